Context: an optimization exercise on an open-source flow, tuned for small area, a short achievable clock period and few clock cycles per item. The choices shown serve that exercise and are no tape-out recipe.
RTL that was checked went through simulation tests only; none was proved equivalent to the original.
Runs are listed by start time; runs that overlapped did not see each other's results, and the first one shown may already differ from the original design.
Some runs may be left out. An edit can pass the tests and still lose a function that they never use.
The RTL of run 2 was laid out without a check of its function.
Power figures rest on the tool's default switching activity, not on a simulated workload.

$ cat run.sh
#!/bin/bash
# synth_recipe.tcl (not shown) runs the flow's synth.tcl, then flattens the netlist and writes it again
# the make line also repeats each setting of config.mk as NAME=value (left out here)
make -C /OpenROAD-flow-scripts/flow DESIGN_CONFIG=/design/flow/config.mk WORK_HOME=/design/flow/orfs CLKGATE_MAP_FILE= SYNTH_SCRIPT=/design/flow/synth_recipe.tcl finish
$ cat config.mk
export PLATFORM = sky130hd
export DESIGN_NAME = node_health_monitor_table_core
export DESIGN_NICKNAME = node_health_monitor_table_core
export VERILOG_FILES = /design/flow/design.v
export SDC_FILE = /design/flow/constraint.sdc
export NUM_CORES = 4
export LEC_CHECK = 0
export CAP_MARGIN = 20
export CORE_MARGIN = 2
export CORE_UTILIZATION = 40
export SLEW_MARGIN = 20
$ cat constraint.sdc
create_clock -name core_clock -period 8.0 [get_ports {clock}]
set_input_delay 1.6000 -clock core_clock [delete_from_list [all_inputs] [get_ports {clock}]]
set_output_delay 1.6000 -clock core_clock [all_outputs]
set_load 0.01 [all_outputs]
$ cat design.v
package nhm_pkg;
   localparam int unsigned SLOTS_DEF = 16;
   localparam logic [1:0] OP_HEARTBEAT = 2'd0;
   localparam logic [1:0] OP_SILENCE   = 2'd1;
   localparam logic [1:0] OP_QUERY     = 2'd2;
   localparam logic [1:0] OP_RESERVED  = 2'd3;
   localparam logic [2:0] KIND_QUERY     = 3'd0;
   localparam logic [2:0] KIND_ONLINE    = 3'd1;
   localparam logic [2:0] KIND_RECOVERED = 3'd5;
   localparam logic [2:0] KIND_REBOOT    = 3'd6;
   localparam logic [2:0] KIND_SILENT    = 3'd7;
   localparam logic [2:0] CSR_HIBERNATE = 3'd0;
   localparam logic [2:0] CSR_CRITICAL  = 3'd1;
   localparam logic [2:0] CSR_WARNING   = 3'd2;
   localparam logic [2:0] CSR_HYST      = 3'd3;
   localparam logic [2:0] CSR_RB_LIMIT  = 3'd4;
   localparam logic [2:0] CSR_RB_WINDOW = 3'd5;
   localparam logic [2:0] CSR_SILENCE   = 3'd6;
   localparam logic [15:0] HIBERNATE_RST = 16'd330;
   localparam logic [15:0] CRITICAL_RST  = 16'd340;
   localparam logic [15:0] WARNING_RST   = 16'd360;
   localparam logic [15:0] HYST_RST      = 16'd10;
   localparam logic [15:0] RB_LIMIT_RST  = 16'd5;
   localparam logic [31:0] RB_WINDOW_RST = 32'd86400000;
   localparam logic [31:0] SILENCE_RST   = 32'd600000;
   localparam logic [2:0] CS_HIB       = 3'd0;
   localparam logic [2:0] CS_CRIT      = 3'd1;
   localparam logic [2:0] CS_WARN      = 3'd2;
   localparam logic [2:0] CS_WARN_UP   = 3'd3;
   localparam logic [2:0] CS_CRIT_UP   = 3'd4;
   localparam logic [2:0] CS_WINDOW    = 3'd5;
   localparam logic [2:0] CS_REBOOT    = 3'd6;
   localparam logic [2:0] CS_SILENCE   = 3'd7;
   typedef struct packed {
      logic [15:0] hibernate;
      logic [15:0] critical;
      logic [15:0] warning;
      logic [15:0] hyst;
      logic [15:0] rb_limit;
      logic [31:0] rb_window;
      logic [31:0] silence;
   } cfg_type;
   typedef struct packed {
      logic [31:0] node;
      logic [31:0] heard;
      logic [1:0]  level;
      logic        silent;
      logic        seen;
      logic [31:0] win_start;
      logic [15:0] rb_base;
      logic        anom;
   } entry_type;
   typedef enum logic [2:0] {
      ST_IDLE,
      ST_SCAN_RD,
      ST_SCAN_CMP,
      ST_FETCH,
      ST_CMP,
      ST_EVAL,
      ST_EMIT
   } state_type;
endpackage
import nhm_pkg::*;
module nhm_cmp (
   input  logic [2:0]         step,
   input  nhm_pkg::cfg_type   cfg,
   input  logic [15:0]        cv,
   input  logic [15:0]        rb,
   input  logic [31:0]        now,
   input  nhm_pkg::entry_type ent,
   output logic               lt
);
   logic [32:0] op_a;
   logic [32:0] op_b;
   logic [31:0] diff;
   always_comb begin
      diff = 32'd0;
      op_a = {17'd0, cv};
      op_b = 33'd0;
      case (step)
         CS_HIB:     op_b = {17'd0, cfg.hibernate};
         CS_CRIT:    op_b = {17'd0, cfg.critical};
         CS_WARN:    op_b = {17'd0, cfg.warning};
         CS_WARN_UP: op_b = {16'd0, {1'b0, cfg.warning} + {1'b0, cfg.hyst}};
         CS_CRIT_UP: op_b = {16'd0, {1'b0, cfg.critical} + {1'b0, cfg.hyst}};
         CS_WINDOW: begin
            diff = now - ent.win_start;
            op_a = {1'b0, cfg.rb_window};
            op_b = {1'b0, diff};
         end
         CS_REBOOT: begin
            op_a = {17'd0, cfg.rb_limit};
            op_b = {17'd0, rb - ent.rb_base};
         end
         default: begin
            diff = now - ent.heard;
            op_a = {1'b0, cfg.silence};
            op_b = {1'b0, diff};
         end
      endcase
   end
   assign lt = op_a < op_b;
endmodule
import nhm_pkg::*;
module node_health_monitor_table_core #(
   parameter int unsigned SLOTS = SLOTS_DEF
)(
   input  logic        clock,
   input  logic        reset,
   input  logic        req_valid,
   output logic        req_ready,
   input  logic [1:0]  req_opcode,
   input  logic [31:0] req_node_id,
   input  logic [15:0] req_battery_cv,
   input  logic [15:0] req_reboot_total,
   input  logic [31:0] req_now_ms,
   output logic        rsp_valid,
   input  logic        rsp_ready,
   output logic [2:0]  rsp_alert_kind,
   output logic [31:0] rsp_alert_node,
   output logic [15:0] rsp_alert_arg,
   output logic [31:0] rsp_alert_time_ms,
   output logic [31:0] rsp_heard_ms,
   output logic        rsp_last_of_run,
   input  logic        csr_wen,
   input  logic [2:0]  csr_index,
   input  logic [31:0] csr_wdata
);
   localparam int unsigned IW = (SLOTS > 1) ? $clog2(SLOTS) : 1;
   localparam logic [IW-1:0] LAST_IDX = IW'(SLOTS - 1);
   nhm_pkg::cfg_type   cfg_ff;
   nhm_pkg::state_type state_ff, state_in;
   logic [116:0] mem [SLOTS];   
   logic [SLOTS-1:0] vld_ff;
   nhm_pkg::entry_type rd_ff;
   logic      rdv_ff;
   logic [IW-1:0] addr;
   logic [1:0]  op_ff;
   logic [31:0] id_ff;
   logic [15:0] cv_ff;
   logic [15:0] rb_ff;
   logic [31:0] now_ff;
   logic [IW-1:0] idx_ff;
   logic [IW-1:0] fidx_ff, eidx_ff, slot_ff;
   logic          found_ff, empty_ff, claim_ff, hit_ff;
   logic [2:0]    cs_ff;
   logic [7:0]    lt_ff;
   logic          lt;
   logic [2:0][2:0]  kind_ff;
   logic [2:0][15:0] arg_ff;
   logic [1:0]  num_ff, oidx_ff;
   logic [31:0] heard_ff;
   nhm_pkg::entry_type ent, nent;
   logic      hit_now, emp_now, accept, wr_en;
   logic [2:0][2:0]  nkind;
   logic [2:0][15:0] narg;
   logic [1:0]  nnum;
   logic [1:0]  simple, lvl0;
   assign accept = req_valid && req_ready;
   always_ff @(posedge clock) begin
      if (reset) begin
         cfg_ff <= {HIBERNATE_RST, CRITICAL_RST, WARNING_RST, HYST_RST,
                    RB_LIMIT_RST, RB_WINDOW_RST, SILENCE_RST};
      end else if (csr_wen) begin
         unique case (csr_index)
            CSR_HIBERNATE: cfg_ff.hibernate <= csr_wdata[15:0];
            CSR_CRITICAL:  cfg_ff.critical  <= csr_wdata[15:0];
            CSR_WARNING:   cfg_ff.warning   <= csr_wdata[15:0];
            CSR_HYST:      cfg_ff.hyst      <= csr_wdata[15:0];
            CSR_RB_LIMIT:  cfg_ff.rb_limit  <= csr_wdata[15:0];
            CSR_RB_WINDOW: cfg_ff.rb_window <= csr_wdata;
            CSR_SILENCE:   cfg_ff.silence   <= csr_wdata;
            default: ;
         endcase
      end
   end
   assign addr = (state_ff == ST_SCAN_RD) ? idx_ff : slot_ff;
   always_ff @(posedge clock) begin
      rd_ff <= mem[addr];
      if (wr_en) begin
         mem[slot_ff] <= nent;
      end
   end
   always_ff @(posedge clock) begin
      if (reset) begin
         vld_ff <= '0;
         rdv_ff <= 1'b0;
      end else begin
         rdv_ff <= vld_ff[addr];
         if (wr_en) begin
            vld_ff[slot_ff] <= 1'b1;
         end
      end
   end
   always_comb begin
      ent = rdv_ff ? rd_ff : '0;
      if (claim_ff) begin
         ent      = '0;
         ent.node = id_ff;
      end
   end
   assign hit_now = rdv_ff && (rd_ff.node == id_ff);
   assign emp_now = !rdv_ff || (rd_ff.node == 32'd0);
   nhm_cmp u_cmp (
      .step (cs_ff),
      .cfg  (cfg_ff),
      .cv   (cv_ff),
      .rb   (rb_ff),
      .now  (now_ff),
      .ent  (ent),
      .lt   (lt)
   );
   always_comb begin
      nent = ent;
      nnum = 2'd0;
      wr_en = 1'b0;
      for (int k = 0; k < 3; k++) begin
         nkind[k] = KIND_QUERY;
         narg[k]  = 16'd0;
      end
      simple = lt_ff[CS_HIB] ? 2'd3 : lt_ff[CS_CRIT] ? 2'd2 : lt_ff[CS_WARN] ? 2'd1 : 2'd0;
      lvl0 = ent.seen ? ent.level : simple;
      if (state_ff == ST_EVAL) begin
         unique case (op_ff)
            OP_HEARTBEAT: begin
               wr_en = 1'b1;
               nent.heard  = now_ff;
               nent.seen   = 1'b1;
               nent.silent = 1'b0;
               nent.level  = lvl0;
               if (ent.seen && ent.silent) begin
                  nkind[nnum] = KIND_ONLINE;
                  nnum = nnum + 2'd1;
               end
               if (simple > lvl0) begin
                  nent.level = simple;
                  nkind[nnum] = 3'd1 + {1'b0, simple};
                  narg[nnum]  = cv_ff;
                  nnum = nnum + 2'd1;
               end else if (lvl0 != 2'd0) begin
                  if (!lt_ff[CS_WARN_UP]) begin
                     nent.level = 2'd0;
                     nkind[nnum] = KIND_RECOVERED;
                     narg[nnum]  = cv_ff;
                     nnum = nnum + 2'd1;
                  end else if (lvl0 >= 2'd2 && !lt_ff[CS_CRIT_UP]) begin
                     nent.level = lvl0 - 2'd1;
                  end
               end
               if (lt_ff[CS_WINDOW] || ent.rb_base == 16'd0) begin
                  nent.win_start = now_ff;
                  nent.rb_base   = rb_ff;
                  nent.anom      = 1'b0;
               end else if (lt_ff[CS_REBOOT] && !ent.anom) begin
                  nent.anom = 1'b1;
                  nkind[nnum] = KIND_REBOOT;
                  narg[nnum]  = rb_ff;
                  nnum = nnum + 2'd1;
               end
            end
            OP_SILENCE: begin
               if (ent.seen && !ent.silent && lt_ff[CS_SILENCE]) begin
                  wr_en = 1'b1;
                  nent.silent = 1'b1;
                  nkind[0] = KIND_SILENT;
                  nnum = 2'd1;
               end
            end
            OP_QUERY: begin
               nnum = 2'd1;
            end
            default: ;
         endcase
      end
   end
   always_ff @(posedge clock) begin
      if (reset) begin
         state_ff <= ST_IDLE;
      end else begin
         state_ff <= state_in;
      end
   end
   always_comb begin
      state_in  = state_ff;
      req_ready = 1'b0;
      rsp_valid = 1'b0;
      unique case (state_ff)
         ST_IDLE: begin
            req_ready = 1'b1;
            if (req_valid && req_node_id != 32'd0 &&
                (req_opcode == OP_HEARTBEAT || req_opcode == OP_SILENCE ||
                 req_opcode == OP_QUERY)) begin
               state_in = ST_SCAN_RD;
            end
         end
         ST_SCAN_RD: state_in = ST_SCAN_CMP;
         ST_SCAN_CMP: begin
            if (idx_ff != LAST_IDX) begin
               state_in = ST_SCAN_RD;
            end else if (found_ff || hit_now) begin
               state_in = ST_FETCH;
            end else if (op_ff == OP_QUERY) begin
               state_in = ST_EVAL;
            end else if (op_ff == OP_HEARTBEAT && (empty_ff || emp_now)) begin
               state_in = ST_FETCH;
            end else begin
               state_in = ST_IDLE;
            end
         end
         ST_FETCH: state_in = ST_CMP;
         ST_CMP: begin
            if (cs_ff == CS_SILENCE) begin
               state_in = ST_EVAL;
            end
         end
         ST_EVAL: state_in = (nnum != 2'd0) ? ST_EMIT : ST_IDLE;
         ST_EMIT: begin
            rsp_valid = 1'b1;
            if (rsp_ready && oidx_ff == num_ff - 2'd1) begin
               state_in = ST_IDLE;
            end
         end
         default: state_in = ST_IDLE;
      endcase
   end
   always_ff @(posedge clock) begin
      if (accept) begin
         op_ff    <= req_opcode;
         id_ff    <= req_node_id;
         cv_ff    <= req_battery_cv;
         rb_ff    <= req_reboot_total;
         now_ff   <= req_now_ms;
         idx_ff   <= '0;
         found_ff <= 1'b0;
         empty_ff <= 1'b0;
         claim_ff <= 1'b0;
         hit_ff   <= 1'b0;
      end
      if (state_ff == ST_SCAN_CMP) begin
         idx_ff <= idx_ff + IW'(1);
         if (hit_now && !found_ff) begin
            found_ff <= 1'b1;
            fidx_ff  <= idx_ff;
         end
         if (emp_now && !empty_ff) begin
            empty_ff <= 1'b1;
            eidx_ff  <= idx_ff;
         end
         if (idx_ff == LAST_IDX) begin
            if (found_ff) begin
               slot_ff <= fidx_ff;
               hit_ff  <= 1'b1;
            end else if (hit_now) begin
               slot_ff <= idx_ff;
               hit_ff  <= 1'b1;
            end else if (empty_ff) begin
               slot_ff  <= eidx_ff;
               claim_ff <= 1'b1;
            end else begin
               slot_ff  <= idx_ff;
               claim_ff <= 1'b1;
            end
         end
      end
      if (state_ff == ST_FETCH) begin
         cs_ff <= CS_HIB;
      end
      if (state_ff == ST_CMP) begin
         lt_ff[cs_ff] <= lt;
         cs_ff <= cs_ff + 3'd1;
      end
      if (state_ff == ST_EVAL) begin
         kind_ff  <= nkind;
         arg_ff   <= narg;
         num_ff   <= nnum;
         oidx_ff  <= 2'd0;
         heard_ff <= (op_ff == OP_QUERY && hit_ff) ? ent.heard : 32'd0;
      end
      if (state_ff == ST_EMIT && rsp_ready) begin
         oidx_ff <= oidx_ff + 2'd1;
      end
   end
   assign rsp_alert_kind    = kind_ff[oidx_ff];
   assign rsp_alert_node    = id_ff;
   assign rsp_alert_arg     = arg_ff[oidx_ff];
   assign rsp_alert_time_ms = now_ff;
   assign rsp_heard_ms      = heard_ff;
   assign rsp_last_of_run   = (oidx_ff == num_ff - 2'd1);
endmodule
==> results_dict.tcl, run 1 <==
set metrics [dict create \
    cp-start-kind "register" \
    finalWirelength_um 260000 \
    cp.arrival_ps 7310 \
    place_hpwl_um 143000 \
    portBuffers 255 \
    core_um2 238000 \
    yosysUniqueCellTypes 82 \
    overflow 0 \
    die_x_um 493 \
    seqPwrFrac 0.476 \
    die_h_um 493 \
    route.detailed.drc 0 \
    synth_cells 5776 \
    wl_per_cell_um 27.4 \
    cts-hold-fix-buffers 0 \
    clkPwrFrac 0.367 \
    grt_pass1_vias 54100 \
    cts_buffer_depth 3 \
    grt_max_degree 136 \
    swShare 0.268 \
    syn_area_um2 95800 \
    dp_slack_ps 1560 \
    slew_viol_final 0 \
    io_pins 256 \
    crit_fanout 15 \
    path_buf_inv 1 \
    ys_top_cells_by_count "2088 x edfxtp_1, 921 x nand2_1, 472 x mux4_2" \
    die_area_um2 243000 \
    cts_tree "done" \
    max_freq_ghz 0.152 \
    status "no timing/DRC/antenna violations" \
    dr.pass1.iters 8 \
    comb_power_share 0.158 \
    crit_family "compound AO/OA/AOI/OAI gates" \
    clk_pin_slew_ps 60 \
    fin_tns_setup_ps 0 \
    fin_crit_ps 6560 \
    synthArstFlopShare 0 \
    nNetsFinal 6369 \
    cts.htree.levels 4 \
    slowest_delay_ps 770 \
    rsz0062_at_grt "no" \
    crit_chain "inv_1 -> ha_1 -> ha_1 -> mux2_2 -> ha_1 -> nand3_1 -> o2111ai_1 -> o211ai_1 -> a21oi_1 -> a2111oi_2 -> xnor2_1 -> a22oi_1 -> a31o_2 -> ha_1 -> a21o_1 -> a21o_1 -> a21oi_1 -> o21ai_0 -> o21a_1 -> a211oi_1 -> o21a_1 -> a32o_1" \
    tightest_slew_ps 1130 \
    slowest_stage "ha_1" \
    grt_pass1_wl_um 377000 \
    crit_top_cell "ha_1" \
    drive_gt1_frac 0.172 \
    synth_area_per_cell_um2 16.6 \
    routed_via_density 5.73 \
    slew_headroom 0.240 \
    synthTopCellsByArea "edfxtp_1 65%, mux4_2 11%, dfxtp_1 6.0%" \
    cts.sinks 2373 \
    timing.final.hold_violations 0 \
    ys_ff_latch 2373 \
    power_mw 31.1 \
    start_util 0.402 \
    leakagePower_nw 36.5 \
    clk_latency_ps 890 \
    yosysTopAreaCell "edfxtp_1" \
    final_cells 9496 \
    hp-class "register to register" \
    yosys_warnings 2 \
    drt_iter0_markers 5987 \
    postCtsSetupBuffers 0 \
    cts_buffers 240 \
    critical_path_class "register to register" \
    p_int_mw 22.8 \
    ys_seq_area_frac 0.714 \
    clock-skew-final_ps 77.2 \
    grt_antenna_before_repair 5 \
    gr-usage-all-layers 0.210 \
    worst_ir_drop_vdd_mv 0.252 \
    powerDensity_nw_per_um2 281 \
    vias 54500 \
    netlist.area_leader.share 0.654 \
    setup_viol 0 \
    rows 179 \
    p_switching_mw 8.33 \
    synthToLayoutAreaGrowth_pct 15.6 \
    ctsResizeCount 0 \
    gp_congestion 0.936 \
    synth_edf_count 2088 \
    max-cap-violations 0 \
    fin_hold_ws_ps 455 \
    placed_cells 9033 \
    cp.required_ps 8750 \
    antenna_left 0 \
    ys.flop_type "edfxtp_1" \
    synth_most_common_cell "edfxtp_1" \
    end_kind "register" \
    fin_ws_ps 1440 \
    root_buffer "clkbuf_16" \
    fin_crit_sh 0.820 \
]
worst min-delay path, stage by stage, from the launching register on:
cell,delay (ps)
dfxtp_1,300
nand2_1,50
a21oi_1,50
path summary, 6_finish.rpt:
check,from,endpoint,slack (ps),cells after the start
hold / removal,cfg_ff[25]$_SDFFE_PP0P_,cfg_ff[25]$_SDFFE_PP0P_,450,2
hold reg to reg,cfg_ff[25]$_SDFFE_PP0P_,cfg_ff[25]$_SDFFE_PP0P_,450,2
setup / recovery,cs_ff[0]$_SDFFCE_PN0P_,lt_ff[3]$_DFFE_PP_,1440,22
setup reg to reg,cs_ff[0]$_SDFFCE_PN0P_,lt_ff[3]$_DFFE_PP_,1440,22
cell type report:
type / instances / area, um2
Sequential cell: 2373 / 68400
Clock inverter: 128 / 1490
Inverter: 36 / 140
Fill cell: 20200 / 127000
Tap cell: 3167 / 3960
Antenna cell: 2 / 5.00
Multi-Input combinational cell: 3046 / 25900
Clock buffer: 332 / 6690
Timing Repair Buffer: 412 / 4200
state kept, by name (all words and copies together) (netlist names), 2 cells and up:
register,count
mem,1872
oidx_ff,2
now_ff,32
idx_ff,4
cfg_ff,144
heard_ff,32
kind_ff,7
rd_ff,117
num_ff,2
cs_ff,3
cv_ff,16
arg_ff,48
op_ff,2
lt_ff,8
eidx_ff,4
rb_ff,16
slot_ff,4
state_ff,3
id_ff,32
vld_ff,16
fidx_ff,4
placed cells by master, fill, tap and decap left out, drive strengths merged, types with 23 or more instances in the layout:
cell	instances
inv	43
clkinv	90
a22o	75
and2	182
a211oi	127
mux2	25
a31oi	131
clkdlybuf4s50	254
a21o	32
dfxtp	285
ha	119
nand3b	38
mux4	472
xor2	25
edfxtp	2088
mux2i	35
nor2	131
a222oi	28
nand2	921
a21oi	212
nor4	23
o21ai	119
nand3	69
buf	157
nor3	29
clkbuf	333
xnor2	55
stage by stage:
step / instance area, um2 / utilization
2_1_floorplan: 95800 / -
3_3_place_gp: 103000 / 0.431
3_5_place_dp: 103000 / 0.431
4_1_cts: 111000 / 0.465
5_1_grt: 111000 / 0.465
6_report: 111000 / 0.465
power by group through the flow:
stage,clock [mW],sequential (mW),combinational (mW)
2_1_floorplan,0,14.6,3.47
3_3_place_gp,0,15.0,4.87
3_5_place_dp,0,15.0,4.91
4_1_cts,11.6,14.8,4.93
5_1_grt,12.1,14.8,5.32
6_report,11.4,14.8,4.90
metal layers:
layer  global-route usage  routed length, um  up-vias
met5                    0                  0        -
met4               0.0536               5920        0
met3               0.0297              18600      356
met2                0.328             120000     2120
met1                0.311             115000    28700
li1                     -                  -    23300
cell families (layout without fill, tap and decap cells):
logic type | Yosys count | in the layout | share of synthesized area
other | 0 | 2 | 0
AND/OR/NAND/NOR | 1483 | 1483 | 0.0690
XOR/XNOR | 80 | 80 | 0.00731
AO/OA/AOI/OAI | 829 | 829 | 0.0576
flip-flops | 2373 | 2373 | 0.714
multiplexers | 532 | 532 | 0.118
buffers and inverters | 357 | 908 | 0.0183
adder cells (fa/ha/maj) | 122 | 122 | 0.0162
Testbench counts, summed over its fixed seeds: cycles 108,330, items 2,560.
==> run 2, diff against run 1 <==
==> design.v (replaced) <==
package nhm_pkg;
   localparam int unsigned SLOTS_DEF = 16;
   localparam logic [1:0] OP_HEARTBEAT = 2'd0;
   localparam logic [1:0] OP_SILENCE   = 2'd1;
   localparam logic [1:0] OP_QUERY     = 2'd2;
   localparam logic [1:0] OP_RESERVED  = 2'd3;
   localparam logic [2:0] KIND_QUERY     = 3'd0;
   localparam logic [2:0] KIND_ONLINE    = 3'd1;
   localparam logic [2:0] KIND_RECOVERED = 3'd5;
   localparam logic [2:0] KIND_REBOOT    = 3'd6;
   localparam logic [2:0] KIND_SILENT    = 3'd7;
   localparam logic [2:0] CSR_HIBERNATE = 3'd0;
   localparam logic [2:0] CSR_CRITICAL  = 3'd1;
   localparam logic [2:0] CSR_WARNING   = 3'd2;
   localparam logic [2:0] CSR_HYST      = 3'd3;
   localparam logic [2:0] CSR_RB_LIMIT  = 3'd4;
   localparam logic [2:0] CSR_RB_WINDOW = 3'd5;
   localparam logic [2:0] CSR_SILENCE   = 3'd6;
   localparam logic [15:0] HIBERNATE_RST = 16'd330;
   localparam logic [15:0] CRITICAL_RST  = 16'd340;
   localparam logic [15:0] WARNING_RST   = 16'd360;
   localparam logic [15:0] HYST_RST      = 16'd10;
   localparam logic [15:0] RB_LIMIT_RST  = 16'd5;
   localparam logic [31:0] RB_WINDOW_RST = 32'd86400000;
   localparam logic [31:0] SILENCE_RST   = 32'd600000;
   localparam logic [2:0] CS_HIB       = 3'd0;
   localparam logic [2:0] CS_CRIT      = 3'd1;
   localparam logic [2:0] CS_WARN      = 3'd2;
   localparam logic [2:0] CS_WARN_UP   = 3'd3;
   localparam logic [2:0] CS_CRIT_UP   = 3'd4;
   localparam logic [2:0] CS_WINDOW    = 3'd5;
   localparam logic [2:0] CS_REBOOT    = 3'd6;
   localparam logic [2:0] CS_SILENCE   = 3'd7;
   typedef struct packed {
      logic [15:0] hibernate;
      logic [15:0] critical;
      logic [15:0] warning;
      logic [15:0] hyst;
      logic [15:0] rb_limit;
      logic [31:0] rb_window;
      logic [31:0] silence;
   } cfg_type;
   typedef struct packed {
      logic [31:0] node;
      logic [31:0] heard;
      logic [1:0]  level;
      logic        silent;
      logic        seen;
      logic [31:0] win_start;
      logic [15:0] rb_base;
      logic        anom;
   } entry_type;
   typedef enum logic [2:0] {
      ST_IDLE,
      ST_SCAN_RD,
      ST_SCAN_CMP,
      ST_FETCH,
      ST_CMP,
      ST_EVAL,
      ST_EMIT
   } state_type;
endpackage
module nhm_cmp #(
   parameter int W = 32
)(
   input  logic [W-1:0] now,
   input  logic [W-1:0] start,
   input  logic [W-1:0] limit,
   output logic         gt
);
   logic [W-1:0] diff;
   assign diff = now - start;
   assign gt   = diff > limit;
endmodule
import nhm_pkg::*;
module node_health_monitor_table_core #(
   parameter int unsigned SLOTS = SLOTS_DEF,
   parameter int unsigned QD    = 2           
)(
   input  logic        clock,
   input  logic        reset,
   input  logic        req_valid,
   output logic        req_ready,
   input  logic [1:0]  req_opcode,
   input  logic [31:0] req_node_id,
   input  logic [15:0] req_battery_cv,
   input  logic [15:0] req_reboot_total,
   input  logic [31:0] req_now_ms,
   output logic        rsp_valid,
   input  logic        rsp_ready,
   output logic [2:0]  rsp_alert_kind,
   output logic [31:0] rsp_alert_node,
   output logic [15:0] rsp_alert_arg,
   output logic [31:0] rsp_alert_time_ms,
   output logic [31:0] rsp_heard_ms,
   output logic        rsp_last_of_run,
   input  logic        csr_wen,
   input  logic [2:0]  csr_index,
   input  logic [31:0] csr_wdata
);
   localparam int unsigned CW = $clog2(SLOTS + 1);
   localparam int unsigned QW = $clog2(QD + 1);
   nhm_pkg::cfg_type cfg_ff;
   always_ff @(posedge clock) begin
      if (reset) begin
         cfg_ff <= {HIBERNATE_RST, CRITICAL_RST, WARNING_RST, HYST_RST,
                    RB_LIMIT_RST, RB_WINDOW_RST, SILENCE_RST};
      end else if (csr_wen) begin
         unique case (csr_index)
            CSR_HIBERNATE: cfg_ff.hibernate <= csr_wdata[15:0];
            CSR_CRITICAL:  cfg_ff.critical  <= csr_wdata[15:0];
            CSR_WARNING:   cfg_ff.warning   <= csr_wdata[15:0];
            CSR_HYST:      cfg_ff.hyst      <= csr_wdata[15:0];
            CSR_RB_LIMIT:  cfg_ff.rb_limit  <= csr_wdata[15:0];
            CSR_RB_WINDOW: cfg_ff.rb_window <= csr_wdata;
            CSR_SILENCE:   cfg_ff.silence   <= csr_wdata;
            default: ;
         endcase
      end
   end
   logic [31:0] m_node  [SLOTS];
   logic [31:0] m_heard [SLOTS];
   logic [1:0]  m_level [SLOTS];
   logic        m_silent[SLOTS];
   logic [31:0] m_wstart[SLOTS];
   logic [15:0] m_rbase [SLOTS];
   logic        m_anom  [SLOTS];
   logic [CW-1:0] used_ff;             
   logic        s_v;
   logic [1:0]  s_op;
   logic [31:0] s_id;
   logic [15:0] s_cv;
   logic [15:0] s_rb;
   logic [31:0] s_now;
   logic [1:0]  s_lvl;
   logic        s_warn_up, s_crit_up;
   logic [SLOTS-1:0] s_hit;
   logic accept, in_v;
   logic [SLOTS-1:0] cam, in_hit, s_wsel;
   logic s_claim, fwd, stall, s_go;
   logic [1:0] in_lvl;
   logic [16:0] warn_up, crit_up;
   assign accept = req_valid && req_ready;
   assign in_v   = accept && req_node_id != 32'd0 && req_opcode != OP_RESERVED;
   always_comb begin
      for (int i = 0; i < SLOTS; i++) begin
         cam[i] = (CW'(i) < used_ff) && (m_node[i] == req_node_id);
      end
   end
   assign fwd    = s_claim && (s_id == req_node_id);
   assign in_hit = fwd ? s_wsel : cam;
   assign warn_up = {1'b0, cfg_ff.warning}  + {1'b0, cfg_ff.hyst};
   assign crit_up = {1'b0, cfg_ff.critical} + {1'b0, cfg_ff.hyst};
   assign in_lvl  = (req_battery_cv < cfg_ff.hibernate) ? 2'd3 :
                    (req_battery_cv < cfg_ff.critical)  ? 2'd2 :
                    (req_battery_cv < cfg_ff.warning)   ? 2'd1 : 2'd0;
   always_ff @(posedge clock) begin
      if (reset) begin
         s_v <= 1'b0;
      end else if (!stall) begin
         s_v <= in_v;
      end
      if (accept) begin
         s_op      <= req_opcode;
         s_id      <= req_node_id;
         s_cv      <= req_battery_cv;
         s_rb      <= req_reboot_total;
         s_now     <= req_now_ms;
         s_lvl     <= in_lvl;
         s_warn_up <= {1'b0, req_battery_cv} >= warn_up;
         s_crit_up <= {1'b0, req_battery_cv} >= crit_up;
         s_hit     <= in_hit;
      end
   end
   logic        hitany, full;
   logic [31:0] e_heard, e_wstart;
   logic [15:0] e_rbase;
   logic [1:0]  e_level;
   logic        e_silent, e_anom;
   always_comb begin
      e_heard = '0; e_wstart = '0; e_rbase = '0; e_level = '0; e_silent = 1'b0; e_anom = 1'b0;
      for (int i = 0; i < SLOTS; i++) begin
         e_heard  = e_heard  | ({32{s_hit[i]}} & m_heard[i]);
         e_wstart = e_wstart | ({32{s_hit[i]}} & m_wstart[i]);
         e_rbase  = e_rbase  | ({16{s_hit[i]}} & m_rbase[i]);
         e_level  = e_level  | ({2{s_hit[i]}}  & m_level[i]);
         e_silent = e_silent | (s_hit[i] & m_silent[i]);
         e_anom   = e_anom   | (s_hit[i] & m_anom[i]);
      end
   end
   assign hitany  = |s_hit;
   assign full    = used_ff == CW'(SLOTS);
   assign s_go    = s_v && !stall;
   assign s_claim = s_go && s_op == OP_HEARTBEAT && !hitany && !full;
   always_comb begin
      for (int i = 0; i < SLOTS; i++) begin
         s_wsel[i] = s_hit[i] | (!hitany && used_ff == CW'(i));
      end
   end
   logic win_gt, sil_gt, rb_gt;
   nhm_cmp #(.W(32)) u_win (.now(s_now), .start(e_wstart), .limit(cfg_ff.rb_window), .gt(win_gt));
   nhm_cmp #(.W(32)) u_sil (.now(s_now), .start(e_heard),  .limit(cfg_ff.silence),   .gt(sil_gt));
   nhm_cmp #(.W(16)) u_rb  (.now(s_rb),  .start(e_rbase),  .limit(cfg_ff.rb_limit),  .gt(rb_gt));
   logic       do_hb, do_sil, do_qry;
   logic [1:0] lvl0, n_level;
   logic       ev_on, ev_rb, ev_sil;
   logic [2:0] ev_lk;
   logic       restart, n_anom;
   always_comb begin
      do_hb  = s_go && s_op == OP_HEARTBEAT && (hitany || !full);
      do_qry = s_go && s_op == OP_QUERY;
      do_sil = s_go && s_op == OP_SILENCE && hitany && !e_silent && sil_gt;
      ev_on  = hitany && e_silent;
      lvl0   = hitany ? e_level : s_lvl;
      n_level = lvl0;
      ev_lk  = 3'd0;
      if (s_lvl > lvl0) begin
         n_level = s_lvl;
         ev_lk   = 3'd1 + {1'b0, s_lvl};
      end else if (lvl0 != 2'd0) begin
         if (s_warn_up) begin
            n_level = 2'd0;
            ev_lk   = KIND_RECOVERED;
         end else if (lvl0 >= 2'd2 && s_crit_up) begin
            n_level = lvl0 - 2'd1;
         end
      end
      restart = win_gt || e_rbase == 16'd0;
      ev_rb   = !restart && rb_gt && !e_anom;
      n_anom  = !restart && (e_anom || rb_gt);
   end
   always_ff @(posedge clock) begin
      for (int i = 0; i < SLOTS; i++) begin
         if (s_wsel[i] && s_claim) begin
            m_node[i] <= s_id;
         end
         if (s_wsel[i] && do_hb) begin
            m_heard[i] <= s_now;
            m_level[i] <= n_level;
            m_anom[i]  <= n_anom;
         end
         if (s_wsel[i] && (do_hb || do_sil)) begin
            m_silent[i] <= do_sil;
         end
         if (s_wsel[i] && do_hb && restart) begin
            m_wstart[i] <= s_now;
            m_rbase[i]  <= s_rb;
         end
      end
   end
   always_ff @(posedge clock) begin
      if (reset) begin
         used_ff <= '0;
      end else if (s_claim) begin
         used_ff <= used_ff + CW'(1);
      end
   end
   typedef struct packed {
      logic [31:0] node;
      logic [31:0] at;
      logic [31:0] data;      
      logic        q;
      logic        on;
      logic [2:0]  lk;
      logic        rb;
      logic        sl;
   } rec_type;
   rec_type q_ff [QD];
   rec_type n_rec;
   logic [QW-1:0] qn_ff;
   logic push, pop, beat;
   logic n_last;
   logic [QW:0] occ_nx;
   always_comb begin
      n_rec.node = s_id;
      n_rec.at   = s_now;
      n_rec.data = do_qry ? e_heard : {s_cv, s_rb};
      n_rec.q    = do_qry;
      n_rec.on   = do_hb && ev_on;
      n_rec.lk   = do_hb ? ev_lk : 3'd0;
      n_rec.rb   = do_hb && ev_rb;
      n_rec.sl   = do_sil;
   end
   assign push = do_qry || do_sil || (do_hb && (ev_on || ev_lk != 3'd0 || ev_rb));
   rec_type h;
   assign h = q_ff[0];
   assign rsp_valid = qn_ff != '0;
   assign beat = rsp_valid && rsp_ready;
   assign n_last = ({1'b0, h.on} + {1'b0, h.lk != 3'd0} + {1'b0, h.rb}) <= 2'd1;
   assign pop = beat && n_last;
   assign stall = s_v && qn_ff == QW'(QD) && !pop;
   assign rsp_alert_kind    = h.on ? KIND_ONLINE : (h.lk != 3'd0) ? h.lk :
                              h.rb ? KIND_REBOOT : h.sl ? KIND_SILENT : KIND_QUERY;
   assign rsp_alert_arg     = h.on ? 16'd0 : (h.lk != 3'd0) ? h.data[31:16] :
                              h.rb ? h.data[15:0] : 16'd0;
   assign rsp_alert_node    = h.node;
   assign rsp_alert_time_ms = h.at;
   assign rsp_heard_ms      = h.q ? h.data : 32'd0;
   assign rsp_last_of_run   = n_last;
   always_ff @(posedge clock) begin
      for (int i = 0; i < QD; i++) begin
         if (pop) begin
            if (i + 1 < QD && QW'(i + 1) < qn_ff) begin
               q_ff[i] <= q_ff[(i + 1 < QD) ? i + 1 : i];
            end else if (push && QW'(i + 1) == qn_ff) begin
               q_ff[i] <= n_rec;
            end
         end else if (push && QW'(i) == qn_ff) begin
            q_ff[i] <= n_rec;
         end else if (i == 0 && beat) begin
            if (h.on)              q_ff[0].on <= 1'b0;
            else if (h.lk != 3'd0) q_ff[0].lk <= 3'd0;
            else                   q_ff[0].rb <= 1'b0;
         end
      end
   end
   assign occ_nx = {1'b0, qn_ff} + (QW+1)'(push) - (QW+1)'(pop);
   always_ff @(posedge clock) begin
      if (reset) begin
         qn_ff     <= '0;
         req_ready <= 1'b0;
      end else begin
         qn_ff     <= occ_nx[QW-1:0];
         req_ready <= !(stall ? s_v : in_v) || occ_nx < (QW+1)'(QD);
      end
   end
endmodule
==> run 2 against run 1 <==
  * Fmax decreased by 11%
  * Final area decreased by 8.5%
  * Via count increased by 2.5%
  * Count of clock-buffer cells in the layout fell by 59
  * Clock power shrank 16%
  * Setup slack got worse by 840 ps
  * Core utilization down 0.38 points
  * Combinational power fell by 57%
  * Critical path depth grew 10
  * Sequential power is 16% lower
  * Global-route usage increased by 3.7 points
  * Critical path type unchanged
  * Largest cell class unchanged
==> results_dict.tcl, run 2 <==
set metrics [dict create \
    status "no timing/DRC/antenna violations" \
    rows 172 \
    cts_buffer_depth 3 \
    cts.htree.levels 4 \
    vias 55800 \
    wl_per_cell_um 29.9 \
    layout_common_cells "1960 x edfxtp_1, 423 x a22oi_1, 377 x xnor2_1" \
    core_um2 220000 \
    crit_family "compound AO/OA/AOI/OAI gates" \
    clock-skew-final_ps 71.1 \
    nNetsFinal 6751 \
    cp.required_ps 8780 \
    grt_antenna_before_repair 14 \
    synth_area_per_cell_um2 14.7 \
    dr.pass1.iters 8 \
    max_freq_ghz 0.135 \
    place_hpwl_um 170000 \
    antenna_left 0 \
    tightest_slew_ps 1140 \
    synth_edf_count 1960 \
    crit_fanout 17 \
    synth_cells 5997 \
    powerDensity_nw_per_um2 239 \
    path_buf_inv 3 \
    io_pins 256 \
    cts.sinks 2113 \
    rsz0062_at_grt "no" \
    drt_iter0_markers 6832 \
    min_from "cfg_ff[130]$_SDFFE_PP0P_" \
    die_area_um2 225000 \
    ys_seq_area_frac 0.701 \
    synth_most_common_cell "edfxtp_1" \
    clk_pin_slew_ps 60 \
    root_buffer "clkbuf_16" \
    reg2regPathDepth 32 \
    placed_cell_area_um2 94700 \
    synthToLayoutAreaGrowth_pct 14.7 \
    end_kind "register" \
    slew_viol_final 0 \
    yosysTopAreaCell "edfxtp_1" \
    overflow 0 \
    dp_slack_ps 672 \
    r2r_setup_slack_ps 590 \
    fin_crit_ps 7410 \
    cp.arrival_ps 8190 \
    start_util 0.402 \
    yosys_warnings 17 \
    fin_tns_setup_ps 0 \
    final_cells 9472 \
    whs_path_depth 2 \
    gp_congestion 0.893 \
    cts_buffers 211 \
    multi_input_area_um2 24600 \
    leakagePower_nw 33.8 \
    r2r_start "s_hit[2]$_DFFE_PP_" \
    syn_area_um2 88400 \
    route.detailed.drc 0 \
    die_x_um 474 \
    timing.final.hold_violations 0 \
    max-cap-violations 0 \
    nFillCells 18900 \
    fin_crit_sh 0.926 \
    placed_cells 9075 \
    largestRegisters "m_heard x512, m_node x512, m_wstart x512" \
    postCtsSetupBuffers 0 \
    gr-usage-all-layers 0.247 \
    netlist.area_leader.share 0.666 \
    setup_viol 0 \
    cts-hold-fix-buffers 0 \
    hold_end "cfg_ff[130]$_SDFFE_PP0P_" \
    grt_pass1_vias 53500 \
    final_common_cell "edfxtp_1" \
    grt_max_degree 93 \
    ys_top_cells_by_count "1960 x edfxtp_1, 423 x a22oi_1, 377 x xnor2_1" \
    postLayoutCellArea_um2 101000 \
    fin_ws_ps 595 \
    drive_gt1_frac 0.0940 \
    synthTopCellsByArea "edfxtp_1 67%, ha_1 3.9%, xnor2_1 3.7%" \
    portBuffers 142 \
    slowest_delay_ps 540 \
    ys.flop_type "edfxtp_1" \
    critical_path_class "register to register" \
    die_h_um 474 \
    worst_ir_drop_vdd_mv 0.249 \
    r2r_end "req_ready$_SDFF_PP0_" \
    yosysUniqueCellTypes 78 \
    seq_area_um2 61900 \
    fin_hold_ws_ps 452 \
    ys_ff_latch 2113 \
    cts_tree "done" \
    grt_pass1_wl_um 397000 \
    routed_via_density 5.89 \
    slew_headroom 0.239 \
    hp-class "register to register" \
    slowest_stage "or4b_1" \
    synthArstFlopShare 0 \
    finalWirelength_um 283000 \
    clk_latency_ps 870 \
    cp-start-kind "register" \
]
-- run 2: cell families after synthesis --
family                   count (synthesis)  synth area share
adder cells (fa/ha/maj)                281            0.0403
XOR/XNOR                               644            0.0638
AO/OA/AOI/OAI                         1199            0.0984
multiplexers                            17           0.00195
flip-flops                            2113             0.701
other                                    2         0.0000850
buffers and inverters                  552            0.0290
AND/OR/NAND/NOR                       1189            0.0658
-- run 2: worst max-delay path by stage --
| stage | start | end | slack, ps | cells past startpoint |
|---|---|---|---|---|
| floorplan | s_hit[12]$_DFFE_PP_ | m_rbase[10][0]$_DFFE_PP_ | 240 | 26 |
| global placement | s_hit[0]$_DFFE_PP_ | req_ready$_SDFF_PP0_ | 640 | 32 |
| detailed placement | s_hit[0]$_DFFE_PP_ | req_ready$_SDFF_PP0_ | 670 | 32 |
| CTS | s_hit[0]$_DFFE_PP_ | req_ready$_SDFF_PP0_ | 620 | 32 |
| global route | s_hit[2]$_DFFE_PP_ | req_ready$_SDFF_PP0_ | 50 | 33 |
| finish | s_hit[2]$_DFFE_PP_ | req_ready$_SDFF_PP0_ | 590 | 32 |
-- run 2: layout make-up --
class | instances | share of cell area
sequential | 2113 | 0.611
multi-input combinational | 3443 | 0.243
clock buffer | 273 | 0.0552
timing repair buffer | 392 | 0.0380
tap | 2958 | 0.0365
clock inverter | 118 | 0.0103
inverter | 171 | 0.00633
antenna | 4 | 0.0000987
-- run 2: power breakdown --
part / switching (mW) / internal (mW)
combinational: 1.46 / 0.667
sequential: 0.167 / 12.3
clock: 4.32 / 5.28
total: 5.95 / 18.3
-- run 2: timing repair --
action | in CTS | in global routing
hold endpoints to repair | 0 | 0
setup endpoints to repair | 0 | 1
resized for setup | 0 | 1
-- run 2: worst register-to-register path, delay by kind of cell (launching register included) --
family	cells	cell delay (ps)
xor+xnor	2	300
buf+inv	3	380
compound gates	15	3160
flops	1	440
simple gates	7	1670
fa+ha+maj	5	1380
-- run 2: per-stage QoR --
stage                     utilization  power (mW)
after global routing            0.461        24.9
final                           0.462        24.2
after detailed placement        0.431        14.8
after CTS                       0.461        24.3
after floorplan                     -        13.8
after global placement          0.431        14.8
-- run 2: per-layer routing --
metal / GRT usage / vias up / routed length, um / share of wire
met3: 0.0484 / 476 / 29300 / 0.10
met4: 0.0672 / 12 / 8010 / 0.028
li1: - / 23500 / - / -
met5: 0 / - / 89 / 0.00031
met2: 0.397 / 3181 / 131000 / 0.46
met1: 0.343 / 28600 / 114000 / 0.40
==> run 3, diff against run 2 <==
==> design.v (replaced) <==
package nhm_pkg;
   localparam int unsigned SLOTS_DEF = 16;
   localparam logic [1:0] OP_HEARTBEAT = 2'd0;
   localparam logic [1:0] OP_SILENCE   = 2'd1;
   localparam logic [1:0] OP_QUERY     = 2'd2;
   localparam logic [1:0] OP_RESERVED  = 2'd3;
   localparam logic [2:0] KIND_QUERY     = 3'd0;
   localparam logic [2:0] KIND_ONLINE    = 3'd1;
   localparam logic [2:0] KIND_RECOVERED = 3'd5;
   localparam logic [2:0] KIND_REBOOT    = 3'd6;
   localparam logic [2:0] KIND_SILENT    = 3'd7;
   localparam logic [2:0] CSR_HIBERNATE = 3'd0;
   localparam logic [2:0] CSR_CRITICAL  = 3'd1;
   localparam logic [2:0] CSR_WARNING   = 3'd2;
   localparam logic [2:0] CSR_HYST      = 3'd3;
   localparam logic [2:0] CSR_RB_LIMIT  = 3'd4;
   localparam logic [2:0] CSR_RB_WINDOW = 3'd5;
   localparam logic [2:0] CSR_SILENCE   = 3'd6;
   localparam logic [15:0] HIBERNATE_RST = 16'd330;
   localparam logic [15:0] CRITICAL_RST  = 16'd340;
   localparam logic [15:0] WARNING_RST   = 16'd360;
   localparam logic [15:0] HYST_RST      = 16'd10;
   localparam logic [15:0] RB_LIMIT_RST  = 16'd5;
   localparam logic [31:0] RB_WINDOW_RST = 32'd86400000;
   localparam logic [31:0] SILENCE_RST   = 32'd600000;
   localparam logic [2:0] CS_HIB       = 3'd0;
   localparam logic [2:0] CS_CRIT      = 3'd1;
   localparam logic [2:0] CS_WARN      = 3'd2;
   localparam logic [2:0] CS_WARN_UP   = 3'd3;
   localparam logic [2:0] CS_CRIT_UP   = 3'd4;
   localparam logic [2:0] CS_WINDOW    = 3'd5;
   localparam logic [2:0] CS_REBOOT    = 3'd6;
   localparam logic [2:0] CS_SILENCE   = 3'd7;
   typedef struct packed {
      logic [15:0] hibernate;
      logic [15:0] critical;
      logic [15:0] warning;
      logic [15:0] hyst;
      logic [15:0] rb_limit;
      logic [31:0] rb_window;
      logic [31:0] silence;
   } cfg_type;
   typedef struct packed {
      logic [31:0] node;
      logic [31:0] heard;
      logic [1:0]  level;
      logic        silent;
      logic        seen;
      logic [31:0] win_start;
      logic [15:0] rb_base;
      logic        anom;
   } entry_type;
   typedef enum logic [2:0] {
      ST_IDLE,
      ST_SCAN_RD,
      ST_SCAN_CMP,
      ST_FETCH,
      ST_CMP,
      ST_EVAL,
      ST_EMIT
   } state_type;
endpackage
module nhm_cmp #(
   parameter int W  = 32,
   parameter bit GE = 1'b0      
)(
   input  logic [W-1:0] a,
   input  logic [W-1:0] b,
   input  logic [W-1:0] lim,
   output logic         gt,
   output logic         br      
);
   function automatic logic carry1(input logic [W-1:0] x, input logic [W-1:0] y);
      logic [W-1:0] g, p;
      logic [W-1:0] gn, pn;
      g = x & y;
      p = x | y;
      for (int s = 1; s < W; s = s * 2) begin
         gn = g; pn = p;
         for (int i = 0; i < W; i++) begin
            if ((i / s) % 2 == 1) begin
               gn[i] = g[i] | (p[i] & g[(i / s) * s - 1]);
               pn[i] = p[i] & p[(i / s) * s - 1];
            end
         end
         g = gn; p = pn;
      end
      carry1 = g[W-1] | p[W-1];
   endfunction
   logic [W-1:0] nb, nl, xs, ys, ysh;
   logic         cw, sw, sw1;
   assign nb = ~b;
   assign nl = ~lim;
   assign xs = a ^ nb ^ nl;
   assign ys = (a & nb) | (a & nl) | (nb & nl);
   assign ysh = {ys[W-2:0], GE ? 1'b1 : 1'b0};
   assign br  = !carry1(a, nb);          
   assign cw  = carry1(xs, ysh);         
   assign sw  = ys[W-1] ^ cw;
   assign sw1 = ys[W-1] & cw;
   assign gt  = sw1 | (br & sw);
endmodule
module nhm_lt #(
   parameter int W = 16
)(
   input  logic [W-1:0] a,
   input  logic [W-1:0] b,
   output logic         lt
);
   function automatic logic carry1(input logic [W-1:0] x, input logic [W-1:0] y);
      logic [W-1:0] g, p;
      logic [W-1:0] gn, pn;
      g = x & y;
      p = x | y;
      for (int s = 1; s < W; s = s * 2) begin
         gn = g; pn = p;
         for (int i = 0; i < W; i++) begin
            if ((i / s) % 2 == 1) begin
               gn[i] = g[i] | (p[i] & g[(i / s) * s - 1]);
               pn[i] = p[i] & p[(i / s) * s - 1];
            end
         end
         g = gn; p = pn;
      end
      carry1 = g[W-1] | p[W-1];
   endfunction
   assign lt = !carry1(a, ~b);
endmodule
import nhm_pkg::*;
module node_health_monitor_table_core #(
   parameter int unsigned SLOTS = SLOTS_DEF
)(
   input  logic        clock,
   input  logic        reset,
   input  logic        req_valid,
   output logic        req_ready,
   input  logic [1:0]  req_opcode,
   input  logic [31:0] req_node_id,
   input  logic [15:0] req_battery_cv,
   input  logic [15:0] req_reboot_total,
   input  logic [31:0] req_now_ms,
   output logic        rsp_valid,
   input  logic        rsp_ready,
   output logic [2:0]  rsp_alert_kind,
   output logic [31:0] rsp_alert_node,
   output logic [15:0] rsp_alert_arg,
   output logic [31:0] rsp_alert_time_ms,
   output logic [31:0] rsp_heard_ms,
   output logic        rsp_last_of_run,
   input  logic        csr_wen,
   input  logic [2:0]  csr_index,
   input  logic [31:0] csr_wdata
);
   localparam int unsigned CW = $clog2(SLOTS + 1);
   nhm_pkg::cfg_type cfg_ff;
   always_ff @(posedge clock) begin
      if (reset) begin
         cfg_ff <= {HIBERNATE_RST, CRITICAL_RST, WARNING_RST, HYST_RST,
                    RB_LIMIT_RST, RB_WINDOW_RST, SILENCE_RST};
      end else if (csr_wen) begin
         unique case (csr_index)
            CSR_HIBERNATE: cfg_ff.hibernate <= csr_wdata[15:0];
            CSR_CRITICAL:  cfg_ff.critical  <= csr_wdata[15:0];
            CSR_WARNING:   cfg_ff.warning   <= csr_wdata[15:0];
            CSR_HYST:      cfg_ff.hyst      <= csr_wdata[15:0];
            CSR_RB_LIMIT:  cfg_ff.rb_limit  <= csr_wdata[15:0];
            CSR_RB_WINDOW: cfg_ff.rb_window <= csr_wdata;
            CSR_SILENCE:   cfg_ff.silence   <= csr_wdata;
            default: ;
         endcase
      end
   end
   logic [31:0] m_node  [SLOTS];
   logic [31:0] m_heard [SLOTS];
   logic [1:0]  m_level [SLOTS];
   logic        m_silent[SLOTS];
   logic [31:0] m_wstart[SLOTS];
   logic [15:0] m_rbase [SLOTS];
   logic        m_anom  [SLOTS];
   logic [CW-1:0] used_ff;             
   logic        s_v;
   logic [1:0]  s_op;
   logic [31:0] s_id;
   logic [15:0] s_cv;
   logic [15:0] s_rb;
   logic [31:0] s_now;
   logic [1:0]  s_lvl;
   logic        s_warn_up, s_crit_up;
   logic [SLOTS-1:0] s_hit;
   logic        s_found;
   logic [31:0] s_heard, s_wstart;
   logic [15:0] s_rbase;
   logic [1:0]  s_level;
   logic        s_silent, s_anom;
   logic        stall, s_go, s_claim, s_wr;
   logic [SLOTS-1:0] s_wsel;
   logic [31:0] n_heard, n_wstart;
   logic [15:0] n_rbase;
   logic [1:0]  n_level;
   logic        n_silent, n_anom;
   logic accept, in_v, fwd, same;
   logic [SLOTS-1:0] cam, in_hit;
   logic [31:0] r_heard, r_wstart;
   logic [15:0] r_rbase;
   logic [1:0]  r_level;
   logic        r_silent, r_anom;
   logic        lt_hib, lt_crit, lt_warn, ge_wu, ge_cu, br_w, br_c;
   assign accept = req_valid && req_ready;
   assign in_v   = accept && req_node_id != 32'd0 && req_opcode != OP_RESERVED;
   always_comb begin
      for (int i = 0; i < SLOTS; i++) begin
         cam[i] = (CW'(i) < used_ff) && (m_node[i] == req_node_id);
      end
   end
   assign same   = s_wr && (s_id == req_node_id);
   assign fwd    = same && s_claim;
   assign in_hit = fwd ? s_wsel : cam;
   always_comb begin
      r_heard = '0; r_wstart = '0; r_rbase = '0; r_level = '0; r_silent = 1'b0; r_anom = 1'b0;
      for (int i = 0; i < SLOTS; i++) begin
         r_heard  = r_heard  | ({32{cam[i]}} & m_heard[i]);
         r_wstart = r_wstart | ({32{cam[i]}} & m_wstart[i]);
         r_rbase  = r_rbase  | ({16{cam[i]}} & m_rbase[i]);
         r_level  = r_level  | ({2{cam[i]}}  & m_level[i]);
         r_silent = r_silent | (cam[i] & m_silent[i]);
         r_anom   = r_anom   | (cam[i] & m_anom[i]);
      end
      if (same) begin
         r_heard  = n_heard;
         r_wstart = n_wstart;
         r_rbase  = n_rbase;
         r_level  = n_level;
         r_silent = n_silent;
         r_anom   = n_anom;
      end
   end
   nhm_lt #(.W(16)) u_hib  (.a(req_battery_cv), .b(cfg_ff.hibernate), .lt(lt_hib));
   nhm_lt #(.W(16)) u_crit (.a(req_battery_cv), .b(cfg_ff.critical),  .lt(lt_crit));
   nhm_lt #(.W(16)) u_warn (.a(req_battery_cv), .b(cfg_ff.warning),   .lt(lt_warn));
   nhm_cmp #(.W(16), .GE(1'b1)) u_wu (.a(req_battery_cv), .b(cfg_ff.warning),
                                      .lim(cfg_ff.hyst), .gt(ge_wu), .br(br_w));
   nhm_cmp #(.W(16), .GE(1'b1)) u_cu (.a(req_battery_cv), .b(cfg_ff.critical),
                                      .lim(cfg_ff.hyst), .gt(ge_cu), .br(br_c));
   always_ff @(posedge clock) begin
      if (reset) begin
         s_v <= 1'b0;
      end else if (!stall) begin
         s_v <= in_v;
      end
      if (accept) begin
         s_op      <= req_opcode;
         s_id      <= req_node_id;
         s_cv      <= req_battery_cv;
         s_rb      <= req_reboot_total;
         s_now     <= req_now_ms;
         s_lvl     <= lt_hib ? 2'd3 : lt_crit ? 2'd2 : lt_warn ? 2'd1 : 2'd0;
         s_warn_up <= ge_wu && !br_w;
         s_crit_up <= ge_cu && !br_c;
         s_hit     <= in_hit;
         s_found   <= |in_hit;
         s_heard   <= r_heard;
         s_wstart  <= r_wstart;
         s_rbase   <= r_rbase;
         s_level   <= r_level;
         s_silent  <= r_silent;
         s_anom    <= r_anom;
      end
   end
   logic full, win_gt, sil_gt, rb_gt, nc0, nc1, nc2;
   assign full    = used_ff == CW'(SLOTS);
   assign s_go    = s_v && !stall;
   assign s_claim = s_go && s_op == OP_HEARTBEAT && !s_found && !full;
   always_comb begin
      for (int i = 0; i < SLOTS; i++) begin
         s_wsel[i] = s_hit[i] | (!s_found && used_ff == CW'(i));
      end
   end
   nhm_cmp #(.W(32)) u_win (.a(s_now), .b(s_wstart), .lim(cfg_ff.rb_window), .gt(win_gt), .br(nc0));
   nhm_cmp #(.W(32)) u_sil (.a(s_now), .b(s_heard),  .lim(cfg_ff.silence),   .gt(sil_gt), .br(nc1));
   nhm_cmp #(.W(16)) u_rb  (.a(s_rb),  .b(s_rbase),  .lim(cfg_ff.rb_limit),  .gt(rb_gt),  .br(nc2));
   logic       do_hb, do_sil, do_qry;
   logic [1:0] lvl0;
   logic       ev_on, ev_rb;
   logic [2:0] ev_lk;
   logic       restart;
   always_comb begin
      do_hb  = s_go && s_op == OP_HEARTBEAT && (s_found || !full);
      do_qry = s_go && s_op == OP_QUERY;
      do_sil = s_go && s_op == OP_SILENCE && s_found && !s_silent && sil_gt;
      ev_on  = s_found && s_silent;
      lvl0   = s_found ? s_level : s_lvl;
      n_level = lvl0;
      ev_lk  = 3'd0;
      if (s_lvl > lvl0) begin
         n_level = s_lvl;
         ev_lk   = 3'd1 + {1'b0, s_lvl};
      end else if (lvl0 != 2'd0) begin
         if (s_warn_up) begin
            n_level = 2'd0;
            ev_lk   = KIND_RECOVERED;
         end else if (lvl0 >= 2'd2 && s_crit_up) begin
            n_level = lvl0 - 2'd1;
         end
      end
      restart = win_gt || s_rbase == 16'd0;
      ev_rb   = !restart && rb_gt && !s_anom;
      n_anom  = !restart && (s_anom || rb_gt);
      n_heard  = s_now;
      n_silent = do_sil;
      n_wstart = restart ? s_now : s_wstart;
      n_rbase  = restart ? s_rb  : s_rbase;
      if (!do_hb) begin
         n_heard = s_heard;
         n_level = s_level;
         n_anom  = s_anom;
         n_wstart = s_wstart;
         n_rbase  = s_rbase;
      end
      s_wr = do_hb || do_sil;
   end
   always_ff @(posedge clock) begin
      for (int i = 0; i < SLOTS; i++) begin
         if (s_wsel[i] && s_claim) begin
            m_node[i] <= s_id;
         end
         if (s_wsel[i] && do_hb) begin
            m_heard[i] <= s_now;
            m_level[i] <= n_level;
            m_anom[i]  <= n_anom;
         end
         if (s_wsel[i] && s_wr) begin
            m_silent[i] <= do_sil;
         end
         if (s_wsel[i] && do_hb && restart) begin
            m_wstart[i] <= s_now;
            m_rbase[i]  <= s_rb;
         end
      end
   end
   always_ff @(posedge clock) begin
      if (reset) begin
         used_ff <= '0;
      end else if (s_claim) begin
         used_ff <= used_ff + CW'(1);
      end
   end
   typedef struct packed {
      logic [31:0] node;
      logic [31:0] at;
      logic [31:0] data;      
      logic        q;
      logic        on;
      logic [2:0]  lk;
      logic        rb;
      logic        sl;
   } rec_type;
   rec_type n_rec, t_ff, h_ff, h_in;
   logic    t_v, h_v;
   logic [2:0]  k_ff, k_in;
   logic [15:0] a_ff, a_in;
   logic        l_ff, l_in;
   logic push, pop, beat, h_load, t_load;
   always_comb begin
      n_rec.node = s_id;
      n_rec.at   = s_now;
      n_rec.data = do_qry ? s_heard : {s_cv, s_rb};
      n_rec.q    = do_qry;
      n_rec.on   = do_hb && ev_on;
      n_rec.lk   = do_hb ? ev_lk : 3'd0;
      n_rec.rb   = do_hb && ev_rb;
      n_rec.sl   = do_sil;
   end
   assign push = do_qry || do_sil || (do_hb && (ev_on || ev_lk != 3'd0 || ev_rb));
   assign rsp_valid = h_v;
   assign beat      = h_v && rsp_ready;
   assign pop       = beat && l_ff;
   assign stall     = s_v && t_v && !pop;
   assign h_load = !h_v || pop;
   assign h_in   = t_v ? t_ff : n_rec;
   function automatic logic [20:0] first_beat(input rec_type r);
      logic [2:0]  k;
      logic [15:0] a;
      logic        l;
      k = r.on ? KIND_ONLINE : (r.lk != 3'd0) ? r.lk : r.rb ? KIND_REBOOT :
          r.sl ? KIND_SILENT : KIND_QUERY;
      a = r.on ? 16'd0 : (r.lk != 3'd0) ? r.data[31:16] : r.rb ? r.data[15:0] : 16'd0;
      l = ({1'b0, r.on} + {1'b0, r.lk != 3'd0} + {1'b0, r.rb}) <= 2'd1;
      first_beat = {k, a, l};
   endfunction
   rec_type h_rest;
   always_comb begin
      h_rest = h_ff;
      if (h_ff.on)              h_rest.on = 1'b0;
      else if (h_ff.lk != 3'd0) h_rest.lk = 3'd0;
      else                      h_rest.rb = 1'b0;
      if (h_load) begin
         {k_in, a_in, l_in} = first_beat(h_in);
      end else begin
         {k_in, a_in, l_in} = first_beat(h_rest);
      end
   end
   always_ff @(posedge clock) begin
      if (h_load) begin
         h_ff <= h_in;
         k_ff <= k_in;
         a_ff <= a_in;
         l_ff <= l_in;
      end else if (beat) begin
         h_ff <= h_rest;
         k_ff <= k_in;
         a_ff <= a_in;
         l_ff <= l_in;
      end
      if (t_load) begin
         t_ff <= n_rec;
      end
   end
   assign t_load = push && !(h_load && !t_v);
   always_ff @(posedge clock) begin
      if (reset) begin
         h_v       <= 1'b0;
         t_v       <= 1'b0;
         req_ready <= 1'b0;
      end else begin
         h_v <= h_v ? !(pop && !t_v && !push) : (t_v || push);
         t_v <= t_v ? !(pop && !push) : (push && h_v && !pop);
         req_ready <= !(stall ? s_v : in_v) ||
                      !(t_v ? !(pop && !push) : (push && h_v && !pop));
      end
   end
   assign rsp_alert_kind    = k_ff;
   assign rsp_alert_node    = h_ff.node;
   assign rsp_alert_arg     = a_ff;
   assign rsp_alert_time_ms = h_ff.at;
   assign rsp_heard_ms      = h_ff.q ? h_ff.data : 32'd0;
   assign rsp_last_of_run   = l_ff;
endmodule
==> run 3 against run 2 <==
  * Hold slack hardly changed
  * Still clean
  * Critical endpoint is now m_rbase[4][5]$_DFFE_PP_
  * Area after synthesis is 15% higher
  * Wire length is 20% higher
  * Clock skew is 22 ps higher
  * Non-clock buffer count is 149 higher
==> results_dict.tcl, run 3 <==
set metrics [dict create \
    dr.pass1.iters 6 \
    cp-start-kind "register" \
    whs_path_depth 2 \
    ys.flop_type "edfxtp_1" \
    slew_viol_final 0 \
    wl_per_cell_um 32.0 \
    gr-usage-all-layers 0.260 \
    r2r_end "m_rbase[4][5]$_DFFE_PP_" \
    hp-class "register to register" \
    clk_pin_slew_ps 70 \
    slowest_delay_ps 1070 \
    root_buffer "clkbuf_16" \
    crit_fanout 23 \
    r2r_start "s_now[0]$_DFFE_PP_" \
    ys_ff_latch 2438 \
    ys_top_cells_by_count "2285 x edfxtp_1, 493 x nand2_1, 403 x xor2_1" \
    timing.final.hold_violations 0 \
    powerDensity_nw_per_um2 225 \
    netlist.area_leader.share 0.675 \
    clock-skew-final_ps 93.1 \
    yosysTopAreaCell "edfxtp_1" \
    gp_congestion 0.945 \
    cts_buffer_depth 3 \
    ys_seq_area_frac 0.706 \
    critical_path_class "register to register" \
    grt_antenna_before_repair 37 \
    cp.required_ps 8570 \
    cts.htree.levels 4 \
    drive_gt1_frac 0.105 \
    nNetsFinal 7577 \
    max_freq_ghz 0.146 \
    start_util 0.401 \
    leakagePower_nw 39.0 \
    crit_top_cell "maj3_1" \
    rsz0062_at_grt "no" \
    place_hpwl_um 214000 \
    grt_pass1_vias 60300 \
    tightest_slew_ps 1200 \
    io_pins 256 \
    cts_tree "done" \
    route.detailed.drc 0 \
    overflow 0 \
    synth_edf_count 2285 \
    reg2regPathDepth 18 \
    setup_viol 0 \
    grt_pass1_wl_um 474000 \
    synthTopCellsByArea "edfxtp_1 68%, xor2_1 3.5%, dfxtp_1 3.0%" \
    layout_common_cells "2285 x edfxtp_1, 493 x nand2_1, 403 x xor2_1" \
    slew_headroom 0.196 \
    fin_tns_setup_ps 0 \
    die_h_um 508 \
    slowest_stage "nor2_4" \
    synth_cells 6712 \
    grt_max_degree 109 \
    synth_area_per_cell_um2 15.1 \
    cts_buffers 231 \
    antenna_left 0 \
    synthToLayoutAreaGrowth_pct 15.2 \
    multi_input_area_um2 27300 \
    r2r_setup_slack_ps 1160 \
    yosys_warnings 12 \
    max-cap-violations 0 \
    die_x_um 508 \
    finalWirelength_um 341000 \
    synthArstFlopShare 0 \
    fin_util 0.462 \
    fin_crit_ps 6840 \
    yosysUniqueCellTypes 83 \
    worst_ir_drop_vdd_mv 0.198 \
    largestRegisters "m_heard x512, m_node x512, m_wstart x512" \
    routed_via_density 5.91 \
    min_from "cfg_ff[128]$_SDFFE_PP0P_" \
    cp.arrival_ps 7410 \
    fin_crit_sh 0.855 \
    clk_latency_ps 930 \
    core_um2 253000 \
    status "no timing/DRC/antenna violations" \
    final_common_cell "edfxtp_1" \
    vias 63000 \
    path_buf_inv 2 \
    die_area_um2 258000 \
    nFillCells 21800 \
    crit_chain "inv_1 -> fa_1 -> maj3_1 -> maj3_1 -> maj3_1 -> o21ai_0 -> a21oi_1 -> o221ai_1 -> a2bb2oi_1 -> o21ai_0 -> ha_1 -> nor3b_1 -> nand4_1 -> a221oi_1 -> nand2b_1 -> nand2b_2 -> nor2_4 -> buf_4" \
    crit_family "simple AND/OR/NAND/NOR gates" \
    rows 185 \
    cts-hold-fix-buffers 0 \
    synth_most_common_cell "edfxtp_1" \
    ctsResizeCount 0 \
    portBuffers 255 \
    hold_end "cfg_ff[128]$_SDFFE_PP0P_" \
    postCtsSetupBuffers 0 \
    seq_area_um2 71700 \
    end_kind "register" \
    syn_area_um2 102000 \
    cts.sinks 2438 \
    drt_iter0_markers 9724 \
]
-- run 3: cell count changes in the layout (fill, tap and decap cells not counted), sizes merged, moves of 66 or more --
cell and delta:
a21oi +66, a222oi +108, clkdlybuf4s50 +114, conb -113, edfxtp +325, fa +106
inv +128, nand2 +145, xnor2 -232, xor2 +136
-- run 3: layer usage --
layer / global-route usage / part of all wire / vias up
met2: 0.386 / 0.44 / 4122
met1: 0.377 / 0.41 / 32300
li1: - / - / 26200
met5: 0 / 0.00031 / -
met4: 0.0713 / 0.029 / 16
met3: 0.0655 / 0.12 / 465
-- run 3: metrics by stage --
step	hold slack [ps]	cells	total power [mW]	setup slack, ps	area (um2)
final	452	10700	26.4	1160	117000
after global routing	482	10700	27.0	852	117000
after CTS	453	10700	26.4	1180	117000
after detailed placement	444	10200	15.6	1210	109000
after global placement	441	10200	15.6	817	109000
after floorplan	432	6712	15.0	370	102000
-- run 3: cell type report --
cell class / count / area share
Inverter: 304 / 0.00982
Antenna cell: 14 / 0.000299
Clock inverter: 140 / 0.0126
Tap cell: 3366 / 0.0360
Multi-Input combinational cell: 3576 / 0.233
Sequential cell: 2438 / 0.613
Timing Repair Buffer: 541 / 0.0434
Clock buffer: 293 / 0.0518
-- run 3: how the worst max path moves through the flow --
stage | from | end | slack, ps | cells after the start
2_1_floorplan | s_now[26]$_DFFE_PP_ | s_rbase[0]$_DFFE_PP_ | 370 | 19
3_3_place_gp | s_now[0]$_DFFE_PP_ | s_heard[26]$_DFFE_PP_ | 820 | 22
3_5_place_dp | s_now[0]$_DFFE_PP_ | m_rbase[0][8]$_DFFE_PP_ | 1210 | 18
4_1_cts | s_now[0]$_DFFE_PP_ | m_rbase[0][15]$_DFFE_PP_ | 1180 | 18
5_1_grt | s_now[0]$_DFFE_PP_ | m_wstart[0][6]$_DFFE_PP_ | 850 | 18
6_report | s_now[0]$_DFFE_PP_ | m_rbase[4][5]$_DFFE_PP_ | 1160 | 18
-- run 3: cell families after synthesis --
group / synth area share
muxes: 0.0141
DFF: 0.706
AOI/OAI and AO/OA: 0.0825
buffers and inverters: 0.0317
xor gates and xnor gates: 0.0472
and+or+nand+nor: 0.0641
adders and majority gates: 0.0547
-- run 3: power breakdown --
| part | internal, mW | switching, mW | total [mW] |
|---|---|---|---|
| logic | 0.405 | 0.864 | 1.27 |
| registers | 14.0 | 0.102 | 14.1 |
| clock network | 6.04 | 4.92 | 11.0 |
-- run 3: worst reg2reg max path: stages (launching register included) --
cell and delay (ps):
edfxtp_1 690, inv_1 240, fa_1 480, maj3_1 370
maj3_1 370, maj3_1 370, o21ai_0 90, a21oi_1 110
o221ai_1 220, a2bb2oi_1 120, o21ai_0 200, ha_1 160
nor3b_1 180, nand4_1 100, a221oi_1 220, nand2b_1 370
nand2b_2 630, nor2_4 1090, buf_4 480
Testbench counts for the RTL of run 3, summed over its fixed seeds: cycles 2,662, items 2,560.
==> run 4, diff against run 3 <==
--- a/config.mk
+++ b/config.mk
@@ -8,4 +8,5 @@
 export CAP_MARGIN = 20
 export CORE_MARGIN = 2
 export CORE_UTILIZATION = 40
+export SETUP_SLACK_MARGIN = 3
 export SLEW_MARGIN = 20
==> run 4 against run 3 <==
  * Area after synthesis unchanged
  * Cell count is 1.5% higher
  * Fmax rose by 25%
  * Critical path depth up 5
  * Via count up 2.0%
  * Clock power about the same
  * Count of clock-buffer cells in the layout shrank 6
  * Flip-flop and latch count stayed put
  * Wire length grew 4.2%
==> results_dict.tcl, run 4 <==
set metrics [dict create \
    final_common_cell "edfxtp_1" \
    die_area_um2 258000 \
    r2r_start "s_rb[6]$_DFFE_PP_" \
    slew_viol_final 0 \
    leakagePower_nw 40.8 \
    drt_iter0_markers 10200 \
    slew_headroom 0.0995 \
    placed_cells 10200 \
    synthToLayoutAreaGrowth_pct 19.9 \
    ys_ff_latch 2438 \
    max_freq_ghz 0.183 \
    r2r_setup_slack_ps 2540 \
    gp_congestion 0.911 \
    clock-skew-final_ps 71.2 \
    gr-usage-all-layers 0.269 \
    cts_tree "done" \
    layout_common_cells "2285 x edfxtp_1, 492 x nand2_1, 403 x xor2_1" \
    crit_fanout 7 \
    route.detailed.drc 0 \
    synth_compound_area_frac 0.0825 \
    grt_pass1_wl_um 487000 \
    synth_comb_area_leader "compound AO/OA/AOI/OAI gates" \
    io_pins 256 \
    cp.required_ps 8600 \
    start_util 0.401 \
    cts_buffer_depth 3 \
    power_mw 26.8 \
    synth_area_per_cell_um2 15.1 \
    synth_simple_gate_area_frac 0.0641 \
    worst_ir_drop_vdd_mv 0.200 \
    nNetsFinal 7727 \
    ys_seq_area_frac 0.706 \
    cp-start-kind "register" \
    hold_end "cfg_ff[141]$_SDFFE_PP0P_" \
    root_buffer "clkbuf_16" \
    place_hpwl_um 209000 \
    synth_fa_ha_area_frac 0.0547 \
    final_cells 10800 \
    cp.arrival_ps 6060 \
    cts_buffers 236 \
    powerDensity_nw_per_um2 220 \
    yosysTopAreaCell "edfxtp_1" \
    cts.sinks 2438 \
    fin_hold_ws_ps 455 \
    rows 185 \
    r2r_end "t_ff[68]$_DFFE_PP_" \
    die_x_um 508 \
    clk_pin_slew_ps 60 \
    core_um2 253000 \
    drive_gt1_frac 0.153 \
    ys_top_cells_by_count "2285 x edfxtp_1, 493 x nand2_1, 403 x xor2_1" \
    fin_util 0.481 \
    grt_pass1_vias 60800 \
    largestRegisters "m_heard x512, m_node x512, m_wstart x512" \
    synth_most_common_cell "edfxtp_1" \
    synthArstFlopShare 0 \
    die_h_um 508 \
    grt_antenna_before_repair 42 \
    yosys_warnings 12 \
    status "no timing/DRC/antenna violations" \
    finalWirelength_um 355000 \
    fin_tns_setup_ps 0 \
    timing.final.hold_violations 0 \
    grt_max_degree 87 \
    vias 64300 \
    cts.htree.levels 4 \
    syn_area_um2 102000 \
    hp-class "register to register" \
    max-cap-violations 0 \
    min_from "cfg_ff[141]$_SDFFE_PP0P_" \
    rsz0062_at_grt "yes" \
    tightest_slew_ps 1330 \
    fin_crit_ps 5460 \
    setup_viol 0 \
    antenna_left 0 \
    cts-hold-fix-buffers 0 \
    synth_edf_count 2285 \
    end_kind "register" \
    crit_start "s_rb[6]$_DFFE_PP_" \
    critical_path_class "register to register" \
    ys.flop_type "edfxtp_1" \
    routed_via_density 5.94 \
    wl_per_cell_um 32.8 \
    portBuffers 255 \
    synth_mux_area_frac 0.0141 \
    clk_latency_ps 930 \
    synth_cells 6712 \
    reg2regPathDepth 23 \
    yosysUniqueCellTypes 83 \
    whs_path_depth 2 \
    overflow 0 \
    fin_crit_sh 0.683 \
    dr.pass1.iters 9 \
    netlist.area_leader.share 0.675 \
    synth-xor-area-share 0.0472 \
    synthTopCellsByArea "edfxtp_1 68%, xor2_1 3.5%, dfxtp_1 3.0%" \
]
-- run 4: worst max-delay path by stage --
stage                                       to  slack, ps  cells past startpoint
final                       t_ff[68]$_DFFE_PP_       2540                     23
after floorplan              t_ff[0]$_DFFE_PP_       1670                     19
after global placement    s_heard[0]$_DFFE_PP_       1690                     13
after global routing            l_ff$_DFFE_PP_       2360                     24
after CTS                    k_ff[0]$_DFFE_PP_       2580                     22
after detailed placement    t_ff[47]$_DFFE_PP_       1570                     19
-- run 4: critical path, cell delays in order (launching register included) --
cell and delay (ps):
edfxtp_1 450, inv_2 120, fa_1 450, a21oi_1 150, nor2_1 70, or2_1 240, a2111oi_4 370, nor3_2 90
maj3_2 310, maj3_2 290, a22o_1 200, maj3_2 300, a21oi_2 140, ha_2 210, nor3_2 60, and3_4 180
a211oi_4 230, nand3_4 180, buf_6 180, o311a_4 320, nor2_4 180, buf_6 150, buf_12 110, buf_16 120
-- run 4: layout make-up --
cell class              count  area [um2]
fillers                 21300      131000
flip-flops and latches   2438       71700
multi-input cells        3577       28700
repair buffers            685        8110
clock buffers             287        6130
well taps                3366        4210
clock inverters           156        1730
inverters                 304        1200
diodes                     14        35.0
-- run 4: repair_timing --
item                                    in CTS  in global routing
cloned                                      38                 17
gates resized for setup                    253                210
endpoints found under the setup margin    1111               1077
setup buffers                               85                 37
pin swaps                                   70                 83
-- run 4: layer usage --
metal / GRT usage / vias up / part of all wire
met3: 0.0645 / 601 / 0.13
met5: 0 / - / 0.00051
met1: 0.380 / 32800 / 0.39
met4: 0.0908 / 30 / 0.036
met2: 0.407 / 4385 / 0.44
li1: - / 26500 / -
-- run 4: logic make-up (layout without fill, tap and decap cells) --
group	Yosys count	in the layout
other	0	14
multiplexers	120	120
adder cells (fa/ha/maj)	384	384
AND/OR/NAND/NOR	1343	1344
AO/OA/AOI/OAI	1181	1181
buffers and inverters	698	1432
flip-flops	2438	2438
XOR/XNOR	548	548
-- run 4: per-stage QoR --
step,worst slack [ps],cell area [um2]
2_1_floorplan,1670,102000
3_3_place_gp,1690,109000
3_5_place_dp,1570,109000
4_1_cts,2580,120000
5_1_grt,2360,122000
6_report,2540,122000
-- run 4: power breakdown --
group | total [mW] | internal (mW) | switching (mW)
registers | 14.1 | 14.0 | 0.0968
logic | 1.35 | 0.450 | 0.898
clock network | 11.3 | 6.33 | 5.01
total | 26.8 | 20.8 | 6.00
==> run 5, diff against run 4 <==
--- a/design.v
+++ b/design.v
@@ -178,28 +178,41 @@
    logic [15:0] m_rbase [SLOTS];
    logic        m_anom  [SLOTS];
    logic [CW-1:0] used_ff;             
-   logic        s_v;
-   logic [1:0]  s_op;
-   logic [31:0] s_id;
-   logic [15:0] s_cv;
-   logic [15:0] s_rb;
-   logic [31:0] s_now;
-   logic [1:0]  s_lvl;
-   logic        s_warn_up, s_crit_up;
-   logic [SLOTS-1:0] s_hit;
-   logic        s_found;
-   logic [31:0] s_heard, s_wstart;
-   logic [15:0] s_rbase;
-   logic [1:0]  s_level;
-   logic        s_silent, s_anom;
-   logic        stall, s_go, s_claim, s_wr;
-   logic [SLOTS-1:0] s_wsel;
-   logic [31:0] n_heard, n_wstart;
-   logic [15:0] n_rbase;
+   logic [CW-1:0] alloc_ff;            
+   logic stall, adv;
+   logic        b_v;
+   logic [1:0]  b_op;
+   logic [31:0] b_id;
+   logic [15:0] b_cv, b_rb;
+   logic [31:0] b_now;
+   logic [1:0]  b_lvl;
+   logic        b_warn_up, b_crit_up;
+   logic [SLOTS-1:0] b_hit;            
+   logic [SLOTS-1:0] b_wsel;           
+   logic [CW-1:0] b_free;              
+   logic        b_found, b_claim, b_prev;  
+   logic [31:0] b_heard, b_wstart;
+   logic [15:0] b_rbase;
+   logic [1:0]  b_level;
+   logic        b_silent, b_anom;
+   logic        c_v;
+   logic [1:0]  c_op;
+   logic [31:0] c_id;
+   logic [15:0] c_cv, c_rb;
+   logic [31:0] c_now;
+   logic [1:0]  c_lvl;
+   logic        c_warn_up, c_crit_up;
+   logic [SLOTS-1:0] c_wsel;
+   logic        c_found, c_claim;
+   logic [31:0] c_heard;
+   logic [1:0]  c_level;
+   logic        c_silent, c_anom;
+   logic        c_win_gt, c_sil_gt, c_rb_gt, c_rb0;
+   logic        c_go, do_hb, do_sil, do_qry, c_wr, restart;
    logic [1:0]  n_level;
-   logic        n_silent, n_anom;
-   logic accept, in_v, fwd, same;
-   logic [SLOTS-1:0] cam, in_hit;
+   logic        n_anom;
+   logic accept, in_v, in_hb, a_prev, a_prev2, a_c, a_claim;
+   logic [SLOTS-1:0] cam, a_hit;
    logic [31:0] r_heard, r_wstart;
    logic [15:0] r_rbase;
    logic [1:0]  r_level;
@@ -207,14 +220,17 @@
    logic        lt_hib, lt_crit, lt_warn, ge_wu, ge_cu, br_w, br_c;
    assign accept = req_valid && req_ready;
    assign in_v   = accept && req_node_id != 32'd0 && req_opcode != OP_RESERVED;
+   assign in_hb  = req_opcode == OP_HEARTBEAT;
    always_comb begin
       for (int i = 0; i < SLOTS; i++) begin
          cam[i] = (CW'(i) < used_ff) && (m_node[i] == req_node_id);
       end
    end
-   assign same   = s_wr && (s_id == req_node_id);
-   assign fwd    = same && s_claim;
-   assign in_hit = fwd ? s_wsel : cam;
+   assign a_prev  = b_v && (b_id == req_node_id);
+   assign a_prev2 = c_v && (c_id == req_node_id);
+   assign a_hit   = a_prev ? b_wsel : a_prev2 ? c_wsel : cam;
+   assign a_claim = in_hb && a_hit == '0 && alloc_ff != CW'(SLOTS);
+   assign a_c = a_prev2 && c_wr;
    always_comb begin
       r_heard = '0; r_wstart = '0; r_rbase = '0; r_level = '0; r_silent = 1'b0; r_anom = 1'b0;
       for (int i = 0; i < SLOTS; i++) begin
@@ -225,13 +241,17 @@
          r_silent = r_silent | (cam[i] & m_silent[i]);
          r_anom   = r_anom   | (cam[i] & m_anom[i]);
       end
-      if (same) begin
-         r_heard  = n_heard;
-         r_wstart = n_wstart;
-         r_rbase  = n_rbase;
-         r_level  = n_level;
-         r_silent = n_silent;
-         r_anom   = n_anom;
+      if (a_c) begin
+         r_silent = do_sil;
+         if (do_hb) begin
+            r_heard = c_now;
+            r_level = n_level;
+            r_anom  = n_anom;
+            if (restart) begin
+               r_wstart = c_now;
+               r_rbase  = c_rb;
+            end
+         end
       end
    end
    nhm_lt #(.W(16)) u_hib  (.a(req_battery_cv), .b(cfg_ff.hibernate), .lt(lt_hib));
@@ -243,104 +263,123 @@
                                       .lim(cfg_ff.hyst), .gt(ge_cu), .br(br_c));
    always_ff @(posedge clock) begin
       if (reset) begin
-         s_v <= 1'b0;
-      end else if (!stall) begin
-         s_v <= in_v;
+         alloc_ff <= '0;
+      end else if (in_v && a_claim) begin
+         alloc_ff <= alloc_ff + CW'(1);
       end
       if (accept) begin
-         s_op      <= req_opcode;
-         s_id      <= req_node_id;
-         s_cv      <= req_battery_cv;
-         s_rb      <= req_reboot_total;
-         s_now     <= req_now_ms;
-         s_lvl     <= lt_hib ? 2'd3 : lt_crit ? 2'd2 : lt_warn ? 2'd1 : 2'd0;
-         s_warn_up <= ge_wu && !br_w;
-         s_crit_up <= ge_cu && !br_c;
-         s_hit     <= in_hit;
-         s_found   <= |in_hit;
-         s_heard   <= r_heard;
-         s_wstart  <= r_wstart;
-         s_rbase   <= r_rbase;
-         s_level   <= r_level;
-         s_silent  <= r_silent;
-         s_anom    <= r_anom;
-      end
-   end
-   logic full, win_gt, sil_gt, rb_gt, nc0, nc1, nc2;
-   assign full    = used_ff == CW'(SLOTS);
-   assign s_go    = s_v && !stall;
-   assign s_claim = s_go && s_op == OP_HEARTBEAT && !s_found && !full;
+         b_op      <= req_opcode;
+         b_id      <= req_node_id;
+         b_cv      <= req_battery_cv;
+         b_rb      <= req_reboot_total;
+         b_now     <= req_now_ms;
+         b_lvl     <= lt_hib ? 2'd3 : lt_crit ? 2'd2 : lt_warn ? 2'd1 : 2'd0;
+         b_warn_up <= ge_wu && !br_w;
+         b_crit_up <= ge_cu && !br_c;
+         b_hit     <= a_hit;
+         b_free    <= alloc_ff;
+         b_found   <= a_hit != '0;
+         b_claim   <= a_claim;
+         b_prev    <= a_prev;
+         b_heard   <= r_heard;
+         b_wstart  <= r_wstart;
+         b_rbase   <= r_rbase;
+         b_level   <= r_level;
+         b_silent  <= r_silent;
+         b_anom    <= r_anom;
+      end
+   end
+   logic same, same_hb, sel_w;
+   logic gw_m, gw_c, gs_m, gs_c, gr_m, gr_c;
+   logic nc0, nc1, nc2, nc3, nc4, nc5;
    always_comb begin
       for (int i = 0; i < SLOTS; i++) begin
-         s_wsel[i] = s_hit[i] | (!s_found && used_ff == CW'(i));
+         b_wsel[i] = b_hit[i] | (b_claim && b_free == CW'(i));
+      end
+   end
+   assign same    = b_prev && c_wr;
+   assign same_hb = b_prev && do_hb;
+   assign sel_w   = same_hb && restart;
+   nhm_cmp #(.W(32)) u_win_m (.a(b_now), .b(b_wstart), .lim(cfg_ff.rb_window), .gt(gw_m), .br(nc0));
+   nhm_cmp #(.W(32)) u_win_c (.a(b_now), .b(c_now),    .lim(cfg_ff.rb_window), .gt(gw_c), .br(nc1));
+   nhm_cmp #(.W(32)) u_sil_m (.a(b_now), .b(b_heard),  .lim(cfg_ff.silence),   .gt(gs_m), .br(nc2));
+   nhm_cmp #(.W(32)) u_sil_c (.a(b_now), .b(c_now),    .lim(cfg_ff.silence),   .gt(gs_c), .br(nc3));
+   nhm_cmp #(.W(16)) u_rb_m  (.a(b_rb),  .b(b_rbase),  .lim(cfg_ff.rb_limit),  .gt(gr_m), .br(nc4));
+   nhm_cmp #(.W(16)) u_rb_c  (.a(b_rb),  .b(c_rb),     .lim(cfg_ff.rb_limit),  .gt(gr_c), .br(nc5));
+   always_ff @(posedge clock) begin
+      if (adv) begin
+         c_op      <= b_op;
+         c_id      <= b_id;
+         c_cv      <= b_cv;
+         c_rb      <= b_rb;
+         c_now     <= b_now;
+         c_lvl     <= b_lvl;
+         c_warn_up <= b_warn_up;
+         c_crit_up <= b_crit_up;
+         c_wsel    <= b_wsel;
+         c_found   <= b_found;
+         c_claim   <= b_claim;
+         c_heard   <= same_hb ? c_now : b_heard;
+         c_level   <= same_hb ? n_level : b_level;
+         c_silent  <= same ? do_sil : b_silent;
+         c_anom    <= same_hb ? n_anom : b_anom;
+         c_win_gt  <= sel_w ? gw_c : gw_m;
+         c_sil_gt  <= same_hb ? gs_c : gs_m;
+         c_rb_gt   <= sel_w ? gr_c : gr_m;
+         c_rb0     <= sel_w ? (c_rb == 16'd0) : (b_rbase == 16'd0);
       end
    end
-   nhm_cmp #(.W(32)) u_win (.a(s_now), .b(s_wstart), .lim(cfg_ff.rb_window), .gt(win_gt), .br(nc0));
-   nhm_cmp #(.W(32)) u_sil (.a(s_now), .b(s_heard),  .lim(cfg_ff.silence),   .gt(sil_gt), .br(nc1));
-   nhm_cmp #(.W(16)) u_rb  (.a(s_rb),  .b(s_rbase),  .lim(cfg_ff.rb_limit),  .gt(rb_gt),  .br(nc2));
-   logic       do_hb, do_sil, do_qry;
    logic [1:0] lvl0;
    logic       ev_on, ev_rb;
    logic [2:0] ev_lk;
-   logic       restart;
+   assign c_go = c_v && !stall;
    always_comb begin
-      do_hb  = s_go && s_op == OP_HEARTBEAT && (s_found || !full);
-      do_qry = s_go && s_op == OP_QUERY;
-      do_sil = s_go && s_op == OP_SILENCE && s_found && !s_silent && sil_gt;
-      ev_on  = s_found && s_silent;
-      lvl0   = s_found ? s_level : s_lvl;
+      do_hb  = c_go && c_op == OP_HEARTBEAT && (c_found || c_claim);
+      do_qry = c_go && c_op == OP_QUERY;
+      do_sil = c_go && c_op == OP_SILENCE && c_found && !c_silent && c_sil_gt;
+      c_wr   = do_hb || do_sil;
+      ev_on  = c_found && c_silent;
+      lvl0   = c_found ? c_level : c_lvl;
       n_level = lvl0;
       ev_lk  = 3'd0;
-      if (s_lvl > lvl0) begin
-         n_level = s_lvl;
-         ev_lk   = 3'd1 + {1'b0, s_lvl};
+      if (c_lvl > lvl0) begin
+         n_level = c_lvl;
+         ev_lk   = 3'd1 + {1'b0, c_lvl};
       end else if (lvl0 != 2'd0) begin
-         if (s_warn_up) begin
+         if (c_warn_up) begin
             n_level = 2'd0;
             ev_lk   = KIND_RECOVERED;
-         end else if (lvl0 >= 2'd2 && s_crit_up) begin
+         end else if (lvl0 >= 2'd2 && c_crit_up) begin
             n_level = lvl0 - 2'd1;
          end
       end
-      restart = win_gt || s_rbase == 16'd0;
-      ev_rb   = !restart && rb_gt && !s_anom;
-      n_anom  = !restart && (s_anom || rb_gt);
-      n_heard  = s_now;
-      n_silent = do_sil;
-      n_wstart = restart ? s_now : s_wstart;
-      n_rbase  = restart ? s_rb  : s_rbase;
-      if (!do_hb) begin
-         n_heard = s_heard;
-         n_level = s_level;
-         n_anom  = s_anom;
-         n_wstart = s_wstart;
-         n_rbase  = s_rbase;
-      end
-      s_wr = do_hb || do_sil;
+      restart = c_win_gt || c_rb0;
+      ev_rb   = !restart && c_rb_gt && !c_anom;
+      n_anom  = !restart && (c_anom || c_rb_gt);
    end
    always_ff @(posedge clock) begin
       for (int i = 0; i < SLOTS; i++) begin
-         if (s_wsel[i] && s_claim) begin
-            m_node[i] <= s_id;
+         if (c_wsel[i] && do_hb && c_claim) begin
+            m_node[i] <= c_id;
          end
-         if (s_wsel[i] && do_hb) begin
-            m_heard[i] <= s_now;
+         if (c_wsel[i] && do_hb) begin
+            m_heard[i] <= c_now;
             m_level[i] <= n_level;
             m_anom[i]  <= n_anom;
          end
-         if (s_wsel[i] && s_wr) begin
+         if (c_wsel[i] && c_wr) begin
             m_silent[i] <= do_sil;
          end
-         if (s_wsel[i] && do_hb && restart) begin
-            m_wstart[i] <= s_now;
-            m_rbase[i]  <= s_rb;
+         if (c_wsel[i] && do_hb && restart) begin
+            m_wstart[i] <= c_now;
+            m_rbase[i]  <= c_rb;
          end
       end
    end
    always_ff @(posedge clock) begin
       if (reset) begin
          used_ff <= '0;
-      end else if (s_claim) begin
+      end else if (do_hb && c_claim) begin
          used_ff <= used_ff + CW'(1);
       end
    end
@@ -359,11 +398,11 @@
    logic [2:0]  k_ff, k_in;
    logic [15:0] a_ff, a_in;
    logic        l_ff, l_in;
-   logic push, pop, beat, h_load, t_load;
+   logic push, pop, beat, h_load, t_load, t_nx;
    always_comb begin
-      n_rec.node = s_id;
-      n_rec.at   = s_now;
-      n_rec.data = do_qry ? s_heard : {s_cv, s_rb};
+      n_rec.node = c_id;
+      n_rec.at   = c_now;
+      n_rec.data = do_qry ? c_heard : {c_cv, c_rb};
       n_rec.q    = do_qry;
       n_rec.on   = do_hb && ev_on;
       n_rec.lk   = do_hb ? ev_lk : 3'd0;
@@ -374,7 +413,8 @@
    assign rsp_valid = h_v;
    assign beat      = h_v && rsp_ready;
    assign pop       = beat && l_ff;
-   assign stall     = s_v && t_v && !pop;
+   assign stall     = c_v && t_v;
+   assign adv       = !stall;
    assign h_load = !h_v || pop;
    assign h_in   = t_v ? t_ff : n_rec;
    function automatic logic [20:0] first_beat(input rec_type r);
@@ -416,16 +456,22 @@
       end
    end
    assign t_load = push && !(h_load && !t_v);
+   assign t_nx   = t_v ? !(pop && !push) : (push && h_v && !pop);
    always_ff @(posedge clock) begin
       if (reset) begin
+         b_v       <= 1'b0;
+         c_v       <= 1'b0;
          h_v       <= 1'b0;
          t_v       <= 1'b0;
          req_ready <= 1'b0;
       end else begin
+         if (adv) begin
+            b_v <= in_v;
+            c_v <= b_v;
+         end
          h_v <= h_v ? !(pop && !t_v && !push) : (t_v || push);
-         t_v <= t_v ? !(pop && !push) : (push && h_v && !pop);
-         req_ready <= !(stall ? s_v : in_v) ||
-                      !(t_v ? !(pop && !push) : (push && h_v && !pop));
+         t_v <= t_nx;
+         req_ready <= !(adv ? b_v : c_v) || !t_nx;
       end
    end
    assign rsp_alert_kind    = k_ff;
--- a/config.mk
+++ b/config.mk
@@ -8,5 +8,7 @@
 export CAP_MARGIN = 20
 export CORE_MARGIN = 2
 export CORE_UTILIZATION = 40
-export SETUP_SLACK_MARGIN = 3
+export SETUP_SLACK_MARGIN = 4.5
 export SLEW_MARGIN = 20
+export SYNTH_HIERARCHICAL = 1
+export SYNTH_MINIMUM_KEEP_SIZE = 0
==> run 5 against run 4 <==
  * Fmax grew 34%
  * Largest cell class unchanged
  * Wire length grew 22%
  * Combinational power rose by 27%
  * Non-clock buffer count grew 260
  * Still clean
==> results_dict.tcl, run 5 <==
set metrics [dict create \
    fin_crit_ps 4090 \
    leakagePower_nw 50.1 \
    yosys_warnings 18 \
    rsz0062_at_grt "yes" \
    routed_via_density 6.11 \
    slowest_delay_ps 530 \
    synth_cells 7728 \
    wl_per_cell_um 34.4 \
    start_util 0.402 \
    end_kind "register" \
    multi_input_area_um2 37200 \
    grt_antenna_before_repair 27 \
    synth_area_per_cell_um2 14.8 \
    slowest_stage "or4_4" \
    cts.htree.levels 5 \
    grt_pass1_wl_um 585000 \
    syn_area_um2 115000 \
    vias 76700 \
    io_pins 256 \
    cts-hold-fix-buffers 0 \
    cts.sinks 2611 \
    slew_viol_final 0 \
    die_area_um2 291000 \
    grt_pass1_vias 73100 \
    clk_latency_ps 900 \
    drive_gt1_frac 0.202 \
    tightest_slew_ps 1160 \
    critical_path_class "input port to register" \
    timing.final.hold_violations 0 \
    max_freq_ghz 0.245 \
    root_buffer "clkbuf_16" \
    nFillCells 23400 \
    whs_path_depth 0 \
    seq_area_um2 76800 \
    r2r_start "c_id[14]$_DFFE_PN_" \
    nNetsFinal 9304 \
    die_x_um 540 \
    fin_crit_sh 0.511 \
    gr-usage-all-layers 0.286 \
    crit_fanout 8 \
    crit_chain "buf_8 -> buf_12 -> xnor2_4 -> nand4_1 -> nor4_4 -> buf_4 -> nand4_4 -> buf_12 -> buf_16 -> a221oi_4 -> o22ai_1 -> or4_4 -> nor3_4 -> nand4_2 -> mux2_4" \
    powerDensity_nw_per_um2 208 \
    final_common_cell "edfxtp_1" \
    portBuffers 255 \
    cp-start-kind "input port" \
    rows 196 \
    status "no timing/DRC/antenna violations" \
    cts_tree "done" \
    clock-skew-final_ps 64.6 \
    path_buf_inv 5 \
    grt_max_degree 104 \
    die_h_um 540 \
    crit_family "simple AND/OR/NAND/NOR gates" \
    min_from "b_cv[3]$_DFFE_PP_" \
    hp-class "register to register" \
    gp_congestion 0.904 \
    cts_buffer_depth 4 \
    largestRegisters "m_heard x512, m_node x512, m_wstart x512" \
    cp.required_ps 8760 \
    fin_util 0.499 \
    cts_buffers 281 \
    route.detailed.drc 0 \
    fin_hold_ws_ps 407 \
    finalWirelength_um 432000 \
    worst-path-stages 15 \
    r2r_setup_slack_ps 4120 \
    drt_iter0_markers 11800 \
    core_um2 285000 \
    final_cells 12600 \
    clk_pin_slew_ps 60 \
    cp.arrival_ps 4850 \
    fin_tns_setup_ps 0 \
    reg2regPathDepth 13 \
    layout_common_cells "2452 x edfxtp_1, 523 x inv_1, 400 x ha_1" \
    synthToLayoutAreaGrowth_pct 24.0 \
    placed_cells 11600 \
    hold_end "c_cv[3]$_DFFE_PN_" \
    r2r_end "alloc_ff[3]$_SDFFE_PP0P_" \
    max-cap-violations 0 \
    worst_ir_drop_vdd_mv 0.219 \
    dr.pass1.iters 6 \
    setup_viol 0 \
    antenna_left 0 \
    place_hpwl_um 220000 \
    crit_top_cell "buf_12" \
    slew_headroom 0.208 \
    overflow 0 \
]
==> run 5: worst max-delay path by stage <==
stage                          from                       end
floorplan                 req_valid  alloc_ff[3]$_SDFFE_PP0P_
global placement    req_node_id[28]  alloc_ff[3]$_SDFFE_PP0P_
detailed placement   req_node_id[2]     b_heard[10]$_DFFE_PP_
CTS                 req_node_id[26]  alloc_ff[3]$_SDFFE_PP0P_
global route        req_node_id[26]  alloc_ff[3]$_SDFFE_PP0P_
finish              req_node_id[26]  alloc_ff[3]$_SDFFE_PP0P_
==> run 5: cell type report <==
cell class | count | area share
Antenna cell | 25 | 0.000440
Clock buffer | 351 | 0.0525
Clock inverter | 134 | 0.00892
Inverter | 531 | 0.0141
Multi-Input combinational cell | 4204 | 0.262
Sequential cell | 2611 | 0.540
Tap cell | 3762 | 0.0331
Timing Repair Buffer | 945 | 0.0893
==> run 5: repair_timing <==
item,CTS,global route
pin swaps,254,188
cloned,104,10
setup buffers,314,59
gates resized for setup,1086,263
hold endpoints to repair,0,0
endpoints found under the setup margin,1111,244
==> run 5: report_power, final <==
group | switching (mW) | total (mW) | internal, mW
combinational | 1.07 | 1.72 | 0.650
clock | 5.50 | 12.8 | 7.26
sequential | 0.159 | 15.2 | 15.0
total | 6.73 | 29.7 | 22.9
==> run 5: layer usage <==
layer	GRT usage	share of wire	vias up
met5	0	0.00030	-
met4	0.144	0.061	8
met3	0.0643	0.12	1176
met2	0.449	0.45	5465
met1	0.374	0.37	39100
li1	-	-	30900
==> run 5: per-stage QoR <==
step | worst slack, ps | instance area, um2 | total power [mW]
detailed placement | 1640 | 122000 | 16.9
floorplan | 3260 | 116000 | 16.3
finish | 3910 | 142000 | 29.7
global route | 3880 | 142000 | 30.3
CTS | 4030 | 140000 | 29.6
global placement | 1660 | 122000 | 16.9
Testbench counts for the RTL of run 5, summed over its fixed seeds: cycles 2,670, items 2,560.
==> run 6, diff against run 5 <==
--- a/design.v
+++ b/design.v
@@ -213,6 +213,7 @@
    logic        n_anom;
    logic accept, in_v, in_hb, a_prev, a_prev2, a_c, a_claim;
    logic [SLOTS-1:0] cam, a_hit;
+   logic [CW-1:0] a_free;
    logic [31:0] r_heard, r_wstart;
    logic [15:0] r_rbase;
    logic [1:0]  r_level;
@@ -229,7 +230,8 @@
    assign a_prev  = b_v && (b_id == req_node_id);
    assign a_prev2 = c_v && (c_id == req_node_id);
    assign a_hit   = a_prev ? b_wsel : a_prev2 ? c_wsel : cam;
-   assign a_claim = in_hb && a_hit == '0 && alloc_ff != CW'(SLOTS);
+   assign a_free  = alloc_ff + CW'(b_v && b_claim);
+   assign a_claim = in_hb && a_hit == '0 && a_free != CW'(SLOTS);
    assign a_c = a_prev2 && c_wr;
    always_comb begin
       r_heard = '0; r_wstart = '0; r_rbase = '0; r_level = '0; r_silent = 1'b0; r_anom = 1'b0;
@@ -264,7 +266,7 @@
    always_ff @(posedge clock) begin
       if (reset) begin
          alloc_ff <= '0;
-      end else if (in_v && a_claim) begin
+      end else if (adv && b_v && b_claim) begin
          alloc_ff <= alloc_ff + CW'(1);
       end
       if (accept) begin
@@ -277,7 +279,7 @@
          b_warn_up <= ge_wu && !br_w;
          b_crit_up <= ge_cu && !br_c;
          b_hit     <= a_hit;
-         b_free    <= alloc_ff;
+         b_free    <= a_free;
          b_found   <= a_hit != '0;
          b_claim   <= a_claim;
          b_prev    <= a_prev;
--- a/config.mk
+++ b/config.mk
@@ -7,8 +7,8 @@
 export LEC_CHECK = 0
 export CAP_MARGIN = 20
 export CORE_MARGIN = 2
-export CORE_UTILIZATION = 40
-export SETUP_SLACK_MARGIN = 4.5
+export CORE_UTILIZATION = 60
+export SETUP_SLACK_MARGIN = 5
 export SLEW_MARGIN = 20
 export SYNTH_HIERARCHICAL = 1
 export SYNTH_MINIMUM_KEEP_SIZE = 0
==> run 6 against run 5 <==
  * Sequential power hardly changed
  * Flip-flop and latch count is the same
  * Setup slack better by 360 ps
  * Non-clock buffer count rose by 202
  * Combinational power up 5%
  * Final area rose by 2.1%
  * First-iteration DRC count grew 28%
  * Critical endpoint is now b_heard[1]$_DFFE_PP_
  * Via count increased by 7.2%
==> results_dict.tcl, run 6 <==
set metrics [dict create \
    nFillCells 11200 \
    cts-hold-fix-buffers 0 \
    dr.pass1.iters 10 \
    whs_path_depth 0 \
    slew_headroom 0.157 \
    hp-class "register to register" \
    slowest_delay_ps 420 \
    cp-start-kind "input port" \
    end_kind "register" \
    drive_gt1_frac 0.244 \
    timing.final.hold_violations 0 \
    synth_area_per_cell_um2 14.9 \
    portBuffers 255 \
    rows 160 \
    fin_tns_setup_ps 0 \
    syn_area_um2 115000 \
    cts.sinks 2611 \
    cts_tree "done" \
    cts.htree.levels 5 \
    vias 82300 \
    met3_length_um 77400 \
    io_pins 256 \
    crit_family "buffers and inverters" \
    root_buffer "clkbuf_16" \
    cp.required_ps 8800 \
    wl_per_cell_um 40.1 \
    gr-usage-all-layers 0.460 \
    max_freq_ghz 0.269 \
    r2r_start "b_heard[1]$_DFFE_PP_" \
    crit_chain "buf_16 -> buf_12 -> buf_8 -> xor2_2 -> nor4_1 -> nand4_1 -> a2111oi_4 -> buf_6 -> buf_12 -> buf_6 -> buf_12 -> a22o_1 -> a221oi_2 -> and3_1 -> a41oi_2" \
    fin_hold_ws_ps 413 \
    core_um2 191000 \
    cts_buffer_depth 4 \
    slew_viol_final 0 \
    antenna_left 0 \
    drt_iter0_markers 15100 \
    cp.arrival_ps 4520 \
    drt-met1-wl_um 151000 \
    path_buf_inv 7 \
    grt_antenna_before_repair 45 \
    grt_pass1_vias 75900 \
    cts_buffers 286 \
    clock-skew-final_ps 107 \
    die_h_um 442 \
    rsz0062_at_grt "yes" \
    clk_latency_ps 1010 \
    crit_top_cell "buf_12" \
    clk_pin_slew_ps 90 \
    powerDensity_nw_per_um2 207 \
    overflow 0 \
    r2r_setup_slack_ps 4320 \
    yosys_warnings 18 \
    nNetsFinal 9528 \
    synth_cells 7741 \
    top_layer "met5" \
    wl_met2_um 193000 \
    synthToLayoutAreaGrowth_pct 25.9 \
    status "no timing/DRC/antenna violations" \
    tightest_slew_ps 1260 \
    final_common_cell "edfxtp_1" \
    die_area_um2 196000 \
    slowest_stage "a2111oi_4" \
    grt_max_degree 100 \
    route.detailed.drc 0 \
    crit_fanout 6 \
    r2r_end "c_sil_gt$_DFFE_PN_" \
    hold_end "c_cv[10]$_DFFE_PN_" \
    min_from "b_cv[10]$_DFFE_PP_" \
    routed_via_density 7.12 \
    layout_common_cells "2452 x edfxtp_1, 517 x inv_1, 420 x xor2_1" \
    place_hpwl_um 214000 \
    fin_crit_ps 3720 \
    worst-path-stages 15 \
    fin_crit_sh 0.465 \
    reg2regPathDepth 12 \
    die_x_um 442 \
    grt_pass1_wl_um 615000 \
    start_util 0.605 \
    finalWirelength_um 463000 \
    worst_ir_drop_vdd_mv 0.241 \
    leakagePower_nw 52.1 \
    setup_viol 0 \
    gp_congestion 0.898 \
    largestRegisters "m_heard x512, m_node x512, m_wstart x512" \
    critical_path_class "input port to register" \
    max-cap-violations 0 \
]
run 6: worst reg2reg max path, cell delays in order, from the launching register on:
cell      delay [ps]
edfxtp_1         540
buf_12           210
fa_1             490
o22a_1           190
a222oi_1         300
nor3_1           110
o21ai_1          190
a21oi_1          170
o21ai_2          220
ha_1             270
a21o_1           170
a31o_1           180
mux2_4           280
run 6: what timing repair did:
action / in CTS / in global routing
gates cloned: 176 / 9
setup buffers: 382 / 119
pin swaps: 335 / 243
endpoints found under the setup margin: 1625 / 561
gates resized for setup: 1660 / 327
run 6: power breakdown:
part | internal, mW | leakage (nW) | switching [mW] | total, mW
sequential | 15.0 | 24.0 | 0.164 | 15.2
clock | 7.55 | 4.35 | 5.49 | 13.0
combinational | 0.685 | 23.8 | 1.13 | 1.81
run 6: layer usage:
layer	GRT usage	vias up
li1	-	31500
met3	0.196	2160
met4	0.307	26
met1	0.580	40700
met2	0.647	7916
met5	0.00586	-
run 6: layout make-up:
class | count | area (um2) | share of cell area
antenna | 55 | 138 | 0.000948
clock buffer | 359 | 7610 | 0.0524
clock inverter | 127 | 1280 | 0.00882
inverter | 532 | 2020 | 0.0139
multi-input combinational | 4219 | 38300 | 0.264
sequential | 2611 | 76800 | 0.529
tap | 2511 | 3140 | 0.0216
timing repair buffer | 1147 | 15900 | 0.109
run 6: through the flow:
stage | utilization | cells | area, um2 | worst slack (ps) | total power, mW
finish | 0.762 | 11600 | 145000 | 4280 | 30.0
global route | 0.761 | 11500 | 145000 | 4260 | 30.5
CTS | 0.745 | 11400 | 142000 | 4460 | 29.7
detailed placement | 0.637 | 10300 | 121000 | 1800 | 16.9
global placement | 0.637 | 10300 | 121000 | 1830 | 16.9
floorplan | - | 7741 | 117000 | 3970 | 16.2
run 6: worst max-delay path by stage:
stage | end | slack [ps] | start
after floorplan | t_ff[0]$_DFFE_PP_ | 3970 | rsp_ready
after global placement | b_heard[12]$_DFFE_PP_ | 1830 | req_node_id[26]
after detailed placement | b_heard[12]$_DFFE_PP_ | 1800 | req_node_id[26]
after CTS | c_win_gt$_DFFE_PN_ | 4460 | b_now[2]$_DFFE_PP_
after global routing | c_sil_gt$_DFFE_PN_ | 4260 | b_heard[1]$_DFFE_PP_
final | b_heard[1]$_DFFE_PP_ | 4280 | req_node_id[14]
Testbench counts for the RTL of run 6, summed over its fixed seeds: cycles 2,670, items 2,560.
==> run 7, diff against run 6 <==
--- a/design.v
+++ b/design.v
@@ -126,6 +126,37 @@
    endfunction
    assign lt = !carry1(a, ~b);
 endmodule
+module nhm_cam #(
+   parameter int N = 16
+)(
+   input  logic [N*32-1:0] keys,
+   input  logic [N-1:0]    valid,
+   input  logic [31:0]     id,
+   output logic [N-1:0]    hit
+);
+   always_comb begin
+      for (int i = 0; i < N; i++) begin
+         hit[i] = valid[i] && (keys[i*32 +: 32] == id);
+      end
+   end
+endmodule
+module nhm_rd #(
+   parameter int N = 16,
+   parameter int W = 32
+)(
+   input  logic [N-1:0]   sel,
+   input  logic [N*W-1:0] data,
+   input  logic           take,
+   input  logic [W-1:0]   upd,
+   output logic [W-1:0]   q
+);
+   always_comb begin
+      q = {W{take}} & upd;
+      for (int i = 0; i < N; i++) begin
+         q = q | ({W{sel[i] && !take}} & data[i*W +: W]);
+      end
+   end
+endmodule
 import nhm_pkg::*;
 module node_health_monitor_table_core #(
    parameter int unsigned SLOTS = SLOTS_DEF
@@ -207,11 +238,13 @@
    logic [31:0] c_heard;
    logic [1:0]  c_level;
    logic        c_silent, c_anom;
-   logic        c_win_gt, c_sil_gt, c_rb_gt, c_rb0;
+   logic        c_rb0;
+   logic        c_sel_w, c_same_hb, c_gw_m, c_gw_c, c_gs_m, c_gs_c, c_gr_m, c_gr_c;
+   logic        c_win_gt, c_sil_gt, c_rb_gt;
    logic        c_go, do_hb, do_sil, do_qry, c_wr, restart;
    logic [1:0]  n_level;
    logic        n_anom;
-   logic accept, in_v, in_hb, a_prev, a_prev2, a_c, a_claim;
+   logic accept, in_v, in_hb, a_prev, a_prev2, a_c, a_claim, a_found;
    logic [SLOTS-1:0] cam, a_hit;
    logic [CW-1:0] a_free;
    logic [31:0] r_heard, r_wstart;
@@ -222,40 +255,48 @@
    assign accept = req_valid && req_ready;
    assign in_v   = accept && req_node_id != 32'd0 && req_opcode != OP_RESERVED;
    assign in_hb  = req_opcode == OP_HEARTBEAT;
+   logic [SLOTS*32-1:0] keys;
+   logic [SLOTS-1:0]    written;
    always_comb begin
       for (int i = 0; i < SLOTS; i++) begin
-         cam[i] = (CW'(i) < used_ff) && (m_node[i] == req_node_id);
+         keys[i*32 +: 32] = m_node[i];
+         written[i]       = CW'(i) < used_ff;
       end
    end
+   nhm_cam #(.N(SLOTS)) u_cam (.keys(keys), .valid(written), .id(req_node_id), .hit(cam));
    assign a_prev  = b_v && (b_id == req_node_id);
    assign a_prev2 = c_v && (c_id == req_node_id);
    assign a_hit   = a_prev ? b_wsel : a_prev2 ? c_wsel : cam;
+   assign a_found = a_prev ? b_wsel != '0 : a_prev2 ? c_wsel != '0 : cam != '0;
    assign a_free  = alloc_ff + CW'(b_v && b_claim);
-   assign a_claim = in_hb && a_hit == '0 && a_free != CW'(SLOTS);
+   assign a_claim = in_hb && !a_found && a_free != CW'(SLOTS);
    assign a_c = a_prev2 && c_wr;
+   logic f_hb, f_rs;
+   logic [SLOTS*32-1:0] d_heard, d_wstart;
+   logic [SLOTS*16-1:0] d_rbase;
+   logic [SLOTS*3-1:0]  d_la;
+   logic [SLOTS-1:0]    d_sil;
+   assign f_hb = a_prev2 && do_hb;
+   assign f_rs = f_hb && restart;
    always_comb begin
-      r_heard = '0; r_wstart = '0; r_rbase = '0; r_level = '0; r_silent = 1'b0; r_anom = 1'b0;
       for (int i = 0; i < SLOTS; i++) begin
-         r_heard  = r_heard  | ({32{cam[i]}} & m_heard[i]);
-         r_wstart = r_wstart | ({32{cam[i]}} & m_wstart[i]);
-         r_rbase  = r_rbase  | ({16{cam[i]}} & m_rbase[i]);
-         r_level  = r_level  | ({2{cam[i]}}  & m_level[i]);
-         r_silent = r_silent | (cam[i] & m_silent[i]);
-         r_anom   = r_anom   | (cam[i] & m_anom[i]);
-      end
-      if (a_c) begin
-         r_silent = do_sil;
-         if (do_hb) begin
-            r_heard = c_now;
-            r_level = n_level;
-            r_anom  = n_anom;
-            if (restart) begin
-               r_wstart = c_now;
-               r_rbase  = c_rb;
-            end
-         end
-      end
-   end
+         d_heard [i*32 +: 32] = m_heard[i];
+         d_wstart[i*32 +: 32] = m_wstart[i];
+         d_rbase [i*16 +: 16] = m_rbase[i];
+         d_la    [i*3 +: 3]   = {m_level[i], m_anom[i]};
+         d_sil   [i]          = m_silent[i];
+      end
+   end
+   nhm_rd #(.N(SLOTS), .W(32)) u_rd_h (.sel(cam), .data(d_heard),  .take(f_hb),
+                                       .upd(c_now), .q(r_heard));
+   nhm_rd #(.N(SLOTS), .W(32)) u_rd_w (.sel(cam), .data(d_wstart), .take(f_rs),
+                                       .upd(c_now), .q(r_wstart));
+   nhm_rd #(.N(SLOTS), .W(16)) u_rd_r (.sel(cam), .data(d_rbase),  .take(f_rs),
+                                       .upd(c_rb), .q(r_rbase));
+   nhm_rd #(.N(SLOTS), .W(3))  u_rd_l (.sel(cam), .data(d_la),     .take(f_hb),
+                                       .upd({n_level, n_anom}), .q({r_level, r_anom}));
+   nhm_rd #(.N(SLOTS), .W(1))  u_rd_s (.sel(cam), .data(d_sil),    .take(a_c),
+                                       .upd(do_sil), .q(r_silent));
    nhm_lt #(.W(16)) u_hib  (.a(req_battery_cv), .b(cfg_ff.hibernate), .lt(lt_hib));
    nhm_lt #(.W(16)) u_crit (.a(req_battery_cv), .b(cfg_ff.critical),  .lt(lt_crit));
    nhm_lt #(.W(16)) u_warn (.a(req_battery_cv), .b(cfg_ff.warning),   .lt(lt_warn));
@@ -280,7 +321,7 @@
          b_crit_up <= ge_cu && !br_c;
          b_hit     <= a_hit;
          b_free    <= a_free;
-         b_found   <= a_hit != '0;
+         b_found   <= a_found;
          b_claim   <= a_claim;
          b_prev    <= a_prev;
          b_heard   <= r_heard;
@@ -325,9 +366,14 @@
          c_level   <= same_hb ? n_level : b_level;
          c_silent  <= same ? do_sil : b_silent;
          c_anom    <= same_hb ? n_anom : b_anom;
-         c_win_gt  <= sel_w ? gw_c : gw_m;
-         c_sil_gt  <= same_hb ? gs_c : gs_m;
-         c_rb_gt   <= sel_w ? gr_c : gr_m;
+         c_sel_w   <= sel_w;
+         c_same_hb <= same_hb;
+         c_gw_m    <= gw_m;
+         c_gw_c    <= gw_c;
+         c_gs_m    <= gs_m;
+         c_gs_c    <= gs_c;
+         c_gr_m    <= gr_m;
+         c_gr_c    <= gr_c;
          c_rb0     <= sel_w ? (c_rb == 16'd0) : (b_rbase == 16'd0);
       end
    end
@@ -335,6 +381,9 @@
    logic       ev_on, ev_rb;
    logic [2:0] ev_lk;
    assign c_go = c_v && !stall;
+   assign c_win_gt = c_sel_w   ? c_gw_c : c_gw_m;
+   assign c_sil_gt = c_same_hb ? c_gs_c : c_gs_m;
+   assign c_rb_gt  = c_sel_w   ? c_gr_c : c_gr_m;
    always_comb begin
       do_hb  = c_go && c_op == OP_HEARTBEAT && (c_found || c_claim);
       do_qry = c_go && c_op == OP_QUERY;
@@ -399,6 +448,7 @@
    logic    t_v, h_v;
    logic [2:0]  k_ff, k_in;
    logic [15:0] a_ff, a_in;
+   logic [31:0] q_ff;          
    logic        l_ff, l_in;
    logic push, pop, beat, h_load, t_load, t_nx;
    always_comb begin
@@ -444,6 +494,7 @@
    always_ff @(posedge clock) begin
       if (h_load) begin
          h_ff <= h_in;
+         q_ff <= h_in.q ? h_in.data : 32'd0;
          k_ff <= k_in;
          a_ff <= a_in;
          l_ff <= l_in;
@@ -480,6 +531,6 @@
    assign rsp_alert_node    = h_ff.node;
    assign rsp_alert_arg     = a_ff;
    assign rsp_alert_time_ms = h_ff.at;
-   assign rsp_heard_ms      = h_ff.q ? h_ff.data : 32'd0;
+   assign rsp_heard_ms      = q_ff;
    assign rsp_last_of_run   = l_ff;
 endmodule
==> flow/run.sh (new file) <==
#!/bin/bash
# The standard layout (standard.sh, unchanged synthesis and steps), with one change:
# the input and output port buffers are buf_4 cells instead of the buffer that
# buffer_ports picks on its own (clkdlybuf4s50_1, a delay cell that is slow on every
# port path). Every port still gets its own buffer. The make output goes to
# layout.log here; ORFS keeps each step's log under orfs/logs/.
set -euo pipefail
export BUFFER_PORTS_ARGS="-buffer_cell sky130_fd_sc_hd__buf_4"
bash standard.sh finish > layout.log 2>&1
==> standard.sh (new file) <==
#!/bin/bash
# synth_recipe.tcl (not shown) runs the flow's synth.tcl, then flattens the netlist and writes it again
# the make line also repeats each setting of config.mk as NAME=value (left out here)
make -C /OpenROAD-flow-scripts/flow DESIGN_CONFIG=/design/flow/config.mk WORK_HOME=/design/flow/orfs CLKGATE_MAP_FILE= SYNTH_SCRIPT=/design/flow/synth_recipe.tcl "${@:-finish}"
--- a/config.mk
+++ b/config.mk
@@ -7,7 +7,7 @@
 export LEC_CHECK = 0
 export CAP_MARGIN = 20
 export CORE_MARGIN = 2
-export CORE_UTILIZATION = 60
+export CORE_UTILIZATION = 45
 export SETUP_SLACK_MARGIN = 5
 export SLEW_MARGIN = 20
 export SYNTH_HIERARCHICAL = 1
removed: run.sh
==> run 7 against run 6 <==
  * Clock skew shrank 46 ps
  * Hold slack lost 40 ps
  * Sequential share of layout area grew 1.9 points
  * Clock power is essentially flat
  * First-iteration DRC count shrank 19%
  * Die area grew 35%
  * Sequential power is essentially flat
  * Core utilization shrank 21 points
  * Critical endpoint is now b_wstart[26]$_DFFE_PP_
  * Count of clock-buffer cells in the layout shrank 2
  * Register-to-register slack gained 320 ps
  * Setup slack gained 280 ps
  * Critical path depth shrank 3
==> results_dict.tcl, run 7 <==
set metrics [dict create \
    critical_path_class "input port to register" \
    io_pins 256 \
    nFillCells 20300 \
    cp.arrival_ps 4110 \
    die_area_um2 265000 \
    grt_antenna_before_repair 40 \
    clk_pin_slew_ps 60 \
    setup_viol 0 \
    wl_per_cell_um 37.1 \
    tightest_slew_ps 1060 \
    synthToLayoutAreaGrowth_pct 21.3 \
    grt_max_degree 119 \
    yosys_warnings 23 \
    cp.required_ps 8670 \
    max-cap-violations 0 \
    clock-skew-final_ps 61.0 \
    fin_crit_ps 3440 \
    r2r_setup_slack_ps 4640 \
    grt_pass1_wl_um 587000 \
    dr.pass1.iters 8 \
    synth_cells 7665 \
    synth_area_per_cell_um2 15.3 \
    grt_pass1_vias 71400 \
    rows 187 \
    root_buffer "clkbuf_16" \
    largestRegisters "m_heard x512, m_node x512, m_wstart x512" \
    fin_util 0.549 \
    fin_tns_setup_ps 0 \
    rsz0062_at_grt "yes" \
    multi_input_area_um2 37300 \
    cts.htree.levels 5 \
    cts_buffers 294 \
    whs_path_depth 0 \
    nNetsFinal 9154 \
    die_h_um 514 \
    drive_gt1_frac 0.216 \
    cts.sinks 2647 \
    overflow 0 \
    place_hpwl_um 213000 \
    drt_iter0_markers 12200 \
    cts-hold-fix-buffers 0 \
    fin_crit_sh 0.430 \
    gr-usage-all-layers 0.322 \
    slew_headroom 0.294 \
    core_um2 259000 \
    hp-class "register to register" \
    final_common_cell "edfxtp_1" \
    seq_area_um2 77900 \
    routed_via_density 6.39 \
    status "no timing/DRC/antenna violations" \
    cts_buffer_depth 4 \
    layout_common_cells "2488 x edfxtp_1, 530 x inv_1, 505 x xor2_1" \
    cts_tree "done" \
    reg2regPathDepth 13 \
    timing.final.hold_violations 0 \
    route.detailed.drc 0 \
    powerDensity_nw_per_um2 214 \
    portBuffers 255 \
    slew_viol_final 0 \
    cp-start-kind "input port" \
    start_util 0.452 \
    leakagePower_nw 51.7 \
    end_kind "register" \
    crit_fanout 8 \
    die_x_um 514 \
    syn_area_um2 117000 \
    finalWirelength_um 447000 \
    antenna_left 0 \
    max_freq_ghz 0.291 \
    worst_ir_drop_vdd_mv 0.237 \
    gp_congestion 0.868 \
    fin_hold_ws_ps 373 \
    clk_latency_ps 950 \
    vias 77100 \
]
-- run 7: critical path, stage by stage --
cell	delay [ps]
buf_16	130
buf_6	120
buf_6	100
xor2_2	130
nor4_2	320
nand3_2	150
or3_4	520
nor3_4	180
buf_12	200
buf_12	130
buf_16	160
mux2_4	320
-- run 7: report_power, final --
part | switching (mW) | internal, mW | total [mW] | leakage (nW)
registers | 0.196 | 15.3 | 15.5 | 24.4
logic | 1.33 | 0.756 | 2.08 | 22.9
clock network | 5.52 | 7.29 | 12.8 | 4.31
-- run 7: repair_timing --
action                     4_1_cts  5_1_grt
resized for setup              637      226
setup endpoints to repair     1223      398
setup buffers                  172       74
pin swaps                      127      150
cloned                         117       34
-- run 7: path summary, 6_finish.rpt --
kind,start,end
worst max-delay path,req_node_id[8],b_wstart[26]$_DFFE_PP_
worst min-delay path,b_cv[2]$_DFFE_PP_,c_cv[2]$_DFFE_PN_
worst max register to register,b_now[11]$_DFFE_PP_,c_gw_m$_DFFE_PN_
worst min register to register,b_cv[2]$_DFFE_PP_,c_cv[2]$_DFFE_PN_
-- run 7: layer usage --
metal,global-route usage,routed length (um),vias to the layer above
li1,-,-,30600
met1,0.438,167000,39300
met2,0.479,193000,5892
met3,0.0898,60600,1233
met4,0.147,26300,26
met5,0,235,-
-- run 7: layout make-up --
type                       instances  share of cell area
multi-input combinational       4109               0.262
timing repair buffer             820              0.0828
inverter                         550              0.0148
clock inverter                   139             0.00702
clock buffer                     357              0.0546
timing repair inverter             1           0.0000528
antenna                           27            0.000475
tap                             3402              0.0299
sequential                      2647               0.548
-- run 7: through the flow --
step | power, mW | instance area [um2] | std cells | setup slack [ps]
6_report | 30.4 | 142000 | 12100 | 4560
5_1_grt | 31.1 | 142000 | 12000 | 4600
4_1_cts | 30.3 | 139000 | 11900 | 4670
3_5_place_dp | 17.5 | 123000 | 11100 | 2620
3_3_place_gp | 17.5 | 123000 | 11100 | 2560
2_1_floorplan | 16.8 | 118000 | 7665 | 3950
Testbench counts for the RTL of run 7, summed over its fixed seeds: cycles 2,670, items 2,560.
==> run 8, diff against run 7 <==
--- a/config.mk
+++ b/config.mk
@@ -7,7 +7,7 @@
 export LEC_CHECK = 0
 export CAP_MARGIN = 20
 export CORE_MARGIN = 2
-export CORE_UTILIZATION = 45
+export CORE_UTILIZATION = 35
 export SETUP_SLACK_MARGIN = 5
 export SLEW_MARGIN = 20
 export SYNTH_HIERARCHICAL = 1
==> run 8 against run 7 <==
  * Still clean on timing, DRC and antenna
  * Die area up 28%
  * Wire length up 2.3%
  * Flip-flop and latch count unchanged
  * Sequential share of layout area down 1.0 points
  * Setup slack worse by 33 ps
  * Total power up 1.1%
  * Cell count up 8.7%
  * Final area up 1.9%
  * Critical endpoint is now c_gs_m$_DFFE_PN_
  * Largest power group unchanged
==> results_dict.tcl, run 8 <==
set metrics [dict create \
    fin_tns_setup_ps 0 \
    nNetsFinal 9199 \
    cts_buffers 278 \
    cts-hold-fix-buffers 0 \
    powerDensity_nw_per_um2 212 \
    fin_crit_sh 0.434 \
    slew_viol_final 0 \
    synth_cells 7665 \
    final_common_cell "edfxtp_1" \
    dp_slack_ps 2600 \
    path_buf_inv 3 \
    hold_end "c_cv[14]$_DFFE_PN_" \
    slowest_delay_ps 540 \
    vias 77500 \
    core_um2 333000 \
    yosys_warnings 23 \
    r2r_setup_slack_ps 4530 \
    grt_antenna_before_repair 33 \
    swShare 0.235 \
    drive_gt1_frac 0.226 \
    clk_pin_slew_ps 60 \
    crit_top_cell "buf_4" \
    max_freq_ghz 0.288 \
    crit_fanout 5 \
    slew_headroom 0.241 \
    fin_crit_ps 3470 \
    rsz0062_at_grt "yes" \
    wl_per_cell_um 34.9 \
    die_x_um 583 \
    place_hpwl_um 222000 \
    synth_area_per_cell_um2 15.3 \
    seqPwrFrac 0.505 \
    synthToLayoutAreaGrowth_pct 23.6 \
    critical_path_class "register to register" \
    die_h_um 583 \
    route.detailed.drc 0 \
    syn_area_um2 117000 \
    overflow 0 \
    root_buffer "clkbuf_16" \
    cts.htree.levels 5 \
    r2r_end "c_gs_m$_DFFE_PN_" \
    clkPwrFrac 0.425 \
    final_cells 13100 \
    gp_congestion 0.874 \
    cts_buffer_depth 4 \
    portBuffers 255 \
    drt_iter0_markers 11800 \
    crit_family "compound AO/OA/AOI/OAI gates" \
    setup_viol 0 \
    end_kind "register" \
    fin_util 0.434 \
    antenna_left 0 \
    layout_common_cells "2488 x edfxtp_1, 534 x inv_1, 502 x xor2_1" \
    die_area_um2 339000 \
    placed_cells 12100 \
    power_mw 30.8 \
    reg2regPathDepth 13 \
    worst_ir_drop_vdd_mv 0.179 \
    timing.final.hold_violations 0 \
    crit_chain "buf_4 -> buf_4 -> inv_1 -> fa_1 -> a222oi_1 -> a22oi_1 -> o221ai_1 -> nand3_1 -> a311o_1 -> o211ai_1 -> ha_1 -> nand2_1 -> o31ai_2" \
    p_switching_mw 7.23 \
    min_from "b_cv[14]$_DFFE_PP_" \
    start_util 0.351 \
    fin_ws_ps 4530 \
    grt_pass1_wl_um 611000 \
    routed_via_density 5.92 \
    cp.required_ps 8620 \
    cts_tree "done" \
    grt_max_degree 116 \
    cp.arrival_ps 4100 \
    tightest_slew_ps 1140 \
    clock-skew-final_ps 92.5 \
    status "no timing/DRC/antenna violations" \
    dr.pass1.iters 8 \
    whs_path_depth 0 \
    leakagePower_nw 52.3 \
    max-cap-violations 0 \
    hp-class "register to register" \
    cp-start-kind "register" \
    rows 212 \
    largestRegisters "m_heard x512, m_node x512, m_wstart x512" \
    p_int_mw 23.5 \
    slowest_stage "fa_1" \
    clk_latency_ps 910 \
    finalWirelength_um 457000 \
    r2r_start "b_now[11]$_DFFE_PP_" \
    cts.sinks 2647 \
    comb_power_share 0.070 \
    gr-usage-all-layers 0.259 \
    grt_pass1_vias 73800 \
    io_pins 256 \
]
## run 8: cell count changes in the layout (fill, tap and decap cells not counted), sizes merged, moves of 9 or more
cell,before,now
clkbuf,389,367
bufinv,13,22
clkinv,119,100
buf,760,833
bufbuf,28,44
inv,547,563
## run 8: final cells by class
class / instances / area [um2]
diodes: 23 / 57.6
clock buffers: 356 / 7520
clock inverters: 144 / 1430
fillers: 28700 / 189000
inverters: 550 / 2100
multi-input cells: 4102 / 37600
flip-flops and latches: 2647 / 77900
well taps: 4387 / 5490
repair buffers: 888 / 12700
repair inverters: 1 / 7.51
## run 8: what timing repair did
action,in CTS,in global routing
hold endpoints to repair,0,0
resized for setup,697,224
setup endpoints to repair,1339,597
pin swaps,202,155
setup buffers,226,81
cloned,142,14
## run 8: how the worst max path moves through the flow
stage | depth (start not counted) | end | startpoint
after floorplan | 5 | t_ff[0]$_DFFE_PP_ | rsp_ready
after global placement | 8 | b_heard[6]$_DFFE_PP_ | req_node_id[26]
after detailed placement | 8 | b_heard[6]$_DFFE_PP_ | req_node_id[19]
after CTS | 12 | c_gw_m$_DFFE_PN_ | b_now[11]$_DFFE_PP_
after global routing | 13 | c_gw_m$_DFFE_PN_ | b_now[15]$_DFFE_PP_
final | 13 | c_gs_m$_DFFE_PN_ | b_now[11]$_DFFE_PP_
## run 8: metal layers
layer | vias up | track usage | share of wire | wire length [um]
met5 | - | 0 | 0.00018 | 82
met4 | 12 | 0.154 | 0.071 | 32300
met3 | 1373 | 0.0814 | 0.14 | 63000
met2 | 5876 | 0.389 | 0.43 | 199000
met1 | 39500 | 0.328 | 0.36 | 163000
li1 | 30700 | - | - | -
## run 8: metrics by stage
| step | hold slack (ps) | instance area, um2 |
|---|---|---|
| 4_1_cts | 419 | 143000 |
| 2_1_floorplan | 400 | 118000 |
| 3_3_place_gp | 403 | 124000 |
| 5_1_grt | 424 | 145000 |
| 3_5_place_dp | 405 | 124000 |
| 6_report | 419 | 145000 |
## run 8: power by group through the flow
| stage | Combinational (mW) | Sequential, mW | Clock (mW) |
|---|---|---|---|
| CTS | 2.03 | 15.5 | 13.1 |
| detailed placement | 1.72 | 15.9 | 0 |
| finish | 2.14 | 15.5 | 13.1 |
| global placement | 1.68 | 15.9 | 0 |
| global route | 2.25 | 15.5 | 13.6 |
| floorplan | 0.942 | 15.8 | 0 |
## run 8: worst reg2reg max path, stage by stage, from the launching register on
cell and delay, ps:
edfxtp_1 460, buf_4 160, buf_4 150, inv_1 90, fa_1 540, a222oi_1 450, a22oi_1 170, o221ai_1 110
nand3_1 170, a311o_1 380, o211ai_1 120, ha_1 250, nand2_1 80, o31ai_2 60
==> run 9, diff against run 8 <==
--- a/config.mk
+++ b/config.mk
@@ -7,7 +7,7 @@
 export LEC_CHECK = 0
 export CAP_MARGIN = 20
 export CORE_MARGIN = 2
-export CORE_UTILIZATION = 35
+export CORE_UTILIZATION = 40
 export SETUP_SLACK_MARGIN = 5
 export SLEW_MARGIN = 20
 export SYNTH_HIERARCHICAL = 1
==> run 9 against run 8 <==
  * Count of clock-buffer cells in the layout rose by 12
  * Wire length rose by 5.3%
  * Total power fell by 0.70%
  * Critical path type unchanged
  * Largest power group unchanged
==> results_dict.tcl, run 9 <==
set metrics [dict create \
    hold_end "c_cv[10]$_DFFE_PN_" \
    fin_ws_ps 4560 \
    overflow 0 \
    hp-class "register to register" \
    cp.arrival_ps 4100 \
    core_um2 291000 \
    grt_pass1_wl_um 621000 \
    dp_slack_ps 2690 \
    die_area_um2 297000 \
    met3_length_um 67800 \
    fin_crit_ps 3440 \
    whs_path_depth 0 \
    crit_fanout 3 \
    end_kind "register" \
    timing.final.hold_violations 0 \
    crit_start "b_now[15]$_DFFE_PP_" \
    r2r_setup_slack_ps 4560 \
    finalWirelength_um 482000 \
    rows 198 \
    slew_headroom 0.210 \
    portBuffers 255 \
    final_cells 12700 \
    setup_viol 0 \
    yosys_warnings 23 \
    clk_latency_ps 910 \
    synth_cells 7665 \
    gr-usage-all-layers 0.303 \
    dr.pass1.iters 11 \
    drt-met1-wl_um 168000 \
    cp-start-kind "register" \
    wl_met2_um 204000 \
    cp.required_ps 8660 \
    grt_max_degree 124 \
    fin_crit_sh 0.430 \
    cts_buffers 281 \
    status "no timing/DRC/antenna violations" \
    slew_viol_final 0 \
    max-cap-violations 0 \
    cts_buffer_depth 4 \
    leakagePower_nw 52.5 \
    syn_area_um2 117000 \
    io_pins 256 \
    tightest_slew_ps 1180 \
    routed_via_density 6.23 \
    gp_congestion 0.903 \
    synth_area_per_cell_um2 15.3 \
    nNetsFinal 9258 \
    antenna_left 0 \
    min_from "b_cv[10]$_DFFE_PP_" \
    critical_path_class "register to register" \
    die_x_um 545 \
    cts.sinks 2647 \
    drt_iter0_markers 12700 \
    reg2regPathDepth 14 \
    start_util 0.402 \
    clock-skew-final_ps 72.1 \
    die_h_um 545 \
    top_layer "met5" \
    drive_gt1_frac 0.233 \
    vias 78900 \
    clk_pin_slew_ps 60 \
    wl_per_cell_um 38.0 \
    placed_cells 11600 \
    largestRegisters "m_heard x512, m_node x512, m_wstart x512" \
    grt_antenna_before_repair 57 \
    r2r_end "c_gs_m$_DFFE_PN_" \
    fin_tns_setup_ps 0 \
    rsz0062_at_grt "yes" \
    cts.htree.levels 5 \
    powerDensity_nw_per_um2 211 \
    worst_ir_drop_vdd_mv 0.192 \
    max_freq_ghz 0.291 \
    grt_pass1_vias 72900 \
    synthToLayoutAreaGrowth_pct 23.7 \
    root_buffer "clkbuf_16" \
    cts_tree "done" \
    power_mw 30.5 \
    place_hpwl_um 221000 \
    fin_util 0.498 \
    layout_common_cells "2488 x edfxtp_1, 524 x inv_1, 505 x xor2_1" \
    final_common_cell "edfxtp_1" \
    r2r_start "b_now[15]$_DFFE_PP_" \
    route.detailed.drc 0 \
]
[run 9: layout make-up]
| type | instances | area (um2) |
|---|---|---|
| Fill cell | 24100 | 146000 |
| Clock inverter | 119 | 1100 |
| Inverter | 550 | 2100 |
| Tap cell | 3900 | 4880 |
| Timing Repair inverter | 1 | 7.51 |
| Timing Repair Buffer | 943 | 13700 |
| Multi-Input combinational cell | 4103 | 37600 |
| Clock buffer | 368 | 7630 |
| Antenna cell | 36 | 90.1 |
| Sequential cell | 2647 | 77900 |
[run 9: where the power goes]
part | switching, mW | leakage [nW] | internal (mW)
combinational | 1.40 | 23.8 | 0.792
clock | 5.57 | 4.24 | 7.26
sequential | 0.193 | 24.4 | 15.3
[run 9: repair_timing]
| item | 4_1_cts | 5_1_grt |
|---|---|---|
| gates cloned | 124 | 49 |
| resized for setup | 657 | 341 |
| hold buffers | 0 | 0 |
| pin swaps | 121 | 199 |
| endpoints found under the setup margin | 1259 | 462 |
| setup buffers | 239 | 110 |
[run 9: stage by stage]
| step | instance area [um2] | hold slack [ps] |
|---|---|---|
| 2_1_floorplan | 118000 | 400 |
| 3_3_place_gp | 124000 | 401 |
| 3_5_place_dp | 124000 | 405 |
| 4_1_cts | 141000 | 417 |
| 5_1_grt | 145000 | 424 |
| 6_report | 145000 | 414 |
[run 9: critical path, stage by stage, from the launching register on]
cell and delay, ps:
edfxtp_1 440, buf_12 160, buf_8 110, inv_4 40, fa_1 500, a222oi_1 400
buf_4 200, nand3_4 70, nor2_4 120, o21ai_4 100, a311o_1 410, o211ai_1 120
ha_1 180, nand2_2 60, o31ai_4 310
[run 9: worst max path at each step]
stage,to,cells past startpoint
2_1_floorplan,t_ff[0]$_DFFE_PP_,5
3_3_place_gp,b_heard[14]$_DFFE_PP_,8
3_5_place_dp,b_heard[30]$_DFFE_PP_,8
4_1_cts,b_wstart[24]$_DFFE_PP_,10
5_1_grt,c_gw_c$_DFFE_PN_,11
6_report,c_gs_m$_DFFE_PN_,14
[run 9: layer usage]
metal | track usage | vias to the layer above
li1 | - | 30800
met1 | 0.383 | 40100
met2 | 0.452 | 6328
met3 | 0.0897 | 1634
met4 | 0.195 | 26
met5 | 0 | -

-- static timing again, ports no longer ideal --
No port has a modelled driver above. Below, the same layouts with a new extraction and two added sets of constraints. Step 1 (the two cells are an assumption about what drives the block):
set clk [get_ports {clock}]
set_driving_cell -lib_cell sky130_fd_sc_hd__clkbuf_16 $clk
set_driving_cell -lib_cell sky130_fd_sc_hd__buf_2 [delete_from_list [all_inputs] $clk]
Step 2 moves the port delays by t, midway between the first and last clock arrival at a register: inputs arrive t later, outputs are due t later. That takes back most of the time a late clock gives input paths. Slacks: ideal / step 1 / step 2; pairs: ideal / step 1.
| run | t, ns | setup WS [ns] | hold slack, ns | latest minus earliest clock arrival (ns) | pins driven straight from the clock port |
|---|---|---|---|---|---|
| run 1 | 0.948 | 1.439 / 1.439 / 1.439 | 0.455 / 0.455 / 0.455 | 0.099 / 0.099 | 1 |
| run 2 | 0.929 | 0.595 / 0.595 / 0.595 | 0.452 / 0.452 / 0.452 | 0.073 / 0.074 | 1 |
| run 3 | 0.986 | 1.160 / 1.160 / 1.160 | 0.452 / 0.452 / 0.452 | 0.093 / 0.093 | 1 |
| run 4 | 0.998 | 2.540 / 2.540 / 1.802 | 0.455 / 0.455 / 0.455 | 0.076 / 0.077 | 1 |
| run 5 | 0.964 | 3.912 / 3.962 / 2.998 | 0.407 / 0.407 / 0.407 | 0.075 / 0.075 | 1 |
| run 6 | 1.045 | 4.276 / 4.305 / 3.260 | 0.413 / 0.413 / 0.413 | 0.117 / 0.116 | 1 |
| run 7 | 1.019 | 4.560 / 4.495 / 3.476 | 0.373 / 0.373 / 0.373 | 0.062 / 0.062 | 1 |
| run 8 | 0.977 | 4.527 / 4.442 / 3.465 | 0.419 / 0.419 / 0.419 | 0.096 / 0.096 | 1 |
| run 9 | 0.980 | 4.561 / 4.549 / 3.569 | 0.414 / 0.414 / 0.414 | 0.073 / 0.073 | 1 |
After both steps every run listed still meets setup and hold. The setup slack of run 7, which loses most, moves by -0.065 ns with the drivers and by -1.084 ns with both steps.
